Context: an optimization exercise on an open-source flow, tuned for small area. The choices shown serve that exercise and are no tape-out recipe.
Only simulation tests tie the RTL to the original design; equivalence was not proved.
The runs stand in the order in which they began. Some may have run side by side, so a run need not build on the results above it, and the first need not be the original design.
The series may have gaps, and a smaller design here may also do less where the tests do not look.
Power figures rest on the tool's default switching activity, not on a simulated workload.

--- flow/config.mk ---
export PLATFORM = sky130hd
export DESIGN_NAME = cache
export DESIGN_NICKNAME = cache
export VERILOG_FILES = /design/flow/design.v
export SDC_FILE = /design/flow/constraint.sdc
export NUM_CORES = 4
export LEC_CHECK = 0
export CAP_MARGIN = 20
export CORE_MARGIN = 2
export CORE_UTILIZATION = 40
export SLEW_MARGIN = 20
--- flow/constraint.sdc ---
create_clock -name core_clock -period 6.0 [get_ports {clk}]
set_input_delay 1.2000 -clock core_clock [delete_from_list [all_inputs] [get_ports {clk}]]
set_output_delay 1.2000 -clock core_clock [all_outputs]
set_load 0.01 [all_outputs]
--- flow/design.v ---
package cache_pkg;
    localparam int word_w         = 32;
    localparam int words_per_line = 4;
    localparam int proc_addr_w    = 30;
    localparam int line_w    = word_w * words_per_line;
    localparam int num_lines = 8;
    localparam int offset_w   = 2;
    localparam int index_w    = 3;
    localparam int tag_w      = proc_addr_w - index_w - offset_w;
    localparam int mem_addr_w = proc_addr_w - offset_w;
    typedef enum logic [1:0] {
        st_idle       = 2'b00,
        st_write_back = 2'b01,
        st_allocate   = 2'b10
    } cache_state_e;
    typedef struct packed {
        logic [tag_w-1:0]    tag;
        logic [index_w-1:0]  index;
        logic [offset_w-1:0] offset;
    } cache_addr_t;
    typedef struct packed {
        logic valid;
        logic hit;
        logic dirty;
    } line_status_t;
    typedef struct packed {
        logic fill;
        logic word_write;
    } store_cmd_t;
endpackage
import cache_pkg::*;
module cache_ctrl (
    input  logic                     clk,
    input  logic                     proc_reset,
    input  logic                     proc_read,
    input  logic                     proc_write,
    input  cache_pkg::line_status_t  status,
    input  logic                     mem_ready,
    output logic                     proc_stall,
    output logic                     mem_read,
    output logic                     mem_write,
    output cache_pkg::store_cmd_t    cmd
);
    cache_pkg::cache_state_e state;
    cache_pkg::cache_state_e state_nxt;
    logic         req;
    logic         line_hit;
    assign req      = proc_read | proc_write;
    assign line_hit = status.valid & status.hit;
    always_ff @(posedge clk) begin
        if (!proc_reset) begin
            state <= st_idle;
        end else begin
            state <= state_nxt;
        end
    end
    always_comb begin
        state_nxt = state;
        unique case (state)
            st_idle: begin
                if (req && !line_hit) begin
                    if (status.valid && status.dirty) begin
                        state_nxt = st_write_back;
                    end else begin
                        state_nxt = st_allocate;
                    end
                end
            end
            st_write_back: begin
                if (mem_ready) begin
                    state_nxt = st_allocate;
                end
            end
            st_allocate: begin
                if (mem_ready) begin
                    state_nxt = st_idle;
                end
            end
            default: begin
                state_nxt = st_idle;
            end
        endcase
    end
    always_comb begin
        proc_stall     = 1'b0;
        mem_read       = 1'b0;
        mem_write      = 1'b0;
        cmd.fill       = 1'b0;
        cmd.word_write = 1'b0;
        unique case (state)
            st_idle: begin
                proc_stall     = req & ~line_hit;
                cmd.word_write = proc_write & line_hit;
            end
            st_write_back: begin
                proc_stall = 1'b1;
                mem_write  = 1'b1;
            end
            st_allocate: begin
                proc_stall = 1'b1;
                mem_read   = 1'b1;
                cmd.fill   = mem_ready;
            end
            default: begin
                proc_stall = 1'b0;
            end
        endcase
    end
endmodule
import cache_pkg::*;
module cache_store (
    input  logic                          clk,
    input  logic                          proc_reset,
    input  cache_pkg::cache_addr_t        addr,
    input  cache_pkg::store_cmd_t         cmd,
    input  logic [cache_pkg::word_w-1:0]  proc_wdata,
    input  logic [cache_pkg::line_w-1:0]  mem_rdata,
    output cache_pkg::line_status_t       status,
    output logic [cache_pkg::word_w-1:0]  proc_rdata,
    output logic [cache_pkg::line_w-1:0]  mem_wdata,
    output logic [cache_pkg::tag_w-1:0]   victim_tag
);
    logic [line_w-1:0]    data_q [num_lines];
    logic [tag_w-1:0]     tag_q  [num_lines];
    logic [num_lines-1:0] valid_q;
    logic [num_lines-1:0] dirty_q;
    logic [line_w-1:0] cur_line;
    logic [tag_w-1:0]  cur_tag;
    logic [line_w-1:0] merged_line;
    assign cur_line = data_q[addr.index];
    assign cur_tag  = tag_q[addr.index];
    always_comb begin
        status.valid = valid_q[addr.index];
        status.hit   = (cur_tag == addr.tag);
        status.dirty = dirty_q[addr.index];
    end
    assign proc_rdata = cur_line[addr.offset * word_w +: word_w];
    assign mem_wdata  = cur_line;
    assign victim_tag = cur_tag;
    always_comb begin
        merged_line = cur_line;
        for (int w = 0; w < words_per_line; w++) begin
            if (addr.offset == offset_w'(w)) begin
                merged_line[w * word_w +: word_w] = proc_wdata;
            end
        end
    end
    always_ff @(posedge clk) begin
        if (!proc_reset) begin
            for (int i = 0; i < num_lines; i++) begin
                data_q[i] <= '0;
                tag_q[i]  <= '0;
            end
        end else if (cmd.fill) begin
            data_q[addr.index] <= mem_rdata;
            tag_q[addr.index]  <= addr.tag;
        end else if (cmd.word_write) begin
            data_q[addr.index] <= merged_line;
        end
    end
    always_ff @(posedge clk) begin
        if (!proc_reset) begin
            valid_q <= '0;
        end else if (cmd.fill) begin
            valid_q[addr.index] <= 1'b1;
        end
    end
    always_ff @(posedge clk) begin
        if (!proc_reset) begin
            dirty_q <= '0;
        end else if (cmd.fill) begin
            dirty_q[addr.index] <= 1'b0;
        end else if (cmd.word_write) begin
            dirty_q[addr.index] <= 1'b1;
        end
    end
endmodule
import cache_pkg::*;
module cache (
    input  logic                              clk,
    input  logic                              proc_reset,
    input  logic                              proc_read,
    input  logic                              proc_write,
    input  logic [cache_pkg::proc_addr_w-1:0] proc_addr,
    input  logic [cache_pkg::word_w-1:0]      proc_wdata,
    output logic                              proc_stall,
    output logic [cache_pkg::word_w-1:0]      proc_rdata,
    input  logic [cache_pkg::line_w-1:0]      mem_rdata,
    input  logic                              mem_ready,
    output logic                              mem_read,
    output logic                              mem_write,
    output logic [cache_pkg::mem_addr_w-1:0]  mem_addr,
    output logic [cache_pkg::line_w-1:0]      mem_wdata
);
    cache_pkg::cache_addr_t       addr;
    cache_pkg::line_status_t      status;
    cache_pkg::store_cmd_t        cmd;
    logic [tag_w-1:0]  victim_tag;
    assign addr = cache_pkg::cache_addr_t'(proc_addr);
    assign mem_addr = mem_write ? {victim_tag, addr.index} : {addr.tag, addr.index};
    cache_ctrl i_ctrl (
        .clk        (clk),
        .proc_reset (proc_reset),
        .proc_read  (proc_read),
        .proc_write (proc_write),
        .status     (status),
        .mem_ready  (mem_ready),
        .proc_stall (proc_stall),
        .mem_read   (mem_read),
        .mem_write  (mem_write),
        .cmd        (cmd)
    );
    cache_store i_store (
        .clk        (clk),
        .proc_reset (proc_reset),
        .addr       (addr),
        .cmd        (cmd),
        .proc_wdata (proc_wdata),
        .mem_rdata  (mem_rdata),
        .status     (status),
        .proc_rdata (proc_rdata),
        .mem_wdata  (mem_wdata),
        .victim_tag (victim_tag)
    );
endmodule
--- flow/run.sh ---
#!/bin/bash
# synth_recipe.tcl (not shown) runs the flow's synth.tcl, then flattens the netlist and writes it again
# the make line also repeats each setting of config.mk as NAME=value (left out here)
make -C /OpenROAD-flow-scripts/flow DESIGN_CONFIG=/design/flow/config.mk WORK_HOME=/design/flow/orfs CLKGATE_MAP_FILE= SYNTH_SCRIPT=/design/flow/synth_recipe.tcl finish
==> results of run 1 <==
cell type report:
cell class	count	area, um^2	share of cell area [%]
Antenna cell	6	15.0	0.0211
Clock buffer	188	3760	5.28
Clock inverter	62	470	0.660
Inverter	12	45.0	0.0632
Multi-Input combinational cell	2736	20400	28.6
Sequential cell	1242	37100	52.0
Tap cell	1930	2410	3.39
Timing Repair Buffer	690	7110	9.98
power breakdown:
group	switching, W	internal [W]	total, W
clock	0.00362	0.00451	0.00813
combinational	0.00180	0.000874	0.00268
sequential	0.0000893	0.00984	0.00993
total	0.00551	0.0152	0.0207
placed cells by master, fill, tap and decap left out, drive strengths merged, types with 54 or more instances in the layout:
master	count
edfxtp	1224
a21oi	1065
clkdlybuf4s50	376
a22oi	319
buf	313
clkbuf	189
and2	164
o21ai	155
o2111ai	129
nand4	105
nand3	93
mux2i	93
nor2	83
nand2b	71
a22o	70
a221oi	63
mux2	62
clkinv	54
per-layer routing:
layer	track usage, %	up-vias	part of all wire (%)
met3	8.75	601	14
met5	0	-	0.071
met4	17.2	22	6.3
met1	40.6	22998	36
met2	45.7	3441	44
li1	-	18662	-
critical path, cell delays in order:
cell,delay [ps]
buf_4,410
buf_4,350
mux2_2,370
a221oi_1,360
o22ai_1,180
xor2_1,180
a2111oi_0,370
and4_1,380
nor3b_1,90
o21ba_2,200
clkdlybuf4s50_1,470
worst max path at each step:
stage / start / endpoint / slack [ps] / depth (start not counted)
detailed placement: proc_addr[3] / proc_stall / 330 / 11
CTS: proc_addr[3] / proc_stall / 300 / 11
global route: proc_addr[3] / proc_stall / 110 / 11
floorplan: proc_addr[3] / i_store.data_q[1][0] / 510 / 12
finish: proc_addr[3] / proc_stall / 210 / 11
global placement: proc_addr[3] / proc_stall / 260 / 11
registers in the layout, summed over array words and instances (netlist names), named ones only:
name / flops
i_store.data_q: 1024
i_store.tag_q: 200
i_store.valid_q: 8
i_ctrl.state: 2
stage by stage:
step	power (W)	std cells	util, %
after global placement	0.0127	6609	45.5
after CTS	0.0207	6860	48.3
after global routing	0.0212	6860	48.3
after floorplan	0.0112	4394	-
after detailed placement	0.0127	6610	45.5
final	0.0207	6866	48.3
logic make-up (layout without fill, tap and decap cells):
group | after synthesis | after routing | share of synthesized area, %
muxes | 201 | 201 | 4.52
buffers and inverters | 416 | 952 | 3.48
xor gates and xnor gates | 12 | 12 | 0.177
AOI/OAI and AO/OA | 1881 | 1881 | 23.1
DFF | 1242 | 1242 | 62.6
adders and majority gates | 7 | 7 | 0.148
other | 0 | 6 | 0
and+or+nand+nor | 635 | 635 | 6.00
==> results.yml, run 1 <==
power_and_ir_drop:
  max-vdd-ir-drop_mv: 0.178
  p_per_area_nw_per_um2: 291
  leakage_nw: 23.9
layout:
  area_growth_pct: 20.3
  nNetsFinal: 5022
  drive_above_1_share_pct: 15.6
  fin_area_um2: 71300
  fillCellCount: 12908
clock_tree:
  post_cts_buffers: 0
  cts-root-buf: "clkbuf_16"
  clock_sinks: 1242
  insertion_delay_ps: 800
  cts_buffers: 138
  cts_hold_buf: 0
  clk_pin_slew_ps: 60
  htree_num_levels: 4
  cts_tree: "built"
  cts-resized-gates: 0
  cts_buffer_depth: 3
logic_synthesis:
  ys_types: 62
  avgSynthCellArea_um2: 13.5
  synth_common_cells: "edfxtp_1, a21oi_1, a22oi_1"
  ys_seq_area_share_pct: 62.6
  synth_seq_cells: 1242
  post-synth-top-area-cell: "edfxtp_1"
  syn_inst: 4394
  synth-edff-count: 1224
  yosysTopAreaCellShare_pct: 62.0
  synth-async-reset-ratio_pct: 0
  synthFlopType: "edfxtp_1"
  synthesis.area_um2: 59300
  synthesis.nets: 4596
  synth_most_common_cell: "edfxtp_1"
  yosysWarnings: 2
  netlist_top_cells_area: "edfxtp_1, a21oi_1, o2111ai_4"
timing:
  timing.fmax_mhz: 173
  fin_setup_tns_ps: 0
  setup_viol: 0
  slew_viol_final: 0
  rsz0062_at_grt: "false"
  min_period_ps: 5790
  slew_headroom_pct: 11.8
  worst_slack_ps: 207
  hold_violations: 0
  period_share_pct: 96.5
  worst_pin_slew_ps: 1320
  fin_hold_ws_ps: 460
  clock_skew_ps: 48.4
flow_run:
  max-cap-violations: 0
worst_setup_path:
  cp_data_required_time_ps: 4800
  crit_fanout: 27
  worstPathArrival_ps: 4590
  crit_type: "input pin to primary output"
  timing.rr.start: "i_store.tag_q[6][15]"
  r2r_end: "i_store.data_q[6][69]"
  cp-end-kind: "primary output"
  r2r_setup_slack_ps: 1920
  ff2ff_path_depth: 9
  start_kind: "input pin"
routing:
  viasPerCell: 6.66
  vias: 45724
  drc: 0
  wirelength_um: 239000
  drtAntennaViolNets: 0
  first_iter_violations: 7042
  first_pass_iters: 7
  wire_per_inst_um: 34.7
floorplan:
  core-area_um2: 147000
  die-height_um: 389
  placementRows: 141
  dieArea_um2: 151000
  ioPinCount: 386
  die_x_um: 389
  start_util_pct: 40.2
run_status:
  outcome: "complete, no violations"
global_route:
  grt_pass1_vias: 43275
  grt_pass1_wl_um: 332000
  grt_max_degree: 130
  grt_antenna_before_repair: 19
  gr-total-overflow: 0
  grt_use_total_pct: 30.8
place:
  gp_congestion: 0.926
  place_ws_ps: 327
  io_buffers: 385
  placed_cell_area_um2: 67100
  dp_hpwl_um: 147000
min_path:
  holdPathStages: 2
  hp-class: "flip-flop to flip-flop"
==> run 2, diff against run 1 <==
==> flow/design.v (replaced) <==
package cache_pkg;
endpackage
module cache (
    input  logic         clk,
    input  logic         proc_reset,
    input  logic         proc_read,
    input  logic         proc_write,
    input  logic [29:0]  proc_addr,
    input  logic [31:0]  proc_wdata,
    output logic         proc_stall,
    output logic [31:0]  proc_rdata,
    input  logic [127:0] mem_rdata,
    input  logic         mem_ready,
    output logic         mem_read,
    output logic         mem_write,
    output logic [27:0]  mem_addr,
    output logic [127:0] mem_wdata
);
    logic wb_q, al_q;
    logic [127:0] data_q [8];
    logic [24:0]  tag_q  [8];
    logic [7:0]   valid_q;
    logic [7:0]   dirty_q;
    logic [24:0] atag;
    logic [2:0]  idx;
    logic [1:0]  off;
    assign atag = proc_addr[29:5];
    assign idx  = proc_addr[4:2];
    assign off  = proc_addr[1:0];
    logic [7:0] sel;
    always_comb begin
        for (int i = 0; i < 8; i++) sel[i] = (idx == 3'(i));
    end
    logic [127:0] cur_line;
    logic [24:0]  cur_tag;
    logic         cur_valid, cur_dirty;
    always_comb begin
        cur_line  = '0;
        cur_tag   = al_q ? atag : '0;
        cur_valid = 1'b0;
        cur_dirty = 1'b0;
        for (int i = 0; i < 8; i++) begin
            cur_line  = cur_line  | ({128{sel[i]}} & data_q[i]);
            cur_tag   = cur_tag   | ({25{sel[i] & ~al_q}} & tag_q[i]);
            cur_valid = cur_valid | (sel[i] & valid_q[i]);
            cur_dirty = cur_dirty | (sel[i] & dirty_q[i]);
        end
    end
    logic req, idle, hit, fill, wword;
    assign req   = proc_read | proc_write;
    assign idle  = ~wb_q & ~al_q;
    assign hit   = cur_valid & (cur_tag == atag);
    assign fill  = al_q & mem_ready;
    assign wword = idle & proc_write & hit;
    assign proc_stall = wb_q | al_q | (req & ~hit);
    assign mem_write  = wb_q;
    assign mem_read   = al_q;
    assign mem_addr   = {cur_tag, idx};
    assign mem_wdata  = cur_line;
    assign proc_rdata = cur_line[off * 32 +: 32];
    always_ff @(posedge clk) begin
        if (!proc_reset) begin
            wb_q <= 1'b0;
            al_q <= 1'b0;
        end else begin
            wb_q <= (idle & req & ~hit & cur_dirty) | (wb_q & ~mem_ready);
            al_q <= (idle & req & ~hit & ~cur_dirty) | (wb_q & mem_ready) | (al_q & ~mem_ready);
        end
    end
    always_ff @(posedge clk) begin
        if (!proc_reset) begin
            valid_q <= '0;
            dirty_q <= '0;
        end else begin
            for (int i = 0; i < 8; i++) begin
                if (sel[i] & fill) begin
                    valid_q[i] <= 1'b1;
                    dirty_q[i] <= 1'b0;
                end else if (sel[i] & wword) begin
                    dirty_q[i] <= 1'b1;
                end
            end
        end
    end
    logic [127:0] wdata;
    assign wdata = al_q ? mem_rdata : {4{proc_wdata}};
    always_ff @(posedge clk) begin
        for (int i = 0; i < 8; i++) begin
            if (sel[i] & fill) tag_q[i] <= atag;
            for (int w = 0; w < 4; w++) begin
                if (sel[i] & (fill | (wword & (off == 2'(w)))))
                    data_q[i][w*32 +: 32] <= wdata[w*32 +: 32];
            end
        end
    end
endmodule
==> run 2 against run 1 <==
- worst setup slack improved by 110 ps
- worst hold slack improved by 11 ps
- non-clock buffer count decreased by 121
- area after synthesis decreased by 19%
- via count decreased by 34%
- sequential power decreased by 0.5%
- die area decreased by 19%
- first-iteration DRC count decreased by 40%
- critical endpoint is now proc_rdata[10]
==> results.yml, run 2 <==
flow_run:
  max-cap-violations: 0
logic_synthesis:
  ys_seq_area_share_pct: 77.5
  synthesis.nets: 3029
  yosysWarnings: 3
  synth_most_common_cell: "edfxtp_1"
  synth-async-reset-ratio_pct: 0
  synth-edff-count: 1224
  synth_seq_cells: 1242
  synthesis.area_um2: 47900
  yosysTopAreaCellShare_pct: 76.7
  synth_common_cells: "edfxtp_1, a22oi_1, nand2_1"
  post-synth-top-area-cell: "edfxtp_1"
  syn_inst: 2834
  avgSynthCellArea_um2: 16.9
  ys_types: 77
  netlist_top_cells_area: "edfxtp_1, a22oi_1, nand2_1"
  synthFlopType: "edfxtp_1"
timing:
  min_period_ps: 5690
  clock_skew_ps: 30.3
  slew_viol_final: 0
  worst_pin_slew_ps: 1150
  slew_headroom_pct: 23.0
  hold_violations: 0
  period_share_pct: 94.8
  setup_viol: 0
  fin_setup_tns_ps: 0
  timing.fmax_mhz: 176
  rsz0062_at_grt: "false"
  fin_hold_ws_ps: 472
routing:
  viasPerCell: 5.98
  first_iter_violations: 4247
  m1WireLength_um: 67300
  vias: 30160
  wl_met2_um: 73800
  drc: 0
  first_pass_iters: 6
  top_layer: "met5"
  wirelength_um: 166000
  wire_per_inst_um: 32.9
  drtAntennaViolNets: 0
  route.met3.wl_um: 20700
worst_setup_path:
  worstPathArrival_ps: 4490
  start_kind: "input pin"
  r2r_setup_slack_ps: 1660
  ff2ff_path_depth: 10
  cp_data_required_time_ps: 4800
  startpoint: "proc_addr[3]"
  r2r_end: "data_q[7][45]"
  cp-end-kind: "primary output"
  crit_type: "input pin to primary output"
  endpoint: "proc_rdata[10]"
  crit_fanout: 27
  timing.rr.start: "al_q"
layout:
  layout_common_cells: "edfxtp_1, clkdlybuf4s50_1, a22oi_1, nand2_1, buf_4"
  largest_register: "data_q"
  fin_area_um2: 59500
  largest_reg_flops: 1024
  top_regs: "data_q x1024, tag_q x200"
  area_growth_pct: 24.3
  fin_util_pct: 50.3
  nNetsFinal: 3542
  final_common_cell: "edfxtp_1"
  layout.cells.non_filler: 5045
  drive_above_1_share_pct: 14.4
clock_tree:
  htree_num_levels: 4
  cts_hold_buf: 0
  clock_sinks: 1242
  cts_buffer_depth: 3
  post_cts_buffers: 0
  cts-resized-gates: 0
  insertion_delay_ps: 750
  cts_buffers: 130
  clk_pin_slew_ps: 60
  cts-root-buf: "clkbuf_16"
  cts_tree: "built"
global_route:
  grt_use_total_pct: 26.7
  grt_antenna_before_repair: 16
  grt_pass1_wl_um: 228000
  grt_max_degree: 132
  grt_pass1_vias: 28636
  gr-total-overflow: 0
place:
  dp_hpwl_um: 108000
  placed_cell_area_um2: 55400
  gp_congestion: 0.855
  placedCellCount: 4815
  io_buffers: 385
floorplan:
  start_util_pct: 40.5
  core-area_um2: 118000
  dieArea_um2: 123000
  placementRows: 126
  ioPinCount: 386
  die_x_um: 350
  die-height_um: 350
power_and_ir_drop:
  leakage_nw: 19.5
  max-vdd-ir-drop_mv: 0.202
  p_per_area_nw_per_um2: 336
min_path:
  hp-class: "flip-flop to flip-flop"
run_status:
  outcome: "complete, no violations"
-- run 2: logic make-up (layout without fill, tap and decap cells) --
group	count (synthesis)	after routing	share of synthesized area (%)
AND/OR/NAND/NOR	590	590	5.71
AO/OA/AOI/OAI	659	659	10.9
buffers and inverters	203	811	1.92
other	0	3	0
multiplexers	132	132	3.82
XOR/XNOR	8	8	0.146
flip-flops	1242	1242	77.5
-- run 2: stage by stage --
step                worst slack [ps]  total power [W]
floorplan                       -216           0.0109
detailed placement               390           0.0122
global route                     206           0.0205
finish                           313           0.0200
global placement                 416           0.0122
CTS                              380           0.0200
-- run 2: worst min path at each step --
stage,startpoint,end,slack (ps),depth (start not counted)
floorplan,valid_q[4],valid_q[4],440,1
global placement,valid_q[7],valid_q[7],450,1
detailed placement,valid_q[7],valid_q[7],460,1
CTS,valid_q[7],valid_q[7],470,1
global route,valid_q[1],valid_q[1],490,1
finish,valid_q[7],valid_q[7],470,1
-- run 2: cell type report --
type | count | area (um^2)
inverters | 15 | 56.3
diodes | 3 | 7.51
clock inverters | 62 | 687
repair buffers | 569 | 5870
fillers | 9705 | 58900
multi-input cells | 1389 | 10300
clock buffers | 165 | 3460
well taps | 1600 | 2000
flip-flops and latches | 1242 | 37100
-- run 2: where the power goes --
| group | total, W | switching (W) | internal [W] | leakage (nW) |
|---|---|---|---|---|
| registers | 0.00988 | 0.0000368 | 0.00984 | 11.2 |
| clock network | 0.00790 | 0.00329 | 0.00461 | 2.02 |
| logic | 0.00222 | 0.00146 | 0.000763 | 6.33 |
| total | 0.0200 | 0.00479 | 0.0152 | 19.5 |
-- run 2: worst max-delay path, stage by stage --
cell and delay (ps):
buf_4 280, buf_4 330, buf_12 290, nor2_4 100, buf_12 190, buf_4 230
a22oi_1 200, nand3_1 450, mux4_2 660, clkdlybuf4s50_1 510
-- run 2: layer usage --
layer,track usage (%),vias to the layer above
met2,39.4,1826
met3,8.23,215
li1,-,12625
met4,7.48,2
met1,38.1,15492
met5,0,-
==> run 3, diff against run 2 <==
--- a/flow/design.v
+++ b/flow/design.v
@@ -1,5 +1,49 @@
 package cache_pkg;
 endpackage
+module cache_aoi3 (
+    input  logic [2:0] s,
+    input  logic [2:0] d,
+    output logic       y_n
+);
+    assign y_n = ~|(s & d);
+endmodule
+module cache_tail8 (
+    input  logic       a_n,
+    input  logic       b_n,
+    input  logic [1:0] s,
+    input  logic [1:0] d,
+    output logic       y
+);
+    assign y = ~(a_n & b_n & ~|(s & d));
+endmodule
+module cache_ao8 (
+    input  logic [7:0] s,
+    input  logic [7:0] d,
+    output logic       y
+);
+    logic a_n, b_n;
+    cache_aoi3  u_a (.s(s[2:0]), .d(d[2:0]), .y_n(a_n));
+    cache_aoi3  u_b (.s(s[5:3]), .d(d[5:3]), .y_n(b_n));
+    cache_tail8 u_c (.a_n(a_n), .b_n(b_n), .s(s[7:6]), .d(d[7:6]), .y(y));
+endmodule
+module cache_ao9 (
+    input  logic [8:0] s,
+    input  logic [8:0] d,
+    output logic       y
+);
+    logic a_n, b_n, c_n;
+    cache_aoi3 u_a (.s(s[2:0]), .d(d[2:0]), .y_n(a_n));
+    cache_aoi3 u_b (.s(s[5:3]), .d(d[5:3]), .y_n(b_n));
+    cache_aoi3 u_c (.s(s[8:6]), .d(d[8:6]), .y_n(c_n));
+    assign y = ~(a_n & b_n & c_n);
+endmodule
+module cache_ao4 (
+    input  logic [3:0] s,
+    input  logic [3:0] d,
+    output logic       y
+);
+    assign y = |(s & d);
+endmodule
 module cache (
     input  logic         clk,
     input  logic         proc_reset,
@@ -28,23 +72,41 @@
     assign idx  = proc_addr[4:2];
     assign off  = proc_addr[1:0];
     logic [7:0] sel;
+    logic [3:0] wsel;
     always_comb begin
         for (int i = 0; i < 8; i++) sel[i] = (idx == 3'(i));
+        for (int w = 0; w < 4; w++) wsel[w] = (off == 2'(w));
     end
     logic [127:0] cur_line;
     logic [24:0]  cur_tag;
     logic         cur_valid, cur_dirty;
-    always_comb begin
-        cur_line  = '0;
-        cur_tag   = al_q ? atag : '0;
-        cur_valid = 1'b0;
-        cur_dirty = 1'b0;
-        for (int i = 0; i < 8; i++) begin
-            cur_line  = cur_line  | ({128{sel[i]}} & data_q[i]);
-            cur_tag   = cur_tag   | ({25{sel[i] & ~al_q}} & tag_q[i]);
-            cur_valid = cur_valid | (sel[i] & valid_q[i]);
-            cur_dirty = cur_dirty | (sel[i] & dirty_q[i]);
-        end
+    logic [8:0]   tsel;
+    assign tsel = {al_q, sel & {8{~al_q}}};
+    for (genvar b = 0; b < 128; b++) begin : g_line
+        cache_ao8 u_mux (
+            .s (sel),
+            .d ({data_q[7][b], data_q[6][b], data_q[5][b], data_q[4][b],
+                 data_q[3][b], data_q[2][b], data_q[1][b], data_q[0][b]}),
+            .y (cur_line[b])
+        );
+    end
+    for (genvar b = 0; b < 25; b++) begin : g_tag
+        cache_ao9 u_mux (
+            .s (tsel),
+            .d ({atag[b],
+                 tag_q[7][b], tag_q[6][b], tag_q[5][b], tag_q[4][b],
+                 tag_q[3][b], tag_q[2][b], tag_q[1][b], tag_q[0][b]}),
+            .y (cur_tag[b])
+        );
+    end
+    cache_ao8 u_valid (.s(sel), .d(valid_q), .y(cur_valid));
+    cache_ao8 u_dirty (.s(sel), .d(dirty_q), .y(cur_dirty));
+    for (genvar b = 0; b < 32; b++) begin : g_word
+        cache_ao4 u_mux (
+            .s (wsel),
+            .d ({cur_line[96+b], cur_line[64+b], cur_line[32+b], cur_line[b]}),
+            .y (proc_rdata[b])
+        );
     end
     logic req, idle, hit, fill, wword;
     assign req   = proc_read | proc_write;
@@ -57,7 +119,6 @@
     assign mem_read   = al_q;
     assign mem_addr   = {cur_tag, idx};
     assign mem_wdata  = cur_line;
-    assign proc_rdata = cur_line[off * 32 +: 32];
     always_ff @(posedge clk) begin
         if (!proc_reset) begin
             wb_q <= 1'b0;
@@ -88,7 +149,7 @@
         for (int i = 0; i < 8; i++) begin
             if (sel[i] & fill) tag_q[i] <= atag;
             for (int w = 0; w < 4; w++) begin
-                if (sel[i] & (fill | (wword & (off == 2'(w)))))
+                if (sel[i] & (fill | (wword & wsel[w])))
                     data_q[i][w*32 +: 32] <= wdata[w*32 +: 32];
             end
         end
==> flow/flow/run.sh (new file) <==
#!/bin/bash
# The standard layout, with two changes to how it is built:
# - every input and output port still gets its own buffer, but a buf_1
#   rather than the delay cell buffer_ports picks by default;
# - clock tree synthesis does not add dummy loads to balance the tree.
set -euo pipefail
export BUFFER_PORTS_ARGS="-buffer_cell sky130_fd_sc_hd__buf_1"
export CTS_ARGS="-sink_clustering_enable -repair_clock_nets -dont_use_dummy_load -buf_list {sky130_fd_sc_hd__clkbuf_4 sky130_fd_sc_hd__clkbuf_8}"
bash standard.sh > standard.log 2>&1
==> flow/standard.sh (new file) <==
#!/bin/bash
# synth_recipe.tcl (not shown) runs the flow's synth.tcl, then flattens the netlist and writes it again
# the make line also repeats each setting of config.mk as NAME=value (left out here)
make -C /OpenROAD-flow-scripts/flow DESIGN_CONFIG=/design/flow/config.mk WORK_HOME=/design/flow/orfs CLKGATE_MAP_FILE= SYNTH_SCRIPT=/design/flow/synth_recipe.tcl "${@:-finish}"
--- a/flow/config.mk
+++ b/flow/config.mk
@@ -7,5 +7,7 @@
 export LEC_CHECK = 0
 export CAP_MARGIN = 20
 export CORE_MARGIN = 2
-export CORE_UTILIZATION = 40
+export CORE_UTILIZATION = 60
+export CTS_BUF_LIST = sky130_fd_sc_hd__clkbuf_4 sky130_fd_sc_hd__clkbuf_8
 export SLEW_MARGIN = 20
+export SYNTH_HIERARCHICAL = 1
removed: flow/run.sh
==> run 3 against run 2 <==
- register-to-register slack got worse by 180 ps
- utilization rose by 20 points
- clock power fell by about 30%
- highest routed layer unchanged
- critical path depth rose by 3
- non-clock buffer count fell by 69
- final cell count fell by 19%
- clock skew rose by 80 ps
- critical endpoint is now proc_stall
- largest cell class unchanged
- still clean on timing, DRC and antenna
==> results.yml, run 3 <==
run_status:
  outcome: "complete, no violations"
floorplan:
  die_x_um: 278
  placementRows: 100
  die-height_um: 278
  ioPinCount: 386
  dieArea_um2: 77500
  start_util_pct: 60.7
  core-area_um2: 74400
clock_tree:
  cts_tree: "built"
  clk_pin_slew_ps: 50
  cts-resized-gates: 0
  htree_num_levels: 4
  cts_buffer_depth: 3
  cts_hold_buf: 0
  post_cts_buffers: 0
  insertion_delay_ps: 840
  clock_sinks: 1242
  cts-root-buf: "clkbuf_8"
  cts_buffers: 189
routing:
  viasPerCell: 6.99
  wire_per_inst_um: 32.9
  drtAntennaViolNets: 0
  vias: 28456
  wirelength_um: 134000
  drc: 0
  first_iter_violations: 5289
  first_pass_iters: 10
timing:
  worst_pin_slew_ps: 1200
  rsz0062_at_grt: "false"
  clock_skew_ps: 110
  timing.fmax_mhz: 182
  hold_violations: 0
  setup_viol: 0
  slew_viol_final: 0
  min_period_ps: 5490
  period_share_pct: 91.5
  slew_headroom_pct: 19.8
min_path:
  hp-class: "flip-flop to flip-flop"
layout:
  fin_area_um2: 52000
  nNetsFinal: 3294
  fin_util_pct: 69.9
  largest_register: "data_q"
  fillCellCount: 4896
  layout_common_cells: "edfxtp_1, buf_1, a222oi_1, nand2_1, a22oi_1"
  largest_reg_flops: 1024
  area_growth_pct: 15.1
  top_regs: "data_q x1024, tag_q x200"
  final_common_cell: "edfxtp_1"
  drive_above_1_share_pct: 12.2
place:
  placed_cell_area_um2: 49400
  gp_congestion: 1.01
  io_buffers: 385
  dp_hpwl_um: 78400
logic_synthesis:
  netlist_top_cells_area: "edfxtp_1, a222oi_1, a22oi_1"
  synthesis.nets: 2637
  yosysWarnings: 9
  synth-edff-count: 1224
  synth_seq_cells: 1242
  avgSynthCellArea_um2: 18.5
  synth_most_common_cell: "edfxtp_1"
  ys_seq_area_share_pct: 82.2
  synthesis.area_um2: 45200
  synthFlopType: "edfxtp_1"
  ys_types: 37
  synth-async-reset-ratio_pct: 0
  syn_inst: 2442
  synth_common_cells: "edfxtp_1, a222oi_1, nand2_1"
  yosysTopAreaCellShare_pct: 81.4
  post-synth-top-area-cell: "edfxtp_1"
worst_setup_path:
  crit_fanout: 12
  worstPathArrival_ps: 4290
  start_kind: "input pin"
  crit_type: "input pin to primary output"
  cp_data_required_time_ps: 4800
  cp-end-kind: "primary output"
global_route:
  grt_use_total_pct: 34.4
  grt_pass1_wl_um: 190000
  grt_antenna_before_repair: 7
  grt_pass1_vias: 28020
  grt_max_degree: 85
  gr-total-overflow: 0
power_and_ir_drop:
  max-vdd-ir-drop_mv: 0.240
  total_power_w: 0.0167
  leakage_nw: 16.5
  p_per_area_nw_per_um2: 321
flow_run:
  max-cap-violations: 0
## run 3: logic make-up (layout without fill, tap and decap cells)
group / after synthesis / after routing / share of synthesized area (%)
compound gates: 582 / 582 / 11.3
mux: 1 / 1 / 0.0249
buf+inv: 42 / 697 / 0.485
xor+xnor: 25 / 25 / 0.485
flops: 1242 / 1242 / 82.2
other cells: 0 / 6 / 0
simple gates: 550 / 550 / 5.52
## run 3: per-module statistics from Yosys, one instance, submodules excluded, a selection
module | cells | area (um^2)
cache_aoi3 | 1 | 10.0
cache_ao4 | 3 | 18.8
cache | 1726 | 39500
cache_tail8 | 2 | 12.5
cache_ao9 | 1 | 5.00
## run 3: worst paths after layout
| check | startpoint | end | slack (ps) | depth (start not counted) |
|---|---|---|---|---|
| setup / recovery | proc_addr[2] | proc_stall | 510 | 13 |
| hold / removal | dirty_q[4] | dirty_q[4] | 470 | 2 |
| setup reg to reg | al_q | data_q[2][79] | 1480 | 11 |
| hold reg to reg | dirty_q[4] | dirty_q[4] | 470 | 2 |
## run 3: power by group
part           leakage [nW]  total (W)  switching, W  internal [W]
combinational          3.91    0.00137       0.00103      0.000344
clock                  1.36    0.00553       0.00277       0.00276
sequential             11.2    0.00979     0.0000303       0.00976
total                  16.5     0.0167       0.00383        0.0129
## run 3: final cells by class
cell class	count	area, um^2	area share (%)
Antenna cell	6	15.0	0.0289
Timing Repair Buffer	500	2750	5.28
Clock buffer	189	2600	5.00
Tap cell	969	1210	2.33
Multi-Input combinational cell	1158	8250	15.9
Sequential cell	1242	37100	71.4
Inverter	8	60.1	0.115
## run 3: stage by stage
stage / setup WS [ps] / setup TNS, ps / hold WS [ps] / cells
after detailed placement: 441 / 0 / 457 / 3877
after global placement: 589 / 0 / 446 / 3877
after floorplan: -266 / -223460 / 440 / 2442
after global routing: 286 / 0 / 481 / 4070
after CTS: 490 / 0 / 468 / 4066
final: 512 / 0 / 467 / 4072
## run 3: worst max-delay path, stage by stage
cell	delay (ps)
buf_1	350
nand3b_1	190
nor2_1	720
buf_4	370
a222oi_1	140
nand3_1	110
xnor2_1	180
nand4_1	150
nor4_1	320
buf_4	190
a21o_1	110
nand2_1	90
buf_1	160
## run 3: routing by layer
| layer | up-vias | share of wire, % | track usage [%] | routed length (um) |
|---|---|---|---|---|
| met5 | - | 0.098 | 1.00 | 132 |
| met4 | 6 | 2.6 | 11.4 | 3480 |
| met3 | 234 | 13 | 10.8 | 17900 |
| met2 | 2107 | 47 | 52.8 | 63000 |
| met1 | 14242 | 37 | 47.2 | 49600 |
| li1 | 11867 | - | - | - |
==> run 4, diff against run 3 <==
--- a/flow/design.v
+++ b/flow/design.v
@@ -43,6 +43,15 @@
     output logic       y
 );
     assign y = |(s & d);
+endmodule
+module cache_hold (
+    input  logic en,
+    input  logic en_n,
+    input  logic d,
+    input  logic q,
+    output logic nxt
+);
+    assign nxt = (en & d) | (en_n & q);
 endmodule
 module cache (
     input  logic         clk,
@@ -145,13 +154,45 @@
     end
     logic [127:0] wdata;
     assign wdata = al_q ? mem_rdata : {4{proc_wdata}};
-    always_ff @(posedge clk) begin
+    logic [3:0] den   [8];
+    logic [3:0] den_n [8];
+    logic [7:0] ten, ten_n;
+    always_comb begin
         for (int i = 0; i < 8; i++) begin
-            if (sel[i] & fill) tag_q[i] <= atag;
+            ten[i]   = sel[i] & fill;
+            ten_n[i] = ~ten[i];
             for (int w = 0; w < 4; w++) begin
-                if (sel[i] & (fill | (wword & wsel[w])))
-                    data_q[i][w*32 +: 32] <= wdata[w*32 +: 32];
+                den[i][w]   = sel[i] & (fill | (wword & wsel[w]));
+                den_n[i][w] = ~den[i][w];
             end
         end
     end
+    logic [127:0] data_d [8];
+    logic [24:0]  tag_d  [8];
+    for (genvar i = 0; i < 8; i++) begin : g_set
+        for (genvar b = 0; b < 128; b++) begin : g_data
+            cache_hold u_hold (
+                .en   (den[i][b/32]),
+                .en_n (den_n[i][b/32]),
+                .d    (wdata[b]),
+                .q    (data_q[i][b]),
+                .nxt  (data_d[i][b])
+            );
+        end
+        for (genvar b = 0; b < 25; b++) begin : g_tag
+            cache_hold u_hold (
+                .en   (ten[i]),
+                .en_n (ten_n[i]),
+                .d    (atag[b]),
+                .q    (tag_q[i][b]),
+                .nxt  (tag_d[i][b])
+            );
+        end
+    end
+    always_ff @(posedge clk) begin
+        for (int i = 0; i < 8; i++) begin
+            data_q[i] <= data_d[i];
+            tag_q[i]  <= tag_d[i];
+        end
+    end
 endmodule
==> flow/flow/run.sh (replaced) <==
#!/bin/bash
# The standard layout, with two changes to how it is built:
# - every input and output port still gets its own buffer, but a buf_1
#   rather than the delay cell buffer_ports picks by default;
# - clock tree synthesis clusters more flip-flops per leaf buffer and does
#   not add dummy loads to balance the tree.
set -euo pipefail
export BUFFER_PORTS_ARGS="-buffer_cell sky130_fd_sc_hd__buf_1"
export CTS_ARGS="-sink_clustering_enable -repair_clock_nets -dont_use_dummy_load -sink_clustering_size 16 -sink_clustering_max_diameter 50 -buf_list {sky130_fd_sc_hd__clkbuf_8}"
bash standard.sh > standard.log 2>&1
--- a/flow/config.mk
+++ b/flow/config.mk
@@ -7,7 +7,9 @@
 export LEC_CHECK = 0
 export CAP_MARGIN = 20
 export CORE_MARGIN = 2
-export CORE_UTILIZATION = 60
-export CTS_BUF_LIST = sky130_fd_sc_hd__clkbuf_4 sky130_fd_sc_hd__clkbuf_8
+export CORE_UTILIZATION = 45
+export CTS_BUF_LIST = sky130_fd_sc_hd__clkbuf_8
+export CTS_CLUSTER_DIAMETER = 50
+export CTS_CLUSTER_SIZE = 16
 export SLEW_MARGIN = 20
 export SYNTH_HIERARCHICAL = 1
==> run 4 against run 3 <==
- still clean on timing, DRC and antenna
- worst setup slack lost 120 ps
- combinational power increased to 3.2 times the previous value
- critical path depth is 3 lower
- worst hold slack worse by 5.1 ps
- synthesized cell count increased by 52%
- total power grew 24%
- cell area down 1.6%
- wire length up 42%
- sequential cell count stayed put
- register-to-register slack better by 100 ps
- count of clock-buffer cells in the layout is 68 lower
- clock power decreased by 18%
- critical path type unchanged
- critical endpoint is now proc_rdata[19]
- highest routed layer unchanged
==> results.yml, run 4 <==
run_status:
  outcome: "complete, no violations"
floorplan:
  placementRows: 114
  ioPinCount: 386
  dieArea_um2: 100000
  die_x_um: 317
  core-area_um2: 96900
  die-height_um: 317
  start_util_pct: 45.5
layout:
  fin_util_pct: 52.9
  area_growth_pct: 16.1
  top_regs: "data_q x1024, tag_q x200"
  layout.cells.non_filler: 5625
  largest_reg_flops: 1024
  drive_above_1_share_pct: 9.07
  layout_common_cells: "dfxtp_1, a22o_1, buf_1, a222oi_1, nand2_1"
  final_common_cell: "dfxtp_1"
  largest_register: "data_q"
  fin_area_um2: 51200
  fillCellCount: 8661
  nNetsFinal: 4539
clock_tree:
  cts_buffers: 121
  insertion_delay_ps: 840
  cts-resized-gates: 0
  clock_sinks: 1242
  cts_hold_buf: 0
  htree_num_levels: 3
  post_cts_buffers: 0
  cts_buffer_depth: 3
  cts_tree: "built"
  clk_pin_slew_ps: 70
  cts-root-buf: "clkbuf_8"
timing:
  clock_skew_ps: 91.7
  period_share_pct: 93.4
  rsz0062_at_grt: "false"
  worst_pin_slew_ps: 1260
  slew_viol_final: 0
  min_period_ps: 5600
  hold_violations: 0
  fin_setup_tns_ps: 0
  worst_slack_ps: 395
  slew_headroom_pct: 15.9
  setup_viol: 0
  timing.fmax_mhz: 178
power_and_ir_drop:
  swShare_pct: 30.8
  power_frac_comb_pct: 21.4
  max-vdd-ir-drop_mv: 0.180
  seq_power_share_pct: 56.6
  power_switching_w: 0.00637
  p_int_w: 0.0143
  leakage_nw: 21.1
  p_clk_share_pct: 22.0
  p_per_area_nw_per_um2: 404
routing:
  wire_per_inst_um: 34.0
  drc: 0
  first_iter_violations: 5983
  vias: 39661
  first_pass_iters: 9
  wirelength_um: 191000
  viasPerCell: 7.05
  drtAntennaViolNets: 0
logic_synthesis:
  avgSynthCellArea_um2: 11.9
  synthesis.area_um2: 44100
  yosysTopAreaCellShare_pct: 56.4
  synthesis.nets: 3906
  netlist_top_cells_area: "dfxtp_1, a22o_1, a222oi_1"
  synth_most_common_cell: "dfxtp_1"
  synth_seq_cells: 1242
  syn_inst: 3711
  synth-async-reset-ratio_pct: 0
  synthFlopType: "dfxtp_1"
  post-synth-top-area-cell: "dfxtp_1"
  synth-edff-count: 0
  synth_common_cells: "dfxtp_1, a22o_1, a222oi_1"
  yosysWarnings: 17
  ys_types: 37
  ys_seq_area_share_pct: 56.4
worst_setup_path:
  start_kind: "input pin"
  ff2ff_path_depth: 14
  startpoint: "proc_addr[3]"
  timing.rr.start: "al_q"
  crit_type: "input pin to primary output"
  crit_fanout: 32
  r2r_setup_slack_ps: 1580
  cp-end-kind: "primary output"
  cp_data_required_time_ps: 4800
  worstPathArrival_ps: 4400
place:
  placed_cell_area_um2: 49500
  io_buffers: 385
  gp_congestion: 0.849
  placedCellCount: 5497
  dp_hpwl_um: 114000
  place_ws_ps: 583
global_route:
  grt_max_degree: 81
  grt_pass1_wl_um: 268000
  grt_pass1_vias: 36537
  gr-total-overflow: 0
  grt_use_total_pct: 36.4
  grt_antenna_before_repair: 11
min_path:
  holdPathStages: 2
  hp-class: "flip-flop to flip-flop"
  hold_start: "dirty_q[2]"
flow_run:
  max-cap-violations: 0
## run 4: cell count changes after synthesis, moves of 32 or more
cell,delta
edfxtp_1,-1224
o31ai_2,+32
a22o_1,+1225
a31oi_1,+32
dfxtp_1,+1224
a21oi_1,-32
## run 4: path summary, 6_finish.rpt
path               endpoint
max          proc_rdata[19]
min              dirty_q[2]
max reg2reg  data_q[7][124]
min reg2reg      dirty_q[2]
## run 4: modules after synthesis (local to each module, per instance), excerpt
module / flops+latches / cells inside
cache_ao9: 0 / 1
cache_tail8: 0 / 2
cache_hold: 0 / 1
cache_aoi3: 0 / 1
cache_ao4: 0 / 3
cache: 1242 / 1771
## run 4: worst max-delay path, stage by stage
cell and delay (ps):
buf_1 240, or2_1 240, buf_4 280, inv_6 210, buf_4 320, a222oi_1 390
nand3_1 430, a22oi_1 790, nand2_1 100, buf_1 150
## run 4: cell type report
| class | instances | area, um^2 | share of cell area [%] |
|---|---|---|---|
| tap | 1276 | 1600 | 3.12 |
| clock buffer | 121 | 1670 | 3.25 |
| sequential | 1242 | 24900 | 48.6 |
| multi-input combinational | 2407 | 19700 | 38.5 |
| antenna | 7 | 17.5 | 0.0342 |
| inverter | 21 | 119 | 0.232 |
| timing repair buffer | 551 | 3210 | 6.26 |
## run 4: metal layers
metal  up-vias  share of wire [%]  track usage [%]
met5         -              0.074            0.758
met4         8                5.0             17.1
met3       386                 13             11.8
met2      2718                 41             51.1
met1     19529                 40             50.4
li1      17020                  -                -
## run 4: kinds of logic after synthesis
logic type                after synthesis  synth area share (%)
and+or+nand+nor                       545                  5.52
AOI/OAI and AO/OA                    1836                  36.9
buffers and inverters                  62                 0.695
xor gates and xnor gates               25                 0.497
DFF                                  1242                  56.4
muxes                                   1                0.0255
## run 4: power groups by stage
stage / clock [W] / combinational (W) / sequential, W
floorplan: 0 / 0.00283 / 0.0115
global placement: 0 / 0.00422 / 0.0118
detailed placement: 0 / 0.00434 / 0.0118
CTS: 0.00458 / 0.00435 / 0.0117
global route: 0.00489 / 0.00471 / 0.0119
finish: 0.00454 / 0.00442 / 0.0117
## run 4: per-stage QoR
| stage | hold slack, ps | power, W |
|---|---|---|
| 3_5_place_dp | 451 | 0.0161 |
| 5_1_grt | 481 | 0.0215 |
| 2_1_floorplan | 437 | 0.0143 |
| 4_1_cts | 462 | 0.0206 |
| 3_3_place_gp | 448 | 0.0161 |
| 6_report | 462 | 0.0207 |
==> run 5, diff against run 4 <==
==> flow/config.mk (replaced) <==
export PLATFORM = sky130hd
export DESIGN_NAME = cache
export DESIGN_NICKNAME = cache
export VERILOG_FILES = /design/flow/design.v
export SDC_FILE = /design/flow/constraint.sdc
export NUM_CORES = 4
export LEC_CHECK = 0
export CAP_MARGIN = 10
export CORE_MARGIN = 2
export CORE_UTILIZATION = 70
export CTS_BUF_LIST = sky130_fd_sc_hd__clkbuf_8
export CTS_CLUSTER_DIAMETER = 50
export CTS_CLUSTER_SIZE = 16
export SLEW_MARGIN = 10
export SYNTH_HIERARCHICAL = 1
==> run 5 against run 4 <==
- still clean on timing, DRC and antenna
- global-route usage up 15 points
- critical path depth up 2
- worst setup slack worse by 63 ps
- critical endpoint is now proc_stall
==> results.yml, run 5 <==
timing:
  hold_violations: 0
  period_share_pct: 94.5
  worst_slack_ps: 332
  slew_viol_final: 0
  setup_viol: 0
  clock_skew_ps: 80.0
  fin_setup_tns_ps: 0
  worst_pin_slew_ps: 1330
  rsz0062_at_grt: "false"
  timing.fmax_mhz: 176
  min_period_ps: 5670
  slew_headroom_pct: 11.4
routing:
  wire_per_inst_um: 33.8
  vias: 41622
  drc: 0
  wirelength_um: 174000
  first_iter_violations: 7967
  viasPerCell: 8.08
  drtAntennaViolNets: 0
  first_pass_iters: 14
layout:
  layout_common_cells: "dfxtp_1, a22o_1, buf_1, a222oi_1, nand2_1"
  largest_register: "data_q"
  area_growth_pct: 13.0
  largest_reg_flops: 1024
  top_regs: "data_q x1024, tag_q x200"
  drive_above_1_share_pct: 7.95
  final_common_cell: "dfxtp_1"
  fillCellCount: 4133
  nNetsFinal: 4487
worst_setup_path:
  worstPathArrival_ps: 4470
  crit_type: "input pin to primary output"
  cp_data_required_time_ps: 4800
  cp-end-kind: "primary output"
  crit_fanout: 25
  cp_slowest_stage_delay_ps: 610
  start_kind: "input pin"
  timing.rr.start: "al_q"
  r2r_setup_slack_ps: 1290
  ff2ff_path_depth: 11
  startpoint: "proc_addr[4]"
  cpMostUsedCell: "buf_1"
  r2r_end: "data_q[1][4]"
  path_cells: "buf_1, or2_1, nor2_2, buf_4, a222oi_1, nand3_1, xnor2_1, nand4_1, nor4_4, a21oi_1, nand2b_1, buf_1"
  slowest_stage: "or2_1"
  endpoint: "proc_stall"
global_route:
  use_met1_pct: 64.9
  grt_util_met3_pct: 21.4
  grt_pass1_wl_um: 250000
  grtUsageMet2_pct: 69.4
  top_usage_layer: "met2"
  grt_antenna_before_repair: 17
  grt_pass1_vias: 38643
  grt_max_degree: 72
  gr-total-overflow: 0
  grt_use_total_pct: 51.5
clock_tree:
  clk_pin_slew_ps: 90
  clock_sinks: 1242
  cts-root-buf: "clkbuf_8"
  post_cts_buffers: 0
  htree_num_levels: 3
  cts-resized-gates: 0
  cts_buffer_depth: 3
  cts_tree: "built"
  insertion_delay_ps: 770
  cts_hold_buf: 0
  cts_buffers: 103
floorplan:
  ioPinCount: 386
  placementRows: 92
  die_x_um: 255
  start_util_pct: 70.4
  die-height_um: 255
  core-area_um2: 62600
  dieArea_um2: 65000
logic_synthesis:
  synthFlopType: "dfxtp_1"
  ys_seq_area_share_pct: 56.4
  netlist_top_cells_area: "dfxtp_1, a22o_1, a222oi_1"
  avgSynthCellArea_um2: 11.9
  synthesis.area_um2: 44100
  yosysTopAreaCellShare_pct: 56.4
  syn_inst: 3711
  synthesis.nets: 3906
  post-synth-top-area-cell: "dfxtp_1"
  synth_seq_cells: 1242
  synth-edff-count: 0
  yosysWarnings: 17
  ys_types: 37
  synth_most_common_cell: "dfxtp_1"
  synth_common_cells: "dfxtp_1, a22o_1, a222oi_1"
  synth-async-reset-ratio_pct: 0
power_and_ir_drop:
  p_int_w: 0.0140
  swShare_pct: 30.9
  max-vdd-ir-drop_mv: 0.286
  power_frac_comb_pct: 21.6
  p_clk_share_pct: 20.4
  leakage_nw: 20.7
  seq_power_share_pct: 58.1
  p_per_area_nw_per_um2: 408
  power_switching_w: 0.00628
place:
  dp_hpwl_um: 101000
  place_ws_ps: 338
  gp_congestion: 0.925
  io_buffers: 385
min_path:
  hp-class: "flip-flop to flip-flop"
flow_run:
  max-cap-violations: 0
run_status:
  outcome: "complete, no violations"
==> run 5: cell counts after synthesis <==
Identical to the previous run, type by type.
==> run 5: cells by family (layout without fill, tap and decap cells) <==
| kind of cell | count (synthesis) | after routing | synth area share [%] |
|---|---|---|---|
| compound gates | 1836 | 1836 | 36.9 |
| xor+xnor | 25 | 25 | 0.497 |
| buf+inv | 62 | 641 | 0.695 |
| flops | 1242 | 1242 | 56.4 |
| mux | 1 | 1 | 0.0255 |
| other cells | 0 | 17 | 0 |
| simple gates | 545 | 545 | 5.52 |
==> run 5: per-module statistics from Yosys (local to each module, per instance), excerpt <==
module,cells,copies in the design,flip-flops and latches,cell area [um^2]
cache_tail8,2,130,0,12.5
cache_ao9,1,25,0,5.00
cache_ao4,3,32,0,18.8
cache_hold,1,1224,0,8.76
cache_aoi3,1,335,0,10.0
cache,1771,1,1242,27700
==> run 5: power by group through the flow <==
stage	logic (W)	clock network (W)	registers, W
3_5_place_dp	0.00419	0	0.0118
5_1_grt	0.00461	0.00438	0.0120
6_report	0.00438	0.00414	0.0118
3_3_place_gp	0.00401	0	0.0118
2_1_floorplan	0.00283	0	0.0115
4_1_cts	0.00419	0.00409	0.0117
==> run 5: how the worst min path moves through the flow <==
stage	startpoint	endpoint	slack, ps	depth (start not counted)
finish	dirty_q[3]	dirty_q[3]	470	2
global route	dirty_q[5]	dirty_q[5]	480	2
CTS	dirty_q[3]	dirty_q[3]	470	2
detailed placement	data_q[0][109]	data_q[0][109]	450	1
global placement	dirty_q[6]	dirty_q[6]	440	2
floorplan	dirty_q[1]	dirty_q[1]	440	2
==> run 5: area by class of cell <==
type                    instances  area (um^2)  share of cell area [%]
multi-input cells            2407        19700                    39.6
well taps                     846         1060                    2.12
repair buffers                517         2610                    5.24
clock buffers                 103         1420                    2.84
inverters                      21          119                   0.239
flip-flops and latches       1242        24900                    49.9
diodes                         17         42.5                  0.0854
==> run 5: through the flow <==
step           std cells  instance area, um^2  utilization [%]  power [W]  hold slack (ps)
2_1_floorplan       3711                44100                -     0.0143              437
3_3_place_gp        5033                48400             77.2     0.0158              445
3_5_place_dp        5033                48400             77.2     0.0160              451
4_1_cts             5136                49800             79.5     0.0200              467
5_1_grt             5141                49800             79.5     0.0210              480
6_report            5153                49800             79.6     0.0203              469
==> run 5: critical path: cells and delay by family <==
family / cells / cell delay (ps)
AND/OR/NAND/NOR: 6 / 1800
XOR/XNOR: 1 / 250
AO/OA/AOI/OAI: 2 / 510
buffers and inverters: 3 / 690
==> run 5: routing by layer <==
layer,vias to the layer above,wire (um)
met5,-,391
met4,24,15300
met3,894,30000
met2,4066,69100
met1,19735,59600
li1,16903,-
==> run 6, diff against run 5 <==
--- a/flow/design.v
+++ b/flow/design.v
@@ -52,6 +52,15 @@
     output logic nxt
 );
     assign nxt = (en & d) | (en_n & q);
+endmodule
+module cache_en (
+    input  logic line_sel,
+    input  logic word_wr,
+    output logic en,
+    output logic en_n
+);
+    assign en   = line_sel & word_wr;
+    assign en_n = ~en;
 endmodule
 module cache (
     input  logic         clk,
@@ -154,18 +163,18 @@
     end
     logic [127:0] wdata;
     assign wdata = al_q ? mem_rdata : {4{proc_wdata}};
+    logic [3:0] wr;
     logic [3:0] den   [8];
     logic [3:0] den_n [8];
     logic [7:0] ten, ten_n;
     always_comb begin
-        for (int i = 0; i < 8; i++) begin
-            ten[i]   = sel[i] & fill;
-            ten_n[i] = ~ten[i];
-            for (int w = 0; w < 4; w++) begin
-                den[i][w]   = sel[i] & (fill | (wword & wsel[w]));
-                den_n[i][w] = ~den[i][w];
-            end
-        end
+        for (int w = 0; w < 4; w++) wr[w] = fill | (wword & wsel[w]);
+    end
+    for (genvar i = 0; i < 8; i++) begin : g_en
+        for (genvar w = 0; w < 4; w++) begin : g_word
+            cache_en u_en (.line_sel(sel[i]), .word_wr(wr[w]), .en(den[i][w]), .en_n(den_n[i][w]));
+        end
+        cache_en u_ten (.line_sel(sel[i]), .word_wr(fill), .en(ten[i]), .en_n(ten_n[i]));
     end
     logic [127:0] data_d [8];
     logic [24:0]  tag_d  [8];
--- a/flow/flow/run.sh
+++ b/flow/flow/run.sh
@@ -6,5 +6,5 @@
 #   not add dummy loads to balance the tree.
 set -euo pipefail
 export BUFFER_PORTS_ARGS="-buffer_cell sky130_fd_sc_hd__buf_1"
-export CTS_ARGS="-sink_clustering_enable -repair_clock_nets -dont_use_dummy_load -sink_clustering_size 16 -sink_clustering_max_diameter 50 -buf_list {sky130_fd_sc_hd__clkbuf_8}"
+export CTS_ARGS="-sink_clustering_enable -repair_clock_nets -dont_use_dummy_load -sink_clustering_size 16 -sink_clustering_max_diameter 60 -buf_list {sky130_fd_sc_hd__clkbuf_8}"
 bash standard.sh > standard.log 2>&1
--- a/flow/config.mk
+++ b/flow/config.mk
@@ -9,7 +9,7 @@
 export CORE_MARGIN = 2
 export CORE_UTILIZATION = 70
 export CTS_BUF_LIST = sky130_fd_sc_hd__clkbuf_8
-export CTS_CLUSTER_DIAMETER = 50
+export CTS_CLUSTER_DIAMETER = 60
 export CTS_CLUSTER_SIZE = 16
 export SLEW_MARGIN = 10
 export SYNTH_HIERARCHICAL = 1
==> run 6 against run 5 <==
- worst setup slack got worse by 87 ps
- via count decreased by 1.8%
- largest power group unchanged
- register-to-register slack improved by 270 ps
- highest routed layer unchanged
- area after synthesis decreased by 0.66%
- critical path type unchanged
- final cell count increased by 0.50%
- combinational power increased by 0.9%
==> results.yml, run 6 <==
run_status:
  outcome: "complete, no violations"
timing:
  rsz0062_at_grt: "false"
  clock_skew_ps: 34.7
  hold_violations: 0
  fin_setup_tns_ps: 0
  min_period_ps: 5750
  slew_viol_final: 0
  slew_headroom_pct: 13.0
  worst_pin_slew_ps: 1310
  timing.fmax_mhz: 174
  setup_viol: 0
  period_share_pct: 95.9
logic_synthesis:
  synthesis.nets: 3902
  ys_seq_area_share_pct: 56.8
  synthesis.area_um2: 43800
  synth-edff-count: 0
  avgSynthCellArea_um2: 11.8
  synth_seq_cells: 1242
  syn_inst: 3707
  synth_most_common_cell: "dfxtp_1"
  synth-async-reset-ratio_pct: 0
  yosysTopAreaCellShare_pct: 56.8
  post-synth-top-area-cell: "dfxtp_1"
  synth_common_cells: "dfxtp_1, a22o_1, nand2_1"
  yosysWarnings: 15
  synthFlopType: "dfxtp_1"
  ys_types: 34
  netlist_top_cells_area: "dfxtp_1, a22o_1, a222oi_1"
clock_tree:
  cts_buffers: 87
  cts_tree: "built"
  clk_pin_slew_ps: 90
  cts_hold_buf: 0
  cts_buffer_depth: 3
  clock_sinks: 1242
  cts-root-buf: "clkbuf_8"
  cts-resized-gates: 0
  post_cts_buffers: 0
  insertion_delay_ps: 740
  htree_num_levels: 3
routing:
  drtAntennaViolNets: 0
  viasPerCell: 7.89
  wirelength_um: 168000
  drc: 0
  wire_per_inst_um: 32.4
  first_pass_iters: 9
  vias: 40879
  first_iter_violations: 7459
worst_setup_path:
  ff2ff_path_depth: 13
  cp-end-kind: "primary output"
  start_kind: "input pin"
  path_cells: "buf_1, or3b_2, clkinvlp_4, buf_4, buf_4, a222oi_1, nand3_1, a22oi_1, nand2_1, buf_1"
  crit_type: "input pin to primary output"
  r2r_end: "data_q[3][39]"
  r2r_setup_slack_ps: 1560
  timing.rr.start: "al_q"
  crit_family: "buffers and inverters"
  slowest_stage: "a22oi_1"
  crit_fanout: 18
  cp_slowest_stage_delay_ps: 710
  cp_data_required_time_ps: 4800
  critPathBufInv: 5
  worstPathArrival_ps: 4550
layout:
  final_common_cell: "dfxtp_1"
  fillCellCount: 4123
  largest_reg_flops: 1024
  layout.cells.non_filler: 5179
  largest_register: "data_q"
  drive_above_1_share_pct: 6.91
  nNetsFinal: 4525
  top_regs: "data_q x1024, tag_q x200"
  area_growth_pct: 12.2
  layout_common_cells: "dfxtp_1, a22o_1, buf_1, nand2_1, a222oi_1"
place:
  dp_hpwl_um: 103000
  io_buffers: 385
  gp_congestion: 0.925
  placedCellCount: 5078
global_route:
  grt_use_total_pct: 49.8
  grt_max_degree: 80
  grt_pass1_wl_um: 242000
  grt_util_met3_pct: 21.5
  grt_antenna_before_repair: 19
  top_usage_layer: "met2"
  grtUsageMet2_pct: 69.1
  gr-total-overflow: 0
  grt_pass1_vias: 37678
  use_met1_pct: 62.3
power_and_ir_drop:
  total_power_w: 0.0201
  p_per_area_nw_per_um2: 409
  p_int_w: 0.0139
  power_switching_w: 0.00622
  p_clk_share_pct: 19.2
  power_frac_comb_pct: 22.0
  max-vdd-ir-drop_mv: 0.302
  seq_power_share_pct: 58.8
  swShare_pct: 31.0
  leakage_nw: 20.7
floorplan:
  dieArea_um2: 64600
  placementRows: 91
  ioPinCount: 386
  die_x_um: 254
  core-area_um2: 61800
  die-height_um: 254
  start_util_pct: 70.8
min_path:
  holdPathStages: 1
  hp-class: "flip-flop to flip-flop"
  holdPathEnd: "data_q[1][18]"
  hold_start: "data_q[1][18]"
flow_run:
  max-cap-violations: 0
-- run 6: power groups by stage --
| stage | clock network [W] | registers, W | logic, W |
|---|---|---|---|
| after floorplan | 0 | 0.0115 | 0.00285 |
| after global placement | 0 | 0.0118 | 0.00405 |
| after detailed placement | 0 | 0.0119 | 0.00422 |
| after CTS | 0.00380 | 0.0117 | 0.00423 |
| after global routing | 0.00407 | 0.0120 | 0.00463 |
| final | 0.00385 | 0.0118 | 0.00442 |
-- run 6: modules after synthesis (local to each module, per instance), excerpt --
module	cell area, um^2	copies in the design	cells inside	flops+latches
cache_en	10.0	40	2	0
cache_tail8	12.5	130	2	0
cache_ao4	18.8	32	3	0
cache_ao9	5.00	25	1	0
cache_hold	8.76	1224	1	0
cache_aoi3	10.0	335	1	0
cache	27000	1	1687	1242
-- run 6: worst max path at each step --
stage / from / end / slack [ps] / cells after the start
after CTS: proc_addr[4] / proc_rdata[16] / 590 / 10
final: proc_addr[3] / proc_rdata[4] / 250 / 10
after global routing: proc_addr[3] / proc_rdata[14] / 300 / 10
after floorplan: proc_addr[3] / data_q[0][0] / -330 / 10
after global placement: proc_addr[3] / proc_rdata[19] / 650 / 10
after detailed placement: proc_addr[4] / proc_rdata[16] / 600 / 10
-- run 6: cell families after synthesis --
group                     share of synthesized area (%)
DFF                                                56.8
buffers and inverters                             0.360
AOI/OAI and AO/OA                                  35.9
and+or+nand+nor                                    6.40
xor gates and xnor gates                          0.500
muxes                                            0.0257
-- run 6: area by class of cell --
type | count | area, um^2 | area share [%]
Inverter | 9 | 65.1 | 0.132
Antenna cell | 14 | 35.0 | 0.0713
Tap cell | 837 | 1050 | 2.13
Multi-Input combinational cell | 2426 | 18800 | 38.3
Timing Repair Buffer | 564 | 3100 | 6.31
Sequential cell | 1242 | 24900 | 50.6
Clock buffer | 87 | 1200 | 2.44
-- run 6: worst register-to-register path: stages (launching register included) --
cell,delay (ps)
dfxtp_4,750
nor4_2,140
buf_4,290
a222oi_1,400
nand3_1,180
xnor2_1,190
nand4_1,200
nor4_4,540
buf_4,230
nand4_1,140
nand2_2,340
and2_1,440
buf_4,340
a22o_1,190
-- run 6: layer usage --
layer / vias to the layer above / share of wire [%] / wire [um]
met1: 19308 / 34 / 56900
met5: - / 0.12 / 204
met2: 3812 / 40 / 67400
li1: 16876 / - / -
met3: 861 / 17 / 29400
met4: 22 / 8.3 / 13900
-- run 6: stage by stage --
stage | area, um^2 | hold WS, ps | setup slack, ps | util [%]
4_1_cts | 49100 | 479 | 594 | 79.5
5_1_grt | 49100 | 488 | 300 | 79.5
6_report | 49200 | 478 | 245 | 79.5
2_1_floorplan | 43900 | 438 | -332 | -
3_3_place_gp | 47900 | 446 | 653 | 77.5
3_5_place_dp | 47900 | 451 | 599 | 77.5
==> run 7, diff against run 6 <==
--- a/flow/design.v
+++ b/flow/design.v
@@ -142,8 +142,8 @@
             wb_q <= 1'b0;
             al_q <= 1'b0;
         end else begin
-            wb_q <= (idle & req & ~hit & cur_dirty) | (wb_q & ~mem_ready);
-            al_q <= (idle & req & ~hit & ~cur_dirty) | (wb_q & mem_ready) | (al_q & ~mem_ready);
+            wb_q <= (idle & req & ~hit & cur_valid & cur_dirty) | (wb_q & ~mem_ready);
+            al_q <= (idle & req & ~hit & ~(cur_valid & cur_dirty)) | (wb_q & mem_ready) | (al_q & ~mem_ready);
         end
     end
     always_ff @(posedge clk) begin
==> run 7 against run 6 <==
- sequential power about the same
- sequential cell count unchanged
- critical endpoint is now proc_stall
- total power increased by 1.1%
- worst hold slack got worse by 1.9 ps
- non-clock buffer count decreased by 5
- first-iteration DRC count increased by 4.8%
- wire length increased by 1.6%
- still clean
==> results.yml, run 7 <==
timing:
  fin_hold_ws_ps: 476
  period_share_pct: 96.4
  clock_skew_ps: 36.0
  min_period_ps: 5780
  fin_setup_tns_ps: 0
  setup_viol: 0
  rsz0062_at_grt: "false"
  slew_headroom_pct: 12.3
  worst_pin_slew_ps: 1320
  slew_viol_final: 0
  hold_violations: 0
  timing.fmax_mhz: 173
worst_setup_path:
  slowest_stage: "nor4_1"
  cp_data_required_time_ps: 4800
  cp-end-kind: "primary output"
  start_kind: "input pin"
  path_cells: "buf_1, nand3b_1, nor2_2, buf_4, buf_4, a222oi_1, nand3_1, xor2_1, nor4_1, and4_2, o21ai_0, buf_1"
  crit_family: "simple AND/OR/NAND/NOR gates"
  crit_type: "input pin to primary output"
  crit_fanout: 15
  cp_slowest_stage_delay_ps: 760
  critPathBufInv: 4
  worstPathArrival_ps: 4580
layout:
  fin_area_um2: 49200
  layout_common_cells: "dfxtp_1, a22o_1, buf_1, a222oi_1, nand2_1"
  top_regs: "data_q x1024, tag_q x200"
  largest_reg_flops: 1024
  area_growth_pct: 12.4
  final_common_cell: "dfxtp_1"
  nNetsFinal: 4519
  largest_register: "data_q"
  drive_above_1_share_pct: 6.69
power_and_ir_drop:
  leakage_nw: 20.8
  p_int_w: 0.0140
  swShare_pct: 31.1
  max-vdd-ir-drop_mv: 0.309
  seq_power_share_pct: 58.6
  p_per_area_nw_per_um2: 413
  power_frac_comb_pct: 22.4
  power_switching_w: 0.00631
  p_clk_share_pct: 19.0
logic_synthesis:
  synthesis.area_um2: 43800
  synth-async-reset-ratio_pct: 0
  syn_inst: 3707
  synth_seq_cells: 1242
  yosysTopAreaCellShare_pct: 56.8
  synthFlopType: "dfxtp_1"
  ys_types: 31
  ys_seq_area_share_pct: 56.8
  synth-edff-count: 0
  post-synth-top-area-cell: "dfxtp_1"
  synth_most_common_cell: "dfxtp_1"
  avgSynthCellArea_um2: 11.8
  yosysWarnings: 15
  synthesis.nets: 3902
  synth_common_cells: "dfxtp_1, a22o_1, a222oi_1"
  netlist_top_cells_area: "dfxtp_1, a22o_1, a222oi_1"
clock_tree:
  cts_buffers: 87
  cts-root-buf: "clkbuf_8"
  cts_tree: "built"
  htree_num_levels: 3
  cts_buffer_depth: 3
  cts_hold_buf: 0
  insertion_delay_ps: 740
  clk_pin_slew_ps: 100
  clock_sinks: 1242
run_status:
  outcome: "complete, no violations"
place:
  io_buffers: 385
  placed_cell_area_um2: 48000
  gp_congestion: 0.972
  dp_hpwl_um: 104000
floorplan:
  die-height_um: 254
  ioPinCount: 386
  core-area_um2: 61700
  dieArea_um2: 64500
  start_util_pct: 70.9
  die_x_um: 254
  placementRows: 91
global_route:
  gr-total-overflow: 0
  grt_pass1_wl_um: 247000
  grt_use_total_pct: 50.9
  grt_antenna_before_repair: 16
  grt_max_degree: 85
  grt_pass1_vias: 38236
routing:
  drc: 0
  wire_per_inst_um: 33.0
  viasPerCell: 7.97
  first_pass_iters: 13
  drtAntennaViolNets: 0
  vias: 41210
  first_iter_violations: 7817
  wirelength_um: 170000
flow_run:
  max-cap-violations: 0
min_path:
  hp-class: "flip-flop to flip-flop"
-- run 7: Yosys stat by module (local to each module, per instance), excerpt --
module       area [um^2]  cells inside  flops+latches
cache              26900          1687           1242
cache_ao4           18.8             3              0
cache_tail8         12.5             2              0
cache_aoi3          10.0             1              0
cache_en            10.0             2              0
cache_hold          8.76             1              0
cache_ao9           5.00             1              0
-- run 7: cell type report --
class	instances	area, um^2
well taps	837	1050
inverters	11	76.3
fillers	4134	12500
repair buffers	559	3160
multi-input cells	2423	18800
flip-flops and latches	1242	24900
clock buffers	87	1200
diodes	12	30.0
-- run 7: final timing paths --
| path | start | slack, ps | depth (start not counted) | end |
|---|---|---|---|---|
| max | proc_addr[2] | 220 | 12 | proc_stall |
| min | valid_q[5] | 480 | 1 | valid_q[5] |
| max reg2reg | al_q | 810 | 13 | data_q[6][17] |
| min reg2reg | valid_q[5] | 480 | 1 | valid_q[5] |
-- run 7: power groups by stage --
stage	Combinational, W	Clock [W]	Sequential [W]
after CTS	0.00435	0.00381	0.0118
after global placement	0.00416	0	0.0119
after global routing	0.00476	0.00410	0.0121
after floorplan	0.00296	0	0.0116
after detailed placement	0.00434	0	0.0119
final	0.00456	0.00386	0.0119
-- run 7: routing by layer --
| layer | vias to the layer above | global-route usage, % | part of all wire (%) |
|---|---|---|---|
| li1 | 16872 | - | - |
| met1 | 19651 | 64.6 | 34 |
| met2 | 3865 | 68.4 | 39 |
| met3 | 789 | 23.0 | 18 |
| met4 | 33 | 35.3 | 8.0 |
| met5 | - | 1.47 | 0.19 |
-- run 7: per-stage QoR --
stage | std cells | worst slack [ps] | total power [W] | util, %
after floorplan | 3707 | -246 | 0.0145 | -
after global placement | 5072 | 386 | 0.0161 | 77.7
after detailed placement | 5072 | 197 | 0.0163 | 77.7
after CTS | 5159 | 287 | 0.0200 | 79.7
after global routing | 5162 | 194 | 0.0209 | 79.7
final | 5171 | 215 | 0.0203 | 79.7
-- run 7: what timing repair did --
item / CTS / global route
setup endpoints to repair: 0 / 1
setup buffers: 0 / 0
gates resized for setup: 0 / 1
endpoints found under the hold margin: 0 / 0
-- run 7: cells by family (layout without fill, tap and decap cells) --
kind of cell	count (synthesis)	in the layout	share of synthesized area (%)
compound gates	1784	1784	36.0
xor+xnor	25	25	0.500
buf+inv	42	657	0.412
flops	1242	1242	56.8
other cells	0	12	0
simple gates	614	614	6.32
==> run 8, diff against run 7 <==
--- a/flow/design.v
+++ b/flow/design.v
@@ -164,15 +164,15 @@
     logic [127:0] wdata;
     assign wdata = al_q ? mem_rdata : {4{proc_wdata}};
     logic [3:0] wr;
-    logic [3:0] den   [8];
-    logic [3:0] den_n [8];
+    logic [7:0] den   [8];
+    logic [7:0] den_n [8];
     logic [7:0] ten, ten_n;
     always_comb begin
         for (int w = 0; w < 4; w++) wr[w] = fill | (wword & wsel[w]);
     end
     for (genvar i = 0; i < 8; i++) begin : g_en
-        for (genvar w = 0; w < 4; w++) begin : g_word
-            cache_en u_en (.line_sel(sel[i]), .word_wr(wr[w]), .en(den[i][w]), .en_n(den_n[i][w]));
+        for (genvar h = 0; h < 8; h++) begin : g_half
+            cache_en u_en (.line_sel(sel[i]), .word_wr(wr[h/2]), .en(den[i][h]), .en_n(den_n[i][h]));
         end
         cache_en u_ten (.line_sel(sel[i]), .word_wr(fill), .en(ten[i]), .en_n(ten_n[i]));
     end
@@ -181,8 +181,8 @@
     for (genvar i = 0; i < 8; i++) begin : g_set
         for (genvar b = 0; b < 128; b++) begin : g_data
             cache_hold u_hold (
-                .en   (den[i][b/32]),
-                .en_n (den_n[i][b/32]),
+                .en   (den[i][b/16]),
+                .en_n (den_n[i][b/16]),
                 .d    (wdata[b]),
                 .q    (data_q[i][b]),
                 .nxt  (data_d[i][b])
==> run 8 against run 7 <==
- register-to-register slack improved by 90 ps
- cell area barely moved
- non-clock buffer count fell by 11
- utilization fell by 1.2 points
- sequential cell count did not move
- via count fell by 2.7%
- combinational power fell by 7.2%
- total power fell by 1.8%
- clock power barely moved
==> results.yml, run 8 <==
logic_synthesis:
  synth-simple-area-share_pct: 7.00
  synth_compound_area_share_pct: 35.7
  synth_most_common_cell: "dfxtp_1"
  synthesis.area_um2: 44100
  avgSynthCellArea_um2: 11.7
  ys_types: 31
  muxShareOfSynthArea_pct: 0
  synth_seq_cells: 1242
  post-synth-top-area-cell: "dfxtp_1"
  synth_common_cells: "dfxtp_1, a22o_1, nand2_1"
  ys_seq_area_share_pct: 56.4
  synth-edff-count: 0
  syn_inst: 3771
  netlist_top_cells_area: "dfxtp_1, a22o_1, a222oi_1"
  synthesis.nets: 3966
  synth_comb_area_leader: "compound AO/OA/AOI/OAI gates"
  synth-async-reset-ratio_pct: 0
  synthFlopType: "dfxtp_1"
  yosysWarnings: 15
  yosysTopAreaCellShare_pct: 56.4
  synth-xor-area-share_pct: 0.497
  yosys.area_share.adder_pct: 0
global_route:
  grt_antenna_before_repair: 5
  grt_pass1_vias: 37688
  grt_util_met3_pct: 14.1
  use_met1_pct: 60.9
  top_usage_layer: "met2"
  grtUsageMet2_pct: 65.2
  grt_pass1_wl_um: 228000
  grt_max_degree: 88
  gr-total-overflow: 0
  grt_use_total_pct: 45.7
place:
  io_buffers: 385
  dp_hpwl_um: 94300
  gp_congestion: 0.914
  place_ws_ps: 3.07
flow_run:
  max-cap-violations: 0
clock_tree:
  htree_num_levels: 3
  cts_hold_buf: 0
  insertion_delay_ps: 730
  post_cts_buffers: 0
  cts_buffer_depth: 3
  cts-resized-gates: 0
  clock_sinks: 1242
  cts_tree: "built"
  cts_buffers: 87
  clk_pin_slew_ps: 90
  cts-root-buf: "clkbuf_8"
timing:
  clock_skew_ps: 41.9
  hold_violations: 0
  worst_slack_ps: 189
  fin_setup_tns_ps: 0
  period_share_pct: 96.9
  rsz0062_at_grt: "false"
  fin_hold_ws_ps: 476
  worst_pin_slew_ps: 1290
  slew_headroom_pct: 14.3
  min_period_ps: 5810
  slew_viol_final: 0
  setup_viol: 0
  timing.fmax_mhz: 172
power_and_ir_drop:
  max-vdd-ir-drop_mv: 0.294
  p_per_area_nw_per_um2: 405
  leakage_nw: 20.8
floorplan:
  ioPinCount: 386
  dieArea_um2: 65000
  placementRows: 92
  die-height_um: 255
  start_util_pct: 70.4
  core-area_um2: 62600
  die_x_um: 255
routing:
  vias: 40110
  drc: 0
  wire_per_inst_um: 29.6
  first_iter_violations: 7089
  drtAntennaViolNets: 0
  viasPerCell: 7.68
  wirelength_um: 155000
  first_pass_iters: 10
run_status:
  outcome: "complete, no violations"
layout:
  top_regs: "data_q x1024, tag_q x200"
  final_common_cell: "dfxtp_1"
  nNetsFinal: 4572
  drive_above_1_share_pct: 6.33
  layout_common_cells: "dfxtp_1, a22o_1, buf_1, nand2_1, a222oi_1"
  largest_register: "data_q"
  largest_reg_flops: 1024
  area_growth_pct: 11.5
worst_setup_path:
  crit_type: "input pin to primary output"
  timing.rr.start: "al_q"
  start_kind: "input pin"
  cp_slowest_stage_delay_ps: 930
  cp_data_required_time_ps: 4800
  startpoint: "proc_addr[2]"
  cp-end-kind: "primary output"
  r2r_setup_slack_ps: 900
  critPathBufInv: 4
  crit_family: "simple AND/OR/NAND/NOR gates"
  slowest_stage: "nor2_2"
  crit_fanout: 19
  path_cells: "buf_1, nand3b_1, nor2_2, buf_4, a222oi_1, nand3_1, xor2_1, nor4_1, buf_4, and4_2, o21ai_0, buf_1"
  worstPathArrival_ps: 4610
min_path:
  hp-class: "flip-flop to flip-flop"
  hold_start: "data_q[5][40]"
run 8: final timing paths:
kind                                 endpoint  cells past startpoint
worst min register to register  data_q[5][40]                      1
worst min-delay path            data_q[5][40]                      1
worst max-delay path               proc_stall                     12
worst max register to register  data_q[1][21]                     14
run 8: logic make-up after synthesis:
family | Yosys count
AND/OR/NAND/NOR | 678
flip-flops | 1242
AO/OA/AOI/OAI | 1784
XOR/XNOR | 25
buffers and inverters | 42
run 8: report_power, final:
part           internal (W)  leakage (nW)  switching [W]  total (W)
Clock               0.00130         0.626        0.00254    0.00384
Combinational       0.00209          9.84        0.00215    0.00423
Sequential           0.0106          10.3        0.00130     0.0119
Total                0.0139          20.8        0.00598     0.0199
run 8: area by class of cell:
| cell class | count | area (um^2) |
|---|---|---|
| sequential | 1242 | 24900 |
| multi-input combinational | 2487 | 19100 |
| fill | 4318 | 13500 |
| timing repair buffer | 548 | 2830 |
| clock buffer | 87 | 1200 |
| tap | 846 | 1060 |
| inverter | 11 | 76.3 |
| antenna | 3 | 7.51 |
run 8: metal layers:
layer  up-vias  part of all wire [%]
met4         4                   6.5
met1     19024                    36
met3       661                    15
met2      3426                    42
met5         -                0.0091
li1      16995                     -
run 8: stage by stage:
step	power (W)	cell area [um^2]	util, %	instances
3_5_place_dp	0.0160	48000	76.6	5134
5_1_grt	0.0207	49200	78.5	5223
2_1_floorplan	0.0145	44200	-	3771
4_1_cts	0.0197	49200	78.5	5221
3_3_place_gp	0.0158	48000	76.6	5134
6_report	0.0199	49200	78.5	5224
run 8: modules after synthesis (local to each module, per instance), a selection:
module	flops+latches	copies in the design	area, um^2	cells inside
cache	1242	1	26900	1687
cache_tail8	0	130	12.5	2
cache_ao9	0	25	5.00	1
cache_ao4	0	32	18.8	3
cache_hold	0	1224	8.76	1
cache_en	0	72	10.0	2
cache_aoi3	0	335	10.0	1

static timing again, ports no longer ideal:
The results above use ideal ports. As a check the final layouts listed here were re-extracted and re-timed, cells and wires unchanged.
Step 1 (the two cells are an assumption about what drives the block):
set clk [get_ports {clk}]
set_driving_cell -lib_cell sky130_fd_sc_hd__clkbuf_16 $clk
set_driving_cell -lib_cell sky130_fd_sc_hd__buf_2 [delete_from_list [all_inputs] $clk]
Step 2 also shifts input and output timing later by t, the mid clock arrival at the registers, as if the neighbouring blocks saw the same clock.
Slacks: ideal ports / drivers / drivers and shift; pairs: ideal ports / drivers.
run | t, ns | setup WS [ns] | worst slew at a driven data input, ns
run 1 | 0.861 | 0.207 / 0.183 / 0.183 | 0.18
run 2 | 0.792 | 0.313 / 0.288 / 0.288 | 0.16
run 3 | 0.841 | 0.512 / 0.478 / 0.433 | 0.12
run 4 | 0.867 | 0.395 / 0.370 / 0.370 | 0.11
run 5 | 0.804 | 0.332 / 0.307 / 0.108 | 0.11
run 6 | 0.795 | 0.245 / 0.219 / 0.219 | 0.09
run 7 | 0.798 | 0.215 / 0.160 / 0.049 | 0.16
run 8 | 0.782 | 0.189 / 0.166 / -0.261 | 0.08
Met with ideal ports but missed after step 2: setup timing in run 8. The setup slack of run 8, which loses most, moves by -0.023 ns with the drivers and by -0.450 ns with both steps.
